Background: an optimization exercise with open tools, aiming at small area. Do not read the settings as production practice. In this exercise RTL edits were held to simulation tests only and were not proved equivalent to the original. Runs are listed by start time; runs that overlapped did not see each other's results, and the first one shown may already differ from the original design. Some runs may be left out. An edit can pass the tests and still lose a function that they never use. The flow treats the clock pin as an ideal source, which a real chip does not have.

--- flow/run.sh ---
#!/bin/bash
# synth_recipe.tcl (not shown) runs the flow's synth.tcl, then flattens the netlist and writes it again
# the make line also repeats each setting of config.mk as NAME=value (left out here)
make -C /OpenROAD-flow-scripts/flow DESIGN_CONFIG=/design/flow/config.mk WORK_HOME=/design/flow/orfs CLKGATE_MAP_FILE= SYNTH_SCRIPT=/design/flow/synth_recipe.tcl finish
--- flow/config.mk ---
export PLATFORM = sky130hd
export DESIGN_NAME = rvvi_trace_bridge
export DESIGN_NICKNAME = rvvi_trace_bridge
export VERILOG_FILES = /design/flow/design.v
export SDC_FILE = /design/flow/constraint.sdc
export NUM_CORES = 4
export LEC_CHECK = 0
export CAP_MARGIN = 20
export CORE_MARGIN = 2
export CORE_UTILIZATION = 40
export SLEW_MARGIN = 20
--- flow/constraint.sdc ---
create_clock -name core_clock -period 6.0 [get_ports {rvvi}]
set_input_delay 1.2000 -clock core_clock [delete_from_list [all_inputs] [get_ports {rvvi}]]
set_output_delay 1.2000 -clock core_clock [all_outputs]
set_load 0.01 [all_outputs]
--- flow/design.v ---
package rvvi_bridge_pkg;
    localparam int XLEN         = 32;
    localparam int ORDER_W      = 64;
    localparam int CSR_ADDR_W   = 12;
    localparam int NUM_CSRS     = 5;
    localparam int REG_ADDR_W   = 5;
    localparam int MSTATUS_RAW_W = 6;
    localparam int MIE_RAW_W     = 19;
    localparam int MCAUSE_RAW_W  = 7;
    typedef enum logic [2:0] {
        CSR_MSTATUS,
        CSR_MIE,
        CSR_MCAUSE,
        CSR_MSCRATCH,
        CSR_MEPC
    } csr_idx_e;
    localparam logic [NUM_CSRS*CSR_ADDR_W-1:0] CSR_ADDR =
        {12'h341, 12'h340, 12'h342, 12'h304, 12'h300};
    typedef enum logic {
        BEAT_RETIRE,
        BEAT_CSR
    } beat_kind_e;
    typedef logic [NUM_CSRS-1:0]           csr_mask_t;
    typedef logic [NUM_CSRS*XLEN-1:0]      csr_vals_t;
    localparam int MSTATUS_TW_BIT   = 21;
    localparam int MSTATUS_MPRV_BIT = 17;
    localparam int MSTATUS_MPP_LSB  = 11;
    localparam int MSTATUS_MPIE_BIT = 7;
    localparam int MSTATUS_MIE_BIT  = 3;
    localparam int MIE_FAST_LSB     = 16;
    localparam int MIE_EXT_BIT      = 11;
    localparam int MIE_TIMER_BIT    = 7;
    localparam int MIE_SW_BIT       = 3;
    localparam int MCAUSE_IRQ_BIT   = 31;
    localparam int MCAUSE_CODE_W    = 6;
    typedef struct packed {
        logic [ORDER_W-1:0]    order;
        logic [XLEN-1:0]       insn;
        logic [XLEN-1:0]       pc_rdata;
        logic [XLEN-1:0]       pc_wdata;
        logic                  trap;
        logic                  intr;
        logic [REG_ADDR_W-1:0] rd_addr;
        logic [XLEN-1:0]       rd_wdata;
        csr_vals_t             csr_val;
        csr_mask_t             csr_mask;
    } retire_rec_t;
    localparam int REC_W = ORDER_W + 3*XLEN + 2 + REG_ADDR_W + XLEN + NUM_CSRS*XLEN + NUM_CSRS;
endpackage
`timescale 1ns/10ps
module retire_capture (
    input  logic                                     rvvi,
    input  logic                                     arst_n_i,
    input  logic                                     rvfi_valid_i,
    input  logic [rvvi_bridge_pkg::ORDER_W-1:0]      rvfi_order_i,
    input  logic [rvvi_bridge_pkg::XLEN-1:0]         rvfi_insn_i,
    input  logic [rvvi_bridge_pkg::XLEN-1:0]         rvfi_pc_rdata_i,
    input  logic [rvvi_bridge_pkg::XLEN-1:0]         rvfi_pc_wdata_i,
    input  logic                                     rvfi_trap_i,
    input  logic                                     rvfi_intr_i,
    input  logic [rvvi_bridge_pkg::REG_ADDR_W-1:0]   rvfi_rd_addr_i,
    input  logic [rvvi_bridge_pkg::XLEN-1:0]         rvfi_rd_wdata_i,
    input  logic [rvvi_bridge_pkg::MSTATUS_RAW_W-1:0] mstatus_raw_i,
    input  logic [rvvi_bridge_pkg::MIE_RAW_W-1:0]    mie_raw_i,
    input  logic [rvvi_bridge_pkg::MCAUSE_RAW_W-1:0] mcause_raw_i,
    input  logic [rvvi_bridge_pkg::XLEN-1:0]         mscratch_i,
    input  logic [rvvi_bridge_pkg::XLEN-1:0]         mepc_i,
    output logic                                     push_o,
    output rvvi_bridge_pkg::retire_rec_t             rec_o
);
    rvvi_bridge_pkg::csr_vals_t   csr_now;
    rvvi_bridge_pkg::csr_vals_t   csr_prev_q;
    rvvi_bridge_pkg::csr_mask_t   changed;
    rvvi_bridge_pkg::csr_mask_t   pending_q;
    logic        push_q;
    rvvi_bridge_pkg::retire_rec_t rec_q;
    localparam int ST = int'(rvvi_bridge_pkg::CSR_MSTATUS)  * rvvi_bridge_pkg::XLEN;
    localparam int IE = int'(rvvi_bridge_pkg::CSR_MIE)      * rvvi_bridge_pkg::XLEN;
    localparam int CA = int'(rvvi_bridge_pkg::CSR_MCAUSE)   * rvvi_bridge_pkg::XLEN;
    localparam int SC = int'(rvvi_bridge_pkg::CSR_MSCRATCH) * rvvi_bridge_pkg::XLEN;
    localparam int EP = int'(rvvi_bridge_pkg::CSR_MEPC)     * rvvi_bridge_pkg::XLEN;
    always_comb begin
        csr_now = '0;
        csr_now[ST + rvvi_bridge_pkg::MSTATUS_TW_BIT]          = mstatus_raw_i[0];
        csr_now[ST + rvvi_bridge_pkg::MSTATUS_MPRV_BIT]        = mstatus_raw_i[1];
        csr_now[ST + rvvi_bridge_pkg::MSTATUS_MPP_LSB +: 2]    = mstatus_raw_i[3:2];
        csr_now[ST + rvvi_bridge_pkg::MSTATUS_MPIE_BIT]        = mstatus_raw_i[4];
        csr_now[ST + rvvi_bridge_pkg::MSTATUS_MIE_BIT]         = mstatus_raw_i[5];
        csr_now[IE + rvvi_bridge_pkg::MIE_FAST_LSB +: 16]      = mie_raw_i[15:0];
        csr_now[IE + rvvi_bridge_pkg::MIE_EXT_BIT]             = mie_raw_i[16];
        csr_now[IE + rvvi_bridge_pkg::MIE_TIMER_BIT]           = mie_raw_i[17];
        csr_now[IE + rvvi_bridge_pkg::MIE_SW_BIT]              = mie_raw_i[18];
        csr_now[CA + rvvi_bridge_pkg::MCAUSE_IRQ_BIT]          = mcause_raw_i[6];
        csr_now[CA +: rvvi_bridge_pkg::MCAUSE_CODE_W]          = mcause_raw_i[rvvi_bridge_pkg::MCAUSE_CODE_W-1:0];
        csr_now[SC +: rvvi_bridge_pkg::XLEN]                   = mscratch_i;
        csr_now[EP +: rvvi_bridge_pkg::XLEN]                   = mepc_i;
    end
    always_comb begin
        for (int i = 0; i < rvvi_bridge_pkg::NUM_CSRS; i++) begin
            changed[i] = (csr_now[i*rvvi_bridge_pkg::XLEN +: rvvi_bridge_pkg::XLEN] != csr_prev_q[i*rvvi_bridge_pkg::XLEN +: rvvi_bridge_pkg::XLEN]);
        end
    end
    always_ff @(posedge rvvi or negedge arst_n_i) begin
        if (!arst_n_i) begin
            csr_prev_q <= '0;
            pending_q  <= '0;
            push_q     <= 1'b0;
        end else begin
            csr_prev_q <= csr_now;
            push_q     <= rvfi_valid_i;
            if (rvfi_valid_i) begin
                pending_q <= '0;
            end else begin
                pending_q <= pending_q | changed;
            end
        end
    end
    always_ff @(posedge rvvi) begin
        if (rvfi_valid_i) begin
            rec_q.order    <= rvfi_order_i;
            rec_q.insn     <= rvfi_insn_i;
            rec_q.pc_rdata <= rvfi_pc_rdata_i;
            rec_q.pc_wdata <= rvfi_pc_wdata_i;
            rec_q.trap     <= rvfi_trap_i;
            rec_q.intr     <= rvfi_intr_i;
            rec_q.rd_addr  <= rvfi_rd_addr_i;
            rec_q.rd_wdata <= rvfi_rd_wdata_i;
            rec_q.csr_val  <= csr_now;
            rec_q.csr_mask <= pending_q | changed;
        end
    end
    assign push_o = push_q;
    assign rec_o  = rec_q;
endmodule
`timescale 1ns/10ps
module trace_fifo #(
    parameter int FIFO_DEPTH = 4
) (
    input  logic                         rvvi,
    input  logic                         arst_n_i,
    input  logic                         push_i,
    input  rvvi_bridge_pkg::retire_rec_t rec_i,
    input  logic                         pop_i,
    output logic                         empty_o,
    output rvvi_bridge_pkg::retire_rec_t head_o,
    output logic                         overflow_o
);
    localparam int PTR_W = (FIFO_DEPTH > 1) ? $clog2(FIFO_DEPTH) : 1;
    localparam int CNT_W = $clog2(FIFO_DEPTH + 1);
    logic [rvvi_bridge_pkg::REC_W-1:0] mem [0:FIFO_DEPTH-1];
    logic [PTR_W-1:0] wr_ptr_q;
    logic [PTR_W-1:0] rd_ptr_q;
    logic [CNT_W-1:0] count_q;
    logic             overflow_q;
    logic             full;
    logic             push_ok;
    logic             pop_ok;
    assign full    = (count_q == CNT_W'(FIFO_DEPTH));
    assign empty_o = (count_q == '0);
    assign push_ok = push_i && !full;
    assign pop_ok  = pop_i && !empty_o;
    always_ff @(posedge rvvi or negedge arst_n_i) begin
        if (!arst_n_i) begin
            wr_ptr_q   <= '0;
            rd_ptr_q   <= '0;
            count_q    <= '0;
            overflow_q <= 1'b0;
        end else begin
            if (push_ok) begin
                wr_ptr_q <= (wr_ptr_q == PTR_W'(FIFO_DEPTH - 1)) ? '0 : wr_ptr_q + 1'b1;
            end
            if (pop_ok) begin
                rd_ptr_q <= (rd_ptr_q == PTR_W'(FIFO_DEPTH - 1)) ? '0 : rd_ptr_q + 1'b1;
            end
            if (push_ok && !pop_ok) begin
                count_q <= count_q + 1'b1;
            end else if (pop_ok && !push_ok) begin
                count_q <= count_q - 1'b1;
            end
            if (push_i && full) begin
                overflow_q <= 1'b1;
            end
        end
    end
    always_ff @(posedge rvvi) begin
        if (push_ok) begin
            mem[wr_ptr_q] <= rec_i;
        end
    end
    assign head_o     = mem[rd_ptr_q];
    assign overflow_o = overflow_q;
endmodule
`timescale 1ns/10ps
module trace_serializer (
    input  logic                                  rvvi,
    input  logic                                  arst_n_i,
    input  logic                                  empty_i,
    input  rvvi_bridge_pkg::retire_rec_t          head_i,
    output logic                                  pop_o,
    output logic                                  beat_valid_o,
    output rvvi_bridge_pkg::beat_kind_e           beat_kind_o,
    output logic [rvvi_bridge_pkg::ORDER_W-1:0]   order_o,
    output logic [rvvi_bridge_pkg::XLEN-1:0]      insn_o,
    output logic [rvvi_bridge_pkg::XLEN-1:0]      pc_rdata_o,
    output logic [rvvi_bridge_pkg::XLEN-1:0]      pc_wdata_o,
    output logic                                  trap_o,
    output logic                                  intr_o,
    output logic [rvvi_bridge_pkg::XLEN-1:0]      x_wb_o,
    output logic [rvvi_bridge_pkg::XLEN-1:0]      x_wdata_o,
    output logic [rvvi_bridge_pkg::CSR_ADDR_W-1:0] csr_addr_o,
    output logic [rvvi_bridge_pkg::XLEN-1:0]      csr_data_o
);
    typedef enum logic {
        SER_IDLE,
        SER_CSR
    } ser_state_e;
    ser_state_e  state_q;
    rvvi_bridge_pkg::retire_rec_t rec_q;
    rvvi_bridge_pkg::csr_mask_t   remain_q;
    rvvi_bridge_pkg::csr_mask_t   remain_next;
    rvvi_bridge_pkg::csr_idx_e    csr_sel_q;
    rvvi_bridge_pkg::csr_idx_e    csr_next;
    logic        valid_q;
    rvvi_bridge_pkg::beat_kind_e  kind_q;
    assign pop_o = !empty_i && (state_q == SER_IDLE);
    always_comb begin
        csr_next = rvvi_bridge_pkg::CSR_MSTATUS;
        for (int i = rvvi_bridge_pkg::NUM_CSRS - 1; i >= 0; i--) begin
            if (remain_q[i]) begin
                csr_next = rvvi_bridge_pkg::csr_idx_e'(i);
            end
        end
        remain_next = remain_q & ~(rvvi_bridge_pkg::csr_mask_t'(1) << csr_next);
    end
    always_ff @(posedge rvvi or negedge arst_n_i) begin
        if (!arst_n_i) begin
            state_q   <= SER_IDLE;
            remain_q  <= '0;
            csr_sel_q <= rvvi_bridge_pkg::CSR_MSTATUS;
            valid_q   <= 1'b0;
            kind_q    <= rvvi_bridge_pkg::BEAT_RETIRE;
        end else if (pop_o) begin
            valid_q  <= 1'b1;
            kind_q   <= rvvi_bridge_pkg::BEAT_RETIRE;
            remain_q <= head_i.csr_mask;
            state_q  <= (head_i.csr_mask != '0) ? SER_CSR : SER_IDLE;
        end else if (state_q == SER_CSR) begin
            valid_q   <= 1'b1;
            kind_q    <= rvvi_bridge_pkg::BEAT_CSR;
            csr_sel_q <= csr_next;
            remain_q  <= remain_next;
            state_q   <= (remain_next != '0) ? SER_CSR : SER_IDLE;
        end else begin
            valid_q <= 1'b0;
            kind_q  <= rvvi_bridge_pkg::BEAT_RETIRE;
        end
    end
    always_ff @(posedge rvvi) begin
        if (pop_o) begin
            rec_q <= head_i;
        end
    end
    assign beat_valid_o = valid_q;
    assign beat_kind_o  = kind_q;
    assign order_o      = rec_q.order;
    assign insn_o       = rec_q.insn;
    assign pc_rdata_o   = rec_q.pc_rdata;
    assign pc_wdata_o   = rec_q.pc_wdata;
    assign trap_o       = rec_q.trap;
    assign intr_o       = rec_q.intr;
    assign x_wb_o       = (rec_q.rd_addr == '0) ? '0 :
                          ({{(rvvi_bridge_pkg::XLEN-1){1'b0}}, 1'b1} << rec_q.rd_addr);
    assign x_wdata_o    = rec_q.rd_wdata;
    assign csr_addr_o   = rvvi_bridge_pkg::CSR_ADDR[csr_sel_q*rvvi_bridge_pkg::CSR_ADDR_W +: rvvi_bridge_pkg::CSR_ADDR_W];
    assign csr_data_o   = rec_q.csr_val[csr_sel_q*rvvi_bridge_pkg::XLEN +: rvvi_bridge_pkg::XLEN];
endmodule
`timescale 1ns/10ps
module rvvi_trace_bridge #(
    parameter int FIFO_DEPTH = 4
) (
    input  logic                                      rvvi,
    input  logic                                      arst_n_i,
    input  logic                                      rvfi_valid_i,
    input  logic [rvvi_bridge_pkg::ORDER_W-1:0]       rvfi_order_i,
    input  logic [rvvi_bridge_pkg::XLEN-1:0]          rvfi_insn_i,
    input  logic [rvvi_bridge_pkg::XLEN-1:0]          rvfi_pc_rdata_i,
    input  logic [rvvi_bridge_pkg::XLEN-1:0]          rvfi_pc_wdata_i,
    input  logic                                      rvfi_trap_i,
    input  logic                                      rvfi_intr_i,
    input  logic [rvvi_bridge_pkg::REG_ADDR_W-1:0]    rvfi_rd_addr_i,
    input  logic [rvvi_bridge_pkg::XLEN-1:0]          rvfi_rd_wdata_i,
    input  logic [rvvi_bridge_pkg::MSTATUS_RAW_W-1:0] mstatus_raw_i,
    input  logic [rvvi_bridge_pkg::MIE_RAW_W-1:0]     mie_raw_i,
    input  logic [rvvi_bridge_pkg::MCAUSE_RAW_W-1:0]  mcause_raw_i,
    input  logic [rvvi_bridge_pkg::XLEN-1:0]          mscratch_i,
    input  logic [rvvi_bridge_pkg::XLEN-1:0]          mepc_i,
    output logic                                      beat_valid_o,
    output rvvi_bridge_pkg::beat_kind_e               beat_kind_o,
    output logic [rvvi_bridge_pkg::ORDER_W-1:0]       order_o,
    output logic [rvvi_bridge_pkg::XLEN-1:0]          insn_o,
    output logic [rvvi_bridge_pkg::XLEN-1:0]          pc_rdata_o,
    output logic [rvvi_bridge_pkg::XLEN-1:0]          pc_wdata_o,
    output logic                                      trap_o,
    output logic                                      intr_o,
    output logic [rvvi_bridge_pkg::XLEN-1:0]          x_wb_o,
    output logic [rvvi_bridge_pkg::XLEN-1:0]          x_wdata_o,
    output logic [rvvi_bridge_pkg::CSR_ADDR_W-1:0]    csr_addr_o,
    output logic [rvvi_bridge_pkg::XLEN-1:0]          csr_data_o,
    output logic                                      overflow_o
);
    logic        cap_push;
    rvvi_bridge_pkg::retire_rec_t cap_rec;
    logic        fifo_empty;
    rvvi_bridge_pkg::retire_rec_t fifo_head;
    logic        ser_pop;
    retire_capture retire_capture_i (
        .rvvi            (rvvi),
        .arst_n_i        (arst_n_i),
        .rvfi_valid_i    (rvfi_valid_i),
        .rvfi_order_i    (rvfi_order_i),
        .rvfi_insn_i     (rvfi_insn_i),
        .rvfi_pc_rdata_i (rvfi_pc_rdata_i),
        .rvfi_pc_wdata_i (rvfi_pc_wdata_i),
        .rvfi_trap_i     (rvfi_trap_i),
        .rvfi_intr_i     (rvfi_intr_i),
        .rvfi_rd_addr_i  (rvfi_rd_addr_i),
        .rvfi_rd_wdata_i (rvfi_rd_wdata_i),
        .mstatus_raw_i   (mstatus_raw_i),
        .mie_raw_i       (mie_raw_i),
        .mcause_raw_i    (mcause_raw_i),
        .mscratch_i      (mscratch_i),
        .mepc_i          (mepc_i),
        .push_o          (cap_push),
        .rec_o           (cap_rec)
    );
    trace_fifo #(
        .FIFO_DEPTH (FIFO_DEPTH)
    ) trace_fifo_i (
        .rvvi       (rvvi),
        .arst_n_i   (arst_n_i),
        .push_i     (cap_push),
        .rec_i      (cap_rec),
        .pop_i      (ser_pop),
        .empty_o    (fifo_empty),
        .head_o     (fifo_head),
        .overflow_o (overflow_o)
    );
    trace_serializer trace_serializer_i (
        .rvvi         (rvvi),
        .arst_n_i     (arst_n_i),
        .empty_i      (fifo_empty),
        .head_i       (fifo_head),
        .pop_o        (ser_pop),
        .beat_valid_o (beat_valid_o),
        .beat_kind_o  (beat_kind_o),
        .order_o      (order_o),
        .insn_o       (insn_o),
        .pc_rdata_o   (pc_rdata_o),
        .pc_wdata_o   (pc_wdata_o),
        .trap_o       (trap_o),
        .intr_o       (intr_o),
        .x_wb_o       (x_wb_o),
        .x_wdata_o    (x_wdata_o),
        .csr_addr_o   (csr_addr_o),
        .csr_data_o   (csr_data_o)
    );
endmodule
==> results of run 1 <==
[how the worst min path moves through the flow]
stage               slack, ps                                 from                                         to
finish                    320                             arst_n_i  retire_capture_i.csr_prev_q[97]$_DFF_PN0_
global route              280                             arst_n_i  retire_capture_i.csr_prev_q[97]$_DFF_PN0_
CTS                       250                             arst_n_i  retire_capture_i.csr_prev_q[97]$_DFF_PN0_
detailed placement        470  trace_fifo_i.overflow_q$_DFFE_PN0P_        trace_fifo_i.overflow_q$_DFFE_PN0P_
global placement          460  trace_fifo_i.overflow_q$_DFFE_PN0P_        trace_fifo_i.overflow_q$_DFFE_PN0P_
floorplan                 460  retire_capture_i.rec_q[0]$_DFFE_PP_           trace_fifo_i.mem[0][0]$_DFFE_PP_
[registers in the layout, summed over array words and instances, names as in the netlist, 3 cells and up]
register and cells:
trace_serializer_i.rec_q 295, trace_fifo_i.mem 1200, trace_serializer_i.remain_q 5, trace_fifo_i.count_q 3, trace_serializer_i.csr_sel_q 3, retire_capture_i.csr_prev_q 96, retire_capture_i.pending_q 5, retire_capture_i.rec_q 300
[logic make-up after synthesis]
| logic type | after synthesis | share of synthesized area (%) |
|---|---|---|
| compound gates | 62 | 0.595 |
| xor+xnor | 98 | 1.26 |
| fa+ha+maj | 8 | 0.155 |
| buf+inv | 293 | 2.82 |
| flops | 1916 | 83.8 |
| mux | 329 | 10.4 |
| other cells | 1 | 0.00552 |
| simple gates | 141 | 1.01 |
[placed cells by master, fill, tap and decap left out, types with 6 or more instances in the layout]
cell type and instances:
a22o_1 11, buf_12 19, buf_4 15, bufinv_16 10, clkbuf_1 72, clkbuf_16 196
clkdlybuf4s50_1 561, clkinv_1 36, clkinv_2 26, clkinvlp_4 6, conb_1 7, dfrtp_1 119
diode_2 6, edfxtp_1 1795, ha_1 6, inv_1 8, inv_6 6, mux2i_1 24
mux4_2 301, nand2_1 39, nand4_1 12, nor2_1 33, nor3_1 15, nor4_1 13
o21ai_0 24, o22ai_1 6, xnor2_1 53, xor2_1 45
[per-stage QoR]
stage / hold WS (ps) / utilization, %
floorplan: 459 / -
global placement: 463 / 44.4
detailed placement: 468 / 44.4
CTS: 249 / 48.0
global route: 283 / 48.0
finish: 316 / 48.0
[layer usage]
| layer | share of wire, % | routed length (µm) | vias up |
|---|---|---|---|
| li1 | - | - | 12458 |
| met1 | 41 | 57800 | 15116 |
| met2 | 51 | 72700 | 834 |
| met3 | 5.4 | 7670 | 216 |
| met4 | 3.0 | 4270 | 14 |
| met5 | 0.061 | 87 | - |
[critical path, cell delays in order, from the launching register on]
cell	delay, ps
dfrtp_1	320
buf_4	370
nor2b_1	660
and2_1	710
nand2_1	170
o21ai_0	310
clkdlybuf4s50_1	660
[final cells by class]
class | instances | area (µm²) | area share [%]
multi-input combinational | 645 | 9160 | 11.3
sequential | 1916 | 56900 | 70.2
clock inverter | 95 | 872 | 1.07
timing repair buffer | 597 | 6130 | 7.56
inverter | 8 | 30.0 | 0.0370
clock buffer | 272 | 5230 | 6.44
tap | 2218 | 2780 | 3.42
antenna | 6 | 15.0 | 0.0185
==> summary.txt, run 1 <==
GRT
The global-route met2 utilization is between 20% and 30%. The via count of the first global-routing pass came to 29257. The met1 capacity usage during global routing is roughly a fifth. The global router's overall resource usage is around 16%.

The met3 track utilization from global routing is under 10%. The first global-routing pass estimated 204000 µm of wire. The overall overflow remaining after global route is 0. Entering global routing, the biggest net connects 133 pins. The initial antenna violation count is 20.

The busiest layer in global routing is met2.

Layout
The finished cells cover about 81000 µm². The final layout net count is roughly 3700. The signed area change from the synthesized netlist to the final layout is 19.4%. Excluding fillers, the count of instances in the completed layout stands at about 5800. Of the cells placed in the final design, the portion with a size suffix greater than 1 is 17.3%. The total of fill cells in the finished design is 13651.

Synthesis
Each instance of the synthesized netlist takes up on average 23.9 µm². The synthesized design devotes to its leading area cell type 79.3% of total area. The part of the Yosys area used for sequential elements is between 80% and 90%.

Counting flops with a built-in enable in the synthesized netlist gives 1795. Counting every instance in the synthesized netlist gives between 2000 and 3000. Ranked by instance count, the synthesized netlist is headed by edfxtp_1, mux4_2, buf_4, dfrtp_1, xnor2_1. Sorting the synthesized cells by area gives the leading types as edfxtp_1, mux4_2, dfrtp_1. The distinct cell type count of the synthesized netlist is 45. The commonest register cell after synthesis is edfxtp_1. The most common cell in the synthesized netlist is edfxtp_1. The count of warnings emitted by yosys is 3. The largest area contributor in the netlist is edfxtp_1.

The flip-flop and latch count after synthesis is roughly 1900. Counting flops with an async set or reset pin after synthesis yields a share of under 10%. The post-synth design cell area is 68000 µm².

Clocking
The clock root buffer is clkbuf_16. The number of gates resized after CTS is 0. TritonCTS built the clock tree. The number of hold buffers added after CTS is 0.

The H-tree depth is 4. The clock reaches the later pin of the worst-skew pair after 830 ps. The clock-pin slew on the worst setup and hold paths is around 60 ps. The CTS buffer count is between 150 and 200. Counting every sink on the clock net gives about 1900. The number of buffers on the longest clock path is 3. In this run the post-CTS setup repair buffer count came out at 0.

Placed design
After legalization and detailed placement, the total HPWL measured 83800 µm. The number of port buffers is around 560. The number of placed instances with taps included is between 5000 and 6000. Routability-driven placement finished with a final weighted congestion of between 0.7 and 0.8. After detailed placement, the total cell area comes to ~75000 µm². The worst setup slack after placement is approximately 1600 ps.

Floorplanning
The floorplan core area is approximately 170000 µm². The die covers roughly 170000 µm². In this run the count of I/O pins placed on the die edge is ~570. The floorplan step set the die width to ~420 µm. Once the floorplan was initialized, standard cells occupied around two fifths of the core. The initialized floorplan defines 151 standard-cell rows. The floorplan step set the die height to roughly 420 µm.

Worst setup path
The type of destination of the critical path is an output port. In this run the critical register-to-register path is launched from trace_fifo_i.count_q[0]$_DFFE_PN0P_. In this run the register-to-register setup slack is around 3000 ps.

The count of cells along the worst register-to-register path is 4. The type of origin of the critical path is a flip-flop. The worst reg2reg path endpoint is trace_fifo_i.mem[0][285]$_DFFE_PP_. The data arrival time of the critical path is between 4000 and 5000 ps. The launching instance or port of the critical path is trace_serializer_i.csr_sel_q[1]$_DFFE_PN0P_. The setup path with the least slack is of type flip-flop to output port. The maximum fanout along the worst path is 25. At the worst endpoint, the required time is 4800 ps. In this run the worst setup path terminates at csr_data_o[12].

STA
In the final timing run, aggregate negative setup slack is 0 ps. The count of pins over their slew limit is 0. The slew at the pin closest to its max-slew limit is roughly 1300 ps. The final worst setup slack is roughly 770 ps. The clock period could shrink to around 5200 ps. Timing would allow up to 0.191 GHz. The count of final hold-check violations was 0. Setup repair after global routing left no endpoint under its margin.

The share of the clock period used by the worst path is between 80 and 90%. Headroom to the max-slew limit came out at approximately 15%. The total setup violations reported at the end of the flow is 0.

The clock arrives with between 20 and 30 ps of skew.

Detailed routing
The first-pass detailed-route iteration total is 5. The final wirelength is 143000 µm. The average via count per standard cell is 4.97. The average wire per standard cell is between 20 and 25 µm. Across all layers, the routed design uses ~29000 vias. The remaining antenna violation count is 0. The first routing iteration left roughly 2200 violations.

The number of design rule violations left after detail routing is 0.

Flow run
The max-cap violation count is 0.

Min path
The class of the worst hold path is input pin to asynchronous set/reset pin.

Status
The flow ran to the end and the layout has no timing, DRC or antenna violations.
Power of run 1 is not shown: the default activity estimate is doubtful for this run.
==> run 2, diff against run 1 <==
==> flow/design.v (replaced) <==
package rvvi_bridge_pkg;
    localparam int XLEN         = 32;
    localparam int ORDER_W      = 64;
    localparam int CSR_ADDR_W   = 12;
    localparam int NUM_CSRS     = 5;
    localparam int REG_ADDR_W   = 5;
    localparam int MSTATUS_RAW_W = 6;
    localparam int MIE_RAW_W     = 19;
    localparam int MCAUSE_RAW_W  = 7;
    typedef enum logic [2:0] {
        CSR_MSTATUS,
        CSR_MIE,
        CSR_MCAUSE,
        CSR_MSCRATCH,
        CSR_MEPC
    } csr_idx_e;
    localparam logic [NUM_CSRS*CSR_ADDR_W-1:0] CSR_ADDR =
        {12'h341, 12'h340, 12'h342, 12'h304, 12'h300};
    typedef enum logic {
        BEAT_RETIRE,
        BEAT_CSR
    } beat_kind_e;
    typedef logic [NUM_CSRS-1:0]           csr_mask_t;
    typedef logic [NUM_CSRS*XLEN-1:0]      csr_vals_t;
    localparam int MSTATUS_TW_BIT   = 21;
    localparam int MSTATUS_MPRV_BIT = 17;
    localparam int MSTATUS_MPP_LSB  = 11;
    localparam int MSTATUS_MPIE_BIT = 7;
    localparam int MSTATUS_MIE_BIT  = 3;
    localparam int MIE_FAST_LSB     = 16;
    localparam int MIE_EXT_BIT      = 11;
    localparam int MIE_TIMER_BIT    = 7;
    localparam int MIE_SW_BIT       = 3;
    localparam int MCAUSE_IRQ_BIT   = 31;
    localparam int MCAUSE_CODE_W    = 6;
    typedef struct packed {
        logic [ORDER_W-1:0]    order;
        logic [XLEN-1:0]       insn;
        logic [XLEN-1:0]       pc_rdata;
        logic [XLEN-1:0]       pc_wdata;
        logic                  trap;
        logic                  intr;
        logic [REG_ADDR_W-1:0] rd_addr;
        logic [XLEN-1:0]       rd_wdata;
        csr_vals_t             csr_val;
        csr_mask_t             csr_mask;
    } retire_rec_t;
    localparam int REC_W = ORDER_W + 3*XLEN + 2 + REG_ADDR_W + XLEN + NUM_CSRS*XLEN + NUM_CSRS;
endpackage
`timescale 1ns/10ps
module rvvi_trace_bridge #(
    parameter int FIFO_DEPTH = 4
) (
    input  logic                                      rvvi,
    input  logic                                      arst_n_i,
    input  logic                                      rvfi_valid_i,
    input  logic [rvvi_bridge_pkg::ORDER_W-1:0]       rvfi_order_i,
    input  logic [rvvi_bridge_pkg::XLEN-1:0]          rvfi_insn_i,
    input  logic [rvvi_bridge_pkg::XLEN-1:0]          rvfi_pc_rdata_i,
    input  logic [rvvi_bridge_pkg::XLEN-1:0]          rvfi_pc_wdata_i,
    input  logic                                      rvfi_trap_i,
    input  logic                                      rvfi_intr_i,
    input  logic [rvvi_bridge_pkg::REG_ADDR_W-1:0]    rvfi_rd_addr_i,
    input  logic [rvvi_bridge_pkg::XLEN-1:0]          rvfi_rd_wdata_i,
    input  logic [rvvi_bridge_pkg::MSTATUS_RAW_W-1:0] mstatus_raw_i,
    input  logic [rvvi_bridge_pkg::MIE_RAW_W-1:0]     mie_raw_i,
    input  logic [rvvi_bridge_pkg::MCAUSE_RAW_W-1:0]  mcause_raw_i,
    input  logic [rvvi_bridge_pkg::XLEN-1:0]          mscratch_i,
    input  logic [rvvi_bridge_pkg::XLEN-1:0]          mepc_i,
    output logic                                      beat_valid_o,
    output rvvi_bridge_pkg::beat_kind_e               beat_kind_o,
    output logic [rvvi_bridge_pkg::ORDER_W-1:0]       order_o,
    output logic [rvvi_bridge_pkg::XLEN-1:0]          insn_o,
    output logic [rvvi_bridge_pkg::XLEN-1:0]          pc_rdata_o,
    output logic [rvvi_bridge_pkg::XLEN-1:0]          pc_wdata_o,
    output logic                                      trap_o,
    output logic                                      intr_o,
    output logic [rvvi_bridge_pkg::XLEN-1:0]          x_wb_o,
    output logic [rvvi_bridge_pkg::XLEN-1:0]          x_wdata_o,
    output logic [rvvi_bridge_pkg::CSR_ADDR_W-1:0]    csr_addr_o,
    output logic [rvvi_bridge_pkg::XLEN-1:0]          csr_data_o,
    output logic                                      overflow_o
);
    localparam int XLEN = rvvi_bridge_pkg::XLEN;
    localparam int NC   = rvvi_bridge_pkg::NUM_CSRS;
    localparam int RW   = rvvi_bridge_pkg::ORDER_W + 4*XLEN + 2 + rvvi_bridge_pkg::REG_ADDR_W;
    localparam int CW   = 6 + 19 + 7 + 2*XLEN;
    localparam int NS   = FIFO_DEPTH + 1;    
    logic [CW-1:0] csr_now;
    logic [CW-1:0] prev_q;
    logic          first_q;      
    logic [NC-1:0] changed;
    logic [NC-1:0] pending_q;
    logic [NC-1:0] cmask_q;
    logic          push_q;
    logic [RW-1:0] cap_q;
    assign csr_now = {mepc_i, mscratch_i, mcause_raw_i, mie_raw_i, mstatus_raw_i};
    always_comb begin
        if (first_q) begin
            changed[0] = |csr_now[5:0];
            changed[1] = |csr_now[24:6];
            changed[2] = |csr_now[31:25];
            changed[3] = |csr_now[63:32];
            changed[4] = |csr_now[95:64];
        end else begin
            changed[0] = csr_now[5:0]   != prev_q[5:0];
            changed[1] = csr_now[24:6]  != prev_q[24:6];
            changed[2] = csr_now[31:25] != prev_q[31:25];
            changed[3] = csr_now[63:32] != prev_q[63:32];
            changed[4] = csr_now[95:64] != prev_q[95:64];
        end
    end
    always_ff @(posedge rvvi or negedge arst_n_i) begin
        if (!arst_n_i) begin
            first_q   <= 1'b1;
            pending_q <= '0;
            push_q    <= 1'b0;
        end else begin
            first_q   <= 1'b0;
            push_q    <= rvfi_valid_i;
            if (rvfi_valid_i) begin
                pending_q <= '0;
            end else begin
                pending_q <= pending_q | changed;
            end
        end
    end
    always_ff @(posedge rvvi) begin
        prev_q  <= csr_now;
        cmask_q <= pending_q | changed;
        cap_q   <= {rvfi_order_i, rvfi_insn_i, rvfi_pc_rdata_i, rvfi_pc_wdata_i,
                    rvfi_trap_i, rvfi_intr_i, rvfi_rd_addr_i, rvfi_rd_wdata_i};
    end
    logic [RW-1:0]         mem_r [0:FIFO_DEPTH-1];
    logic [NC-1:0]         mem_m [0:FIFO_DEPTH-1];
    logic [CW-1:0]         mem_c [0:NS-1];
    logic [FIFO_DEPTH-1:0] wr_oh_q, rd_oh_q;     
    logic [NS-1:0]         wc_oh_q, rc_oh_q;     
    logic [2:0]            count_q;
    logic                  overflow_q;
    logic                  full, empty, push_ok, pop;
    assign full    = (count_q == 3'(FIFO_DEPTH));
    assign empty   = (count_q == 3'd0);
    assign push_ok = push_q && !full;
    always_ff @(posedge rvvi or negedge arst_n_i) begin
        if (!arst_n_i) begin
            wr_oh_q    <= FIFO_DEPTH'(1);
            rd_oh_q    <= FIFO_DEPTH'(1);
            wc_oh_q    <= NS'(1);
            rc_oh_q    <= NS'(1);
            count_q    <= '0;
            overflow_q <= 1'b0;
        end else begin
            if (push_ok) begin
                wr_oh_q <= {wr_oh_q[FIFO_DEPTH-2:0], wr_oh_q[FIFO_DEPTH-1]};
                wc_oh_q <= {wc_oh_q[NS-2:0], wc_oh_q[NS-1]};
            end
            if (pop) begin
                rd_oh_q <= {rd_oh_q[FIFO_DEPTH-2:0], rd_oh_q[FIFO_DEPTH-1]};
                rc_oh_q <= {rc_oh_q[NS-2:0], rc_oh_q[NS-1]};
            end
            if (push_ok && !pop) begin
                count_q <= count_q + 1'b1;
            end else if (pop && !push_ok) begin
                count_q <= count_q - 1'b1;
            end
            if (push_q && full) begin
                overflow_q <= 1'b1;
            end
        end
    end
    always_ff @(posedge rvvi) begin
        for (int i = 0; i < FIFO_DEPTH; i++) begin
            if (push_ok && wr_oh_q[i]) begin
                mem_r[i] <= cap_q;
                mem_m[i] <= cmask_q;
            end
        end
        for (int i = 0; i < NS; i++) begin
            if (push_ok && wc_oh_q[i]) begin
                mem_c[i] <= prev_q;
            end
        end
    end
    logic [NC-1:0] head_mask;
    logic [NC-1:0] remain_q;
    logic [NC-1:0] remain_next;
    logic [NC-1:0] sel_oh_q;     
    logic [NC-1:0] sel_next;
    logic          valid_q;
    logic          kind_q;
    always_comb begin
        head_mask = '0;
        for (int i = 0; i < FIFO_DEPTH; i++) begin
            head_mask |= mem_m[i] & {NC{rd_oh_q[i]}};
        end
    end
    assign pop = !empty && (remain_q == '0);
    assign sel_next    = remain_q & (~remain_q + 1'b1);
    assign remain_next = remain_q & ~sel_next;
    always_ff @(posedge rvvi or negedge arst_n_i) begin
        if (!arst_n_i) begin
            remain_q <= '0;
            sel_oh_q <= '0;
            valid_q  <= 1'b0;
            kind_q   <= 1'b0;
        end else if (pop) begin
            valid_q  <= 1'b1;
            kind_q   <= 1'b0;
            remain_q <= head_mask;
        end else if (remain_q != '0) begin
            valid_q  <= 1'b1;
            kind_q   <= 1'b1;
            sel_oh_q <= sel_next;
            remain_q <= remain_next;
        end else begin
            valid_q <= 1'b0;
            kind_q  <= 1'b0;
        end
    end
    logic [FIFO_DEPTH-1:0] out_oh;
    logic [NS-1:0]         cur_oh;
    logic [RW-1:0]         out_r;
    logic [XLEN-1:0]       csr_sel_val [0:NS-1];
    logic [XLEN-1:0]       csr_data;
    logic [4:0]            rd_addr;
    assign out_oh = {rd_oh_q[0], rd_oh_q[FIFO_DEPTH-1:1]};
    assign cur_oh = {rc_oh_q[0], rc_oh_q[NS-1:1]};
    always_comb begin
        out_r = '0;
        for (int i = 0; i < FIFO_DEPTH; i++) begin
            out_r |= mem_r[i] & {RW{out_oh[i]}};
        end
    end
    always_comb begin
        csr_data = '0;
        for (int s = 0; s < NS; s++) begin
            csr_data |= {XLEN{cur_oh[s] & sel_oh_q[0]}} &
                        {10'b0, mem_c[s][0], 3'b0, mem_c[s][1], 4'b0, mem_c[s][3:2], 3'b0,
                         mem_c[s][4], 3'b0, mem_c[s][5], 3'b0};
            csr_data |= {XLEN{cur_oh[s] & sel_oh_q[1]}} &
                        {mem_c[s][21:6], 4'b0, mem_c[s][22], 3'b0, mem_c[s][23], 3'b0,
                         mem_c[s][24], 3'b0};
            csr_data |= {XLEN{cur_oh[s] & sel_oh_q[2]}} &
                        {mem_c[s][31], 25'b0, mem_c[s][30:25]};
            csr_data |= {XLEN{cur_oh[s] & sel_oh_q[3]}} & mem_c[s][63:32];
            csr_data |= {XLEN{cur_oh[s] & sel_oh_q[4]}} & mem_c[s][95:64];
        end
    end
    assign {order_o, insn_o, pc_rdata_o, pc_wdata_o, trap_o, intr_o, rd_addr, x_wdata_o} = out_r;
    assign x_wb_o = (rd_addr == '0) ? '0 : (32'd1 << rd_addr);
    always_comb begin
        csr_addr_o = '0;
        for (int i = 0; i < NC; i++) begin
            csr_addr_o |= {rvvi_bridge_pkg::CSR_ADDR_W{sel_oh_q[i]}} &
                          rvvi_bridge_pkg::CSR_ADDR[i*rvvi_bridge_pkg::CSR_ADDR_W +: rvvi_bridge_pkg::CSR_ADDR_W];
        end
    end
    assign beat_valid_o = valid_q;
    assign beat_kind_o  = rvvi_bridge_pkg::beat_kind_e'(kind_q);
    assign csr_data_o   = csr_data;
    assign overflow_o   = overflow_q;
endmodule
==> run 2 against run 1 <==
  * Still clean on timing, DRC and antenna
  * Worst hold slack improved by 150 ps
  * Core utilization up 1.9 points
  * Via count is 5.9% higher
  * Synthesized cell count grew 7.0%
  * Final cell count fell by 2.3%
  * Die area shrank 19%
  * Critical path depth increased by 1
  * Sequential share of layout area fell by 3.0 points
  * Critical path type unchanged
  * Highest routed layer unchanged
==> summary.txt, run 2 <==
Status
The flow ran to the end and the layout has no timing, DRC or antenna violations.

Detailed routing
The routed design uses ~70000 µm of met2 wire. Wire segments on met3 add up to 13500 µm in the final route. The remaining antenna violation count is 0.

The count of routing violations after the opening detailed-route iteration is between 2000 and 3000. After detailed routing, the wire length on met1 is 56900 µm. The first detailed-routing pass ran for 6 iterations. The final wirelength is around 140000 µm.

Summing over every cut layer, the via total after detailed routing is 30321. After detailed routing, no signal wire sits above met5. The average wire per standard cell is about 26 µm. For this run, design rule violations remaining after detail routing come to 0. Using the TritonRoute via totals, the vias-per-cell ratio works out to around 5.4.

Layout
The number of flip-flops under the largest register name is between 700 and 800. Summing all multi-input logic gate instances after layout gives about 8400 µm². Fill cells in the final layout number between 10000 and 15000. The post-route netlist has 9.07% of its cells at a drive strength greater than 1. The register with the highest flop count is mem_r. In the layout the commonest cells are edfxtp_1, clkdlybuf4s50_1, a22oi_1. Leaving out fill and tap cells, the most frequent cell in the layout is edfxtp_1. From synthesis to final layout, the design area changed by 24.2%. The flip-flop and latch area is between 40000 and 50000 µm².

The largest registers in the layout are mem_r: 796 flops, mem_c: 480 flops, cap_q: 199 flops. The final layout net count is approximately 4000.

GRT
The via count of the first global-routing pass is 30456. The global-route wire length before repair is about 210000 µm. The global router's overall resource usage is approximately 20%.

The overall overflow remaining after global route is 0. The initial antenna violation count is 33. Entering global routing, the biggest net connects 130 pins.

Flow run
Across the run, the number of max-cap violations was 0.

Min path
The class of the worst hold path is flip-flop to flip-flop.

Clocking
The number of hold buffers added after CTS is 0. The insertion delay of the later-clocked pin in the worst-skew pair is ~790 ps. The post-CTS setup buffer count is 0. After clock tree synthesis, the clock-pin slew on the worst setup and hold paths is approximately 60 ps. The number of buffers on the longest clock path is 3. The clock tree from TritonCTS is done. The TritonCTS sink count is approximately 1600.

The H-tree generated during clock tree synthesis spans 4 levels. Clock tree synthesis inserted a total of between 150 and 200 buffers. The number of gates resized after CTS is 0. Clock tree synthesis selected as its root buffer the cell clkbuf_16.

STA
Setup repair after global routing left no endpoint under its margin. The count of pins over their slew limit came to 0. The total setup violations reported at the end of the flow is 0.

The slew at the pin closest to its max-slew limit is around 1000 ps. The final-layout worst hold slack is between 400 and 500 ps. The headroom to the max-slew limit is 30.8%.

Clock skew on the completed layout was measured at 49.6 ps. Dividing the final minimum period by the clock period gives between 80% and 90%. The final total negative setup slack is 0 ps. The count of final hold-check violations came to 0.

The minimum clock period is around 5300 ps. Static timing analysis puts the maximum clock frequency at 0.190 GHz.

Synthesis
Yosys printed 4 warnings. The post-synth design cell area is 55100 µm². The flip-flop and latch count after synthesis is 1637. Synthesis instantiated 55 different standard cells from the library. Summing the sequential cell areas from Yosys gives around 83% of the chip area. The largest area contributor in the netlist is edfxtp_1. The proportion of netlist area held by the largest area contributor is 70.7%.

Ranked by total cell area, the synthesized netlist is headed by edfxtp_1, dfxtp_1, a22oi_1. The average footprint of a synthesized cell is about 18 µm². The number of synthesized flops with an enable pin is about 1300. By instance count, the leading cell after synthesis is edfxtp_1.

The share of async-settable or async-resettable flops after synthesis is under 10%. The cell count after synthesis came out at just over 3000. In the synthesized netlist the dominant register cell turns out to be edfxtp_1. The commonest cells after synthesis are edfxtp_1, a22oi_1, dfxtp_1, nand2_1, clkbuf_1.

Worst setup path
The largest single stage delay on the critical path is between 800 and 900 ps. For the worst setup path, the data required time is between 4000 and 5000 ps. Along the worst path, the maximum fanout reaches 17. The data arrival time of the critical path is 4070 ps.

The signal on the critical path passes through inv_1, nor2_2, buf_4, a22oi_1, and3_1, nand4_1, clkdlybuf4s50_1. The critical path is of the flip-flop to output port type. The slowest stage of the critical path is the dfrtp_1 cell.

The type of destination of the critical path is an output port. The type of origin of the critical path is a flip-flop.

Floorplanning
The floorplan core area is 137000 µm². The die outline height is roughly 380 µm. The die covers around 140000 µm². The die is about 380 µm wide. The number of placement rows is 136. For this configuration, the core starts out at a cell density of around two fifths. between 500 and 600 I/O pins were placed.

Placed design
Buffers placed on the I/O ports in this run total between 500 and 600. The congestion estimate from routability-driven global placement came to between 0.8 and 0.9. The wire-length estimate of the detail-placed layout is 89500 µm.
==> run 2: cell count changes in the layout (fill, tap and decap cells not counted), moves of 27 or more <==
| cell | before | now |
|---|---|---|
| a22o_1 | 11 | 52 |
| a222oi_1 | 0 | 40 |
| mux4_2 | 301 | 0 |
| a221oi_1 | 0 | 27 |
| dfrtp_1 | 119 | 33 |
| nand2_1 | 39 | 234 |
| xor2_1 | 45 | 77 |
| a22oi_1 | 5 | 515 |
| edfxtp_1 | 1795 | 1296 |
| dfxtp_1 | 0 | 300 |
| xnor2_1 | 53 | 22 |
==> run 2: layout make-up <==
cell class | count | share of cell area [%]
Antenna cell | 14 | 0.0512
Clock buffer | 244 | 7.05
Clock inverter | 67 | 1.04
Inverter | 12 | 0.0658
Multi-Input combinational cell | 1241 | 12.3
Sequential cell | 1637 | 67.2
Tap cell | 1794 | 3.28
Timing Repair Buffer | 615 | 9.00
==> run 2: logic make-up (layout without fill, tap and decap cells) <==
family	Yosys count	in the layout	share of synthesized area, %
AND/OR/NAND/NOR	444	444	3.79
AO/OA/AOI/OAI	678	678	9.53
other	1	22	0.00681
buffers and inverters	177	938	1.40
adder cells (fa/ha/maj)	2	2	0.0591
flip-flops	1637	1637	83.4
multiplexers	10	10	0.204
XOR/XNOR	99	99	1.57
==> run 2: metal layers <==
| metal | global-route usage, % | up-vias |
|---|---|---|
| li1 | - | 13449 |
| met1 | 25.6 | 15381 |
| met2 | 32.4 | 1204 |
| met3 | 6.75 | 251 |
| met4 | 7.24 | 36 |
| met5 | 0 | - |
==> run 2: path summary, 6_finish.rpt <==
path / startpoint / end / cells after the start / slack, ps
max in group asynchronous: arst_n_i / rd_oh_q[2]$_DFFE_PN0P_ / 2 / 4870
worst max-delay path: sel_oh_q[4]$_DFFE_PN0P_ / csr_data_o[23] / 7 / 730
min in group asynchronous: arst_n_i / pending_q[3]$_DFF_PN0_ / 2 / 560
worst min-delay path: cap_q[82]$_DFF_P_ / mem_r[1][82]$_DFFE_PP_ / 0 / 470
worst max register to register: count_q[0]$_DFFE_PN0P_ / mem_c[0][71]$_DFFE_PP_ / 5 / 2560
worst min register to register: cap_q[82]$_DFF_P_ / mem_r[1][82]$_DFFE_PP_ / 0 / 470
==> run 2: critical path: cells and delay by family (launching register included) <==
kind,cells,cell delay (ps)
buffers and inverters,3,1170
AOI/OAI and AO/OA,1,110
DFF,1,830
and+or+nand+nor,3,1200
==> run 2: stage by stage <==
stage / util [%] / cells / cell area, µm² / setup WS, ps
6_report: 49.9 / 5624 / 68400 / 729
4_1_cts: 49.8 / 5610 / 68400 / 662
2_1_floorplan: - / 3055 / 55100 / 1950
5_1_grt: 49.9 / 5621 / 68400 / 595
3_5_place_dp: 45.8 / 5299 / 62800 / 1520
3_3_place_gp: 45.8 / 5299 / 62800 / 1610
Power of run 2 is not shown: the default activity estimate is doubtful for this run.
==> run 3, diff against run 2 <==
==> flow/flow/run.sh (new file) <==
#!/bin/bash
# Standard ORFS layout (standard.sh), with smaller port buffers and a clock tree
# built from smaller buffers without dummy loads.
set -euo pipefail
export BUFFER_PORTS_ARGS="-buffer_cell sky130_fd_sc_hd__buf_1"
export CTS_ARGS="-sink_clustering_enable -repair_clock_nets -dont_use_dummy_load -buf_list {sky130_fd_sc_hd__clkbuf_4 sky130_fd_sc_hd__clkbuf_8}"
bash standard.sh > standard.log 2>&1
==> flow/standard.sh (new file) <==
#!/bin/bash
# synth_recipe.tcl (not shown) runs the flow's synth.tcl, then flattens the netlist and writes it again
# the make line also repeats each setting of config.mk as NAME=value (left out here)
make -C /OpenROAD-flow-scripts/flow DESIGN_CONFIG=/design/flow/config.mk WORK_HOME=/design/flow/orfs CLKGATE_MAP_FILE= SYNTH_SCRIPT=/design/flow/synth_recipe.tcl "${@:-finish}"
removed: flow/run.sh
==> run 3 against run 2 <==
  * Still clean
  * Sequential cell count stayed put
  * Clock-buffer cell count up 37
  * Final cell count fell by 0.87%
  * Sequential share of layout area rose by 5.6 points
  * Maximum frequency is 5.4% higher
  * Worst hold slack lost 150 ps
  * Core utilization down 3.9 points
  * Global-route usage fell by 0.74 points
  * Largest cell class unchanged
==> summary.txt, run 3 <==
Worst setup path
The worst-case register-to-register setup slack is between 3000 and 4000 ps. The critical-path cell with the highest stage delay is nor2_2. The number of buffers and inverters on the critical path is 2.

Broken down by cell family, the worst path's largest delay share belongs to simple AND/OR/NAND/NOR gates. The critical path goes through inv_1, nor2_2, a221oi_1, and3_1, o2111ai_1, buf_1. The count of cells along the worst register-to-register path is 5. The longest individual stage delay on the worst path is 870 ps. Counting buffers and inverters, the worst setup path is 6 cells deep. At the worst endpoint, the arrival time is roughly 3800 ps. The critical path data required time is 4800 ps. In this run the critical register-to-register path is launched from count_q[0]$_DFFE_PN0P_. The worst setup path is captured at an output port. The critical path class is flip-flop to output port.

Along the worst path, the maximum fanout reaches 17. STA classifies the critical path startpoint as a flip-flop. The worst reg2reg path endpoint is mem_c[0][92]$_DFFE_PP_.

Floorplanning
The die is around 380 µm wide. approximately 570 I/O pins were placed. The floorplan has approximately 140 rows. The die outline height is approximately 380 µm. The overall die area is 141000 µm².

The core region is 137000 µm². The initial core utilization is roughly two fifths.

Min path
The class of the worst hold path is input pin to flip-flop. The startpoint identified for the worst hold timing path is rvfi_rd_wdata_i[30]. Counting instances, the worst hold path has a depth of 1. The worst hold path terminates at cap_q[30]$_DFF_P_.

Clocking
TritonCTS built the clock tree. The insertion delay of the later-clocked pin in the worst-skew pair is 980 ps. The longest clock path from root to sink contains 4 buffers. CTS built an H-tree with a depth of 5.

The number of hold buffers added after CTS is 0. The TritonCTS sink count is between 1500 and 2000. After clock tree synthesis, the setup repair step added 0 buffers.

The clock-pin slew on the worst setup and hold paths is 60 ps. The clock root buffer is clkbuf_8. Clock tree synthesis inserted a total of about 280 buffers. Once the clock tree was built, the resizer swapped 0 gates to a different size.

GRT
Global routing used between 10% and 20% of the available tracks. The first global-routing pass estimated a little over 200000 µm of wire. The via count of the first global-routing pass is just over 30000. The initial antenna violation count was 33. Entering global routing, the biggest net connects about 160 pins.

The overall overflow remaining after global route is 0.

Synthesis
The distinct cell type count of the synthesized netlist is 55. The count of warnings emitted by yosys is 4. The largest area contributor in the netlist is edfxtp_1.

The post-synth design cell area is around 55000 µm². For this run, asynchronously set or reset flops after synthesis account for under 10%. The share of the synthesized area in compound gates (AO/OA/AOI/OAI) is under 10%.

The post-synthesis adder-cell area fraction is less than 1%. Counting every instance in the synthesized netlist gives a little over 3000. The commonest cells after synthesis are edfxtp_1, a22oi_1, dfxtp_1, nand2_1, clkbuf_1.

The proportion of netlist area held by the largest area contributor is a little over two thirds. Yosys attributes the largest share of cell area to edfxtp_1, dfxtp_1, a22oi_1. The synthesized design contains ~1600 register bits. After Yosys synthesis, and, or, nand and nor cells account for 3.79% of the synthesized area.

Yosys mapped a number of flops with a built-in enable equal to 1296. The most common cell in the synthesized netlist is edfxtp_1. Among all flip-flop cells after synthesis, the most frequent one is edfxtp_1.

By area, the combinational part of the netlist is dominated by compound AO/OA/AOI/OAI gates. The average footprint of a synthesized cell is 18.1 µm². The part of the Yosys area used for sequential elements is around 83%. Measured against the total synthesized area, the mux share comes to less than 1%. After Yosys synthesis, XOR and XNOR cells account for between 1.5 and 2% of the synthesized area.

Layout
The largest registers in the layout are mem_r: 796 flops, mem_c: 480 flops, cap_q: 199 flops. The register with the most flip-flops in the layout has about 800 of them. The leading cell type in the layout, fill and taps excluded is edfxtp_1.

Leaving out fill and tap cells, the most frequent cells in the layout are edfxtp_1, buf_1, a22oi_1. After routing the design area is between 60000 and 70000 µm². From synthesis to final layout, the design area changed by 14.6%.

Ranked by flip-flop count, first place goes to mem_r. The final layout net count is just over 4000. Cells with a size suffix above 1 make up between 9 and 10% of the layout. The total of fill cells in the finished design is 11861.

Detailed routing
The final wirelength is ~140000 µm. Dividing the detail-routed wire length by the instance count gives around 25 µm. Summing over every cut layer, the via total after detailed routing is 30327.

Using the TritonRoute via totals, the vias-per-cell ratio works out to 5.44. The first-pass detailed-route iteration total is 6. The number of design rule violations left after detail routing is 0. The remaining antenna violation count is 0.

The first routing iteration left about 2500 violations.

STA
For this run, the top clock speed supported by timing is between 0.15 and 0.2 GHz. Setup repair after global routing left no endpoint under its margin. The headroom to the max-slew limit is a little over a fifth. Setup violations remaining at the end of the flow were counted as 0. The count of pins over their slew limit is 0. The tightest hold path in the finished design has a slack of ~310 ps.

The final worst setup slack is 997 ps. The count of final hold-check violations was 0. The minimum clock period is approximately 5000 ps. The final total negative setup slack is 0 ps. In the finished design, the share of the clock period the worst path needs comes to between 80% and 90%. Between clock sinks in the finished design, the worst skew comes to 111 ps. At the pin with the least slew margin, the transition time is about 1200 ps.

Placed design
After legalization and detailed placement, the total HPWL measured roughly 84000 µm. The area of placed instances is between 50000 and 60000 µm². The worst setup slack after placement is slightly below 2000 ps.

At the end of routability-driven placement, the weighted congestion stood at between 0.8 and 0.9. During placement, the flow inserted port buffers numbering ~560.

Flow run
The tool flagged a number of max-cap violations equal to 0.

Status
The flow ran to the end and the layout has no timing, DRC or antenna violations.
[run 3: logic make-up (layout without fill, tap and decap cells)]
family	Yosys count	after routing
flip-flops	1637	1637
AO/OA/AOI/OAI	678	678
AND/OR/NAND/NOR	444	444
buffers and inverters	177	897
XOR/XNOR	99	99
multiplexers	10	10
adder cells (fa/ha/maj)	2	2
other	1	14
[run 3: worst max path at each step]
stage | start | endpoint
after floorplan | count_q[0]$_DFFE_PN0P_ | mem_m[0][0]$_DFFE_PP_
after global placement | sel_oh_q[4]$_DFFE_PN0P_ | csr_data_o[25]
after detailed placement | sel_oh_q[4]$_DFFE_PN0P_ | csr_data_o[2]
after CTS | sel_oh_q[4]$_DFFE_PN0P_ | csr_data_o[2]
after global routing | sel_oh_q[4]$_DFFE_PN0P_ | csr_data_o[11]
final | sel_oh_q[4]$_DFFE_PN0P_ | csr_data_o[11]
[run 3: layout make-up]
cell class / instances / area [µm²] / share of cell area (%)
antenna: 6 / 15.0 / 0.0238
clock buffer: 281 / 3870 / 6.13
inverter: 12 / 45.0 / 0.0714
multi-input combinational: 1241 / 8410 / 13.3
sequential: 1637 / 46000 / 72.8
tap: 1794 / 2240 / 3.56
timing repair buffer: 604 / 2570 / 4.07
[run 3: per-layer routing]
metal / vias up / wire length, µm / GRT usage (%)
met4: 44 / 4560 / 7.59
met5: - / 281 / 0
met3: 308 / 14200 / 7.57
li1: 13471 / - / -
met1: 15253 / 53700 / 23.6
met2: 1251 / 68100 / 31.4
[run 3: stage by stage]
| step | utilization, % | std cells |
|---|---|---|
| final | 46.0 | 5575 |
| after global routing | 46.0 | 5574 |
| after CTS | 46.0 | 5568 |
| after detailed placement | 43.2 | 5287 |
| after global placement | 43.2 | 5287 |
| after floorplan | - | 3055 |
[run 3: worst register-to-register path: cells and delay by family (launching register included)]
| family | cells | cell delay (ps) |
|---|---|---|
| compound gates | 1 | 150 |
| buf+inv | 2 | 1080 |
| simple gates | 2 | 820 |
| flops | 1 | 420 |
Power of run 3 is not shown: the default activity estimate is doubtful for this run.
==> run 4, diff against run 3 <==
==> flow/flow/run.sh (replaced) <==
#!/bin/bash
# Standard ORFS layout (standard.sh), with smaller port buffers and a clock tree
# built from smaller buffers without dummy loads.
set -euo pipefail
export BUFFER_PORTS_ARGS="-buffer_cell sky130_fd_sc_hd__buf_1"
export CTS_ARGS="-sink_clustering_enable -repair_clock_nets -dont_use_dummy_load -sink_clustering_size 30 -sink_clustering_max_diameter 80 -buf_list {sky130_fd_sc_hd__clkbuf_16}"
bash standard.sh > standard.log 2>&1
--- a/flow/config.mk
+++ b/flow/config.mk
@@ -9,3 +9,3 @@
 export CORE_MARGIN = 2
-export CORE_UTILIZATION = 40
+export CORE_UTILIZATION = 70
 export SLEW_MARGIN = 20
==> run 4 against run 3 <==
  * Highest routed layer unchanged
  * Non-clock buffer count decreased by 5
  * Core utilization increased by 31 points
  * Die area decreased by 42%
  * Cell area decreased by 5.3%
  * Critical endpoint is now csr_data_o[3]
==> summary.txt, run 4 <==
STA
Setup repair after global routing left no endpoint under its margin. At the pin with the least slew margin, the transition time is ~1100 ps. The headroom to the max-slew limit is 28.0%.

The count of final hold-check violations came to 0. The maximum operating frequency is between 0.2 and 0.25 GHz. The final-layout worst hold slack is around 450 ps. Setup violations remaining at the end of the flow were counted as 0. After layout, the worst path uses about 80% of the clock period. The count of pins over their slew limit is 0. The final total negative setup slack is 0 ps. The worst clock skew is around 33 ps. Subtracting the final worst setup slack from the clock period gives 4900 ps.

Min path
The path class of the tightest hold or removal check is flip-flop to flip-flop.

Synthesis
After Yosys synthesis, XOR and XNOR cells account for 1.57% of the synthesized area. A synthesized cell averages roughly 18 µm². The share of the synthesized area in compound gates (AO/OA/AOI/OAI) is 9.53%. The share of the Yosys chip area taken by registers is between 80% and 90%. After synthesis, the largest family of logic cells by area is compound AO/OA/AOI/OAI gates.

After synthesis, the share of cell area in mux cells is less than 1%. The proportion of netlist area held by the largest area contributor is a little over two thirds. The synthesized design contains roughly 1300 enable-type register cells. The commonest register cell after synthesis is edfxtp_1.

After synthesis the cells add up to 55100 µm². The flip-flop and latch count after synthesis is between 1500 and 2000. Of all cell types, the one taking the most synthesized area is edfxtp_1. Of the total synthesized cell area, the portion taken by full adders, half adders and majority gates is less than 1%.

After Yosys synthesis, and, or, nand and nor cells account for between 3 and 4% of the synthesized area. After synthesis, the most frequently instantiated cells are edfxtp_1, a22oi_1, dfxtp_1, nand2_1, clkbuf_1. The number of different library cells used by synthesis comes to 55. In the synthesized netlist the async set-or-reset flop fraction comes to 2.50%.

The number of cells produced by synthesis is 3048. The count of warnings emitted by yosys is 4. The most common cell in the synthesized netlist is edfxtp_1. Ranked by total cell area, the synthesized netlist is headed by edfxtp_1, dfxtp_1, a22oi_1.

Detailed routing
The remaining antenna violation count is 0. The average wire per standard cell is ~28 µm. The highest metal layer used by the detailed router is met5. The routed length on met3 is 11900 µm. The average via count per standard cell is between 6 and 7. After detailed routing, the met2 layer carries between 60000 and 70000 µm of wire.

The wire length on met1 is about 46000 µm. The first-pass detailed-route iteration total is 8. The first routing iteration left roughly 3500 violations.

After detailed routing, the number of remaining DRC violations is 0. The final wirelength is 129000 µm. The total number of vias is 29938.

Clocking
After clock tree synthesis, the clock-pin slew on the worst setup and hold paths is ~110 ps. Buffers added to address setup during post-CTS repair amount to 0. After clock tree synthesis, the repair step resized 0 gates.

The number of hold buffers added after CTS was 0. The TritonCTS sink count is between 1500 and 2000. The clock tree from TritonCTS is done. The CTS buffer count is between 60 and 70. The H-tree depth is 2.

The clock root buffer is clkbuf_16. The number of buffers on the longest clock path is 3. The insertion delay of the later-clocked pin in the worst-skew pair is roughly 680 ps.

Layout
The number of flip-flops under the largest register name is ~800. At the end of the flow, the number of nets in the layout was 3852. The layout has between 4000 and 5000 filler cells.

The register with the highest flop count is mem_r. In the final layout, the registers with the most flip-flops are mem_r: 796 flops, mem_c: 480 flops, cap_q: 199 flops. Of the cells placed in the final design, the portion with a size suffix greater than 1 is 4.11%. The signed area change from the synthesized netlist to the final layout is 8.54%. The leading cell type in the layout, fill and taps excluded is edfxtp_1. The flip-flop and latch area is about 46000 µm². Summing all multi-input logic gate instances after layout gives between 8000 and 9000 µm².

In the layout the commonest cells are edfxtp_1, buf_1, a22oi_1.

Status
The run finished with no timing, DRC or antenna violations.

Worst setup path
Walking the worst path, the cells encountered are inv_1, nor2_2, buf_4, a222oi_1, nand4_1, or3_1, buf_1. Together, buffers and inverters on the worst path number 3. The data arrival time of the critical path is roughly 3700 ps. On the worst path, the slowest cell contributes a delay of 850 ps. Data on the critical path is required at its endpoint by roughly 4800 ps. The setup check on the worst reg-to-reg path leaves a slack of around 3000 ps.

The type of destination of the critical path is an output port. The worst setup path is launched from a flip-flop. On the critical path, the stage with the largest delay is an instance of nor2_2. The kind of cell with the highest combined delay along the critical path is simple AND/OR/NAND/NOR gates. The critical path class is flip-flop to output port.

Of all nets on the critical path, the largest fanout is 17.

GRT
The initial antenna violation count is 27. Entering global routing, the biggest net connects 144 pins. After global routing the overflow that remains totals 0. The first global-routing pass estimated ~190000 µm of wire.

The via count of the first global-routing pass was 30254. The global router's overall resource usage is between 30% and 40%.

Floorplanning
The die is between 200 and 300 µm wide. The die covers roughly 80000 µm². The initial utilization of the core area, before any placement, comes to a little under three quarters.

The die is 285 µm tall. After floorplanning, the core was divided into approximately 100 placement rows. After floorplanning, the core was sized to cover approximately 78000 µm².

For this design the top-level I/O count stands at 571.

Placed design
The number of port buffers is 563. The sum of net half-perimeters after detailed placement is about 80000 µm. Routability-driven placement finished with a final weighted congestion of between 0.9 and 1.

Flow run
The max-cap violation count is 0.
[run 4: cell count changes in the layout (fill, tap and decap cells not counted), moves of 4 or more]
cell | before | now
and2_2 | 2 | 6
buf_12 | 10 | 6
clkbuf_8 | 281 | 0
clkbuf_16 | 0 | 61
diode_2 | 6 | 17
and2_1 | 15 | 11
[run 4: final timing paths]
kind                       cells after the start                      to                    start
max                                            7           csr_data_o[3]  sel_oh_q[4]$_DFFE_PN0P_
min                                            0  mem_r[0][65]$_DFFE_PP_        cap_q[65]$_DFF_P_
max reg2reg                                    9  count_q[1]$_DFFE_PN0P_  remain_q[0]$_DFFE_PN0P_
min reg2reg                                    0  mem_r[0][65]$_DFFE_PP_        cap_q[65]$_DFF_P_
max in group asynchronous                      2  rd_oh_q[3]$_DFFE_PN0P_                 arst_n_i
min in group asynchronous                      2  pending_q[3]$_DFF_PN0_                 arst_n_i
[run 4: cell type report]
cell class	instances	share of cell area, %
antenna	17	0.0712
multi-input combinational	1241	14.1
clock buffer	61	2.55
sequential	1637	76.9
tap	1040	2.18
inverter	12	0.0753
timing repair buffer	599	4.15
[run 4: cells by family (layout without fill, tap and decap cells)]
| kind of cell | Yosys count | in the layout |
|---|---|---|
| other | 1 | 25 |
| AOI/OAI and AO/OA | 678 | 678 |
| and+or+nand+nor | 444 | 444 |
| muxes | 10 | 10 |
| adders and majority gates | 2 | 2 |
| DFF | 1637 | 1637 |
| xor gates and xnor gates | 99 | 99 |
| buffers and inverters | 177 | 672 |
[run 4: per-layer routing]
metal | GRT usage, % | vias to the layer above
met1 | 40.6 | 15161
met4 | 12.2 | 22
met5 | 0 | -
met3 | 7.15 | 286
met2 | 52.0 | 1445
li1 | - | 13024
[run 4: per-stage QoR]
stage | instance area, µm² | cells | setup WS [ps] | util, %
3_5_place_dp | 58200 | 4528 | 1890 | 74.9
2_1_floorplan | 55100 | 3055 | 1950 | -
3_3_place_gp | 58200 | 4528 | 1860 | 74.9
6_report | 59800 | 4607 | 1100 | 76.9
5_1_grt | 59800 | 4602 | 991 | 76.9
4_1_cts | 59700 | 4589 | 1130 | 76.8
Power of run 4 is not shown: the default activity estimate is doubtful for this run.
==> run 5, diff against run 4 <==
==> flow/flow/run.sh (replaced) <==
#!/bin/bash
# Standard ORFS layout (standard.sh), with smaller port buffers and a clock tree
# built from smaller buffers without dummy loads.
set -euo pipefail
export BUFFER_PORTS_ARGS="-buffer_cell sky130_fd_sc_hd__buf_1"
export CTS_ARGS="-sink_clustering_enable -repair_clock_nets -dont_use_dummy_load -sink_clustering_size 20 -sink_clustering_max_diameter 60 -buf_list {sky130_fd_sc_hd__clkbuf_8}"
bash standard.sh > standard.log 2>&1
==> run 5 against run 4 <==
  * Critical path depth unchanged
  * Maximum frequency shrank 0.12%
  * Final cell count grew 0.74%
  * Via count increased by 0.78%
  * Routed wire length grew 0.10%
  * Synthesized cell count did not move
  * Register-to-register slack about the same
  * Global-route usage increased by 0.23 points
  * Clock-buffer cell count is 38 higher
  * Sequential share of layout area up 0.25 points
  * Critical path type unchanged
  * Highest routed layer unchanged
==> summary.txt, run 5 <==
Synthesis
The post-synth design cell area is between 50000 and 60000 µm². In the post-synthesis netlist, the cell with the most instances is edfxtp_1. In the post-synthesis netlist, the biggest area contributors are edfxtp_1, dfxtp_1, a22oi_1.

The largest area contributor in the netlist is edfxtp_1. The commonest register cell after synthesis is edfxtp_1. The average footprint of a synthesized cell is 18.1 µm². The flip-flop and latch count after synthesis is ~1600.

The proportion of netlist area held by the largest area contributor is a little over two thirds. The distinct cell type count of the synthesized netlist is 55. Yosys mapped a number of flops with a built-in enable equal to 1296. Synthesis handed over a netlist of 3048 instances. The share of the Yosys chip area taken by registers is between 80 and 90%. The share of async-settable or async-resettable flops after synthesis is 2.50%. The count of warnings emitted by yosys is 4. The commonest cells after synthesis are edfxtp_1, a22oi_1, dfxtp_1, nand2_1, clkbuf_1.

GRT
Entering global routing, the biggest net connects 144 pins. The via count of the first global-routing pass is just over 30000. The overall overflow remaining after global route is 0. The first global-routing pass estimated ~190000 µm of wire. Global routing consumed, over all layers together, about a third of the routing resources. The initial antenna violation count is 24.

Worst setup path
The type of origin of the critical path is a flip-flop. STA puts the critical path data required time at about 4800 ps. The critical path class is flip-flop to output port. For the worst setup path, the data arrival time is roughly 3700 ps.

The type of destination of the critical path is an output port. The maximum fanout along the worst path is 17.

Layout
Measured on the finished design, the core utilization comes to around three quarters. The signed area change from the synthesized netlist to the final layout is 8.19%. The final cell area excluding filler cells is 59600 µm².

The number of flip-flops under the largest register name is about 800. Cells with a size suffix above 1 make up just over 5% of the layout. The final layout net count is just under 4000. The library cells used most frequently in the layout, excluding fill and tap cells, are edfxtp_1, buf_1, a22oi_1. The total of fill cells in the finished design is between 4000 and 5000. The register with the highest flop count is mem_r. The leading cell type in the layout, fill and taps excluded is edfxtp_1. The largest registers in the layout are mem_r: 796 flops, mem_c: 480 flops, cap_q: 199 flops. Once layout is complete, the cells apart from fillers number roughly 4600.

STA
The count of final hold-check violations is 0. Setup repair after global routing left no endpoint under its margin. For the final database, setup skew stands at 84.5 ps. The final total negative setup slack is 0 ps. The maximum operating frequency is around 0.2 GHz. The headroom to the max-slew limit is between 20% and 30%. The total setup violations reported at the end of the flow is 0.

Of the available clock period, the critical path in the final layout requires around four fifths. The slew at the pin closest to its max-slew limit is roughly 1100 ps. Counting I/O delays and the setup requirement, the final critical path takes slightly below 5000 ps. The count of pins over their slew limit was 0.

Clocking
Clock-pin slew was measured on the worst setup and hold paths at approximately 110 ps. CTS saw approximately 1600 sinks. In this run the deepest clock path goes through 3 buffers. For this design, the CTS-stage hold fixing added 0 buffers.

Clock tree synthesis inserted a total of 99 buffers. After clock tree synthesis, the repair step resized 0 gates. The insertion delay of the later-clocked pin in the worst-skew pair is around 760 ps. The post-CTS setup buffer count is 0.

The H-tree depth is 3. The clock tree from TritonCTS is done. The clock root buffer is clkbuf_8.

Detailed routing
Summed over all layers, the routed wires come to 129000 µm. The pre-antenna-repair detailed-routing pass consisted of 6 iterations. The average wire per standard cell is approximately 28 µm.

The total number of vias is between 30000 and 40000. After detailed routing, the number of remaining DRC violations is 0. The remaining antenna violation count is 0. The count of routing violations after the opening detailed-route iteration is 3400. The average via count per standard cell is ~6.5.

Placed design
After legalization and detailed placement, the total HPWL measured approximately 80000 µm. The placer congestion estimate is between 0.9 and 1. The number of placed instances with taps included is about 4500. Port buffering added between 500 and 600 buffers. The placed instances occupy a cell area of between 50000 and 60000 µm².

Floorplanning
The chip width is approximately 280 µm. Row generation in the floorplan step produced approximately 100 rows. roughly 570 I/O pins were placed. For this configuration, the core starts out at a cell density of 70.9%. The overall die area is around 80000 µm².

The die outline height is between 200 and 300 µm. The floorplan step defined a core boundary enclosing 77700 µm².

Min path
The class of the worst hold path is flip-flop to flip-flop.

Status
The flow ran to the end and the layout has no timing, DRC or antenna violations.

Flow run
The max-cap violation count is 0.
==> run 5: cell counts after synthesis <==
Identical to the previous run, type by type.
==> run 5: worst paths after layout <==
path	from	end	slack [ps]	depth (start not counted)
max	sel_oh_q[4]$_DFFE_PN0P_	csr_data_o[3]	1090	7
min	cap_q[110]$_DFF_P_	mem_r[0][110]$_DFFE_PP_	450	0
max reg2reg	remain_q[0]$_DFFE_PN0P_	count_q[1]$_DFFE_PN0P_	3020	9
min reg2reg	cap_q[110]$_DFF_P_	mem_r[0][110]$_DFFE_PP_	450	0
max in group asynchronous	arst_n_i	rd_oh_q[1]$_DFFE_PN0P_	4930	2
min in group asynchronous	arst_n_i	pending_q[4]$_DFF_PN0_	520	2
==> run 5: critical path: stages, from the launching register on <==
cell      delay, ps
dfrtp_1         800
inv_1           290
nor2_2          860
buf_4           430
a222oi_1        160
nand4_1         150
or3_1           150
buf_1           160
==> run 5: cell type report <==
cell class                 instances  area (µm²)  share of cell area, %
clock buffer                      99        1360                   2.29
inverter                          12        45.0                 0.0756
antenna                           14        35.0                 0.0588
tap                             1040        1300                   2.18
timing repair buffer             598        2460                   4.12
sequential                      1637       46000                   77.1
multi-input combinational       1241        8420                   14.1
==> run 5: cell families after synthesis <==
| logic type | Yosys count | synth area share, % |
|---|---|---|
| DFF | 1637 | 83.4 |
| AOI/OAI and AO/OA | 678 | 9.53 |
| and+or+nand+nor | 444 | 3.79 |
| buffers and inverters | 177 | 1.40 |
| xor gates and xnor gates | 99 | 1.57 |
| muxes | 10 | 0.204 |
| adders and majority gates | 2 | 0.0591 |
| other | 1 | 0.00681 |
==> run 5: per-stage QoR <==
step	hold slack [ps]	setup WS (ps)
6_report	454	1090
5_1_grt	463	972
4_1_cts	453	1100
3_5_place_dp	428	1890
3_3_place_gp	433	1860
2_1_floorplan	410	1950
==> run 5: routing by layer <==
| metal | vias to the layer above | GRT usage [%] | share of wire [%] |
|---|---|---|---|
| met5 | - | 0 | 0.13 |
| met4 | 24 | 12.3 | 4.3 |
| met3 | 314 | 7.73 | 9.8 |
| met2 | 1557 | 51.9 | 50 |
| met1 | 15199 | 41.0 | 35 |
| li1 | 13077 | - | - |
Power of run 5 is not shown: the default activity estimate is doubtful for this run.
==> run 6, diff against run 5 <==
--- a/flow/design.v
+++ b/flow/design.v
@@ -136,9 +136,10 @@
     logic [CW-1:0]         mem_c [0:NS-1];
-    logic [FIFO_DEPTH-1:0] wr_oh_q, rd_oh_q;     
+    logic [1:0]            wr_q, rd_q;           
     logic [NS-1:0]         wc_oh_q, rc_oh_q;     
-    logic [2:0]            count_q;
+    logic [NS-1:0]         cur_oh;               
     logic                  overflow_q;
     logic                  full, empty, push_ok, pop;
-    assign full    = (count_q == 3'(FIFO_DEPTH));
-    assign empty   = (count_q == 3'd0);
+    assign cur_oh  = {rc_oh_q[0], rc_oh_q[NS-1:1]};
+    assign empty   = |(wc_oh_q & rc_oh_q);
+    assign full    = |(wc_oh_q & cur_oh);
     assign push_ok = push_q && !full;
@@ -146,7 +147,6 @@
         if (!arst_n_i) begin
-            wr_oh_q    <= FIFO_DEPTH'(1);
-            rd_oh_q    <= FIFO_DEPTH'(1);
+            wr_q       <= '0;
+            rd_q       <= '0;
             wc_oh_q    <= NS'(1);
             rc_oh_q    <= NS'(1);
-            count_q    <= '0;
             overflow_q <= 1'b0;
@@ -154,3 +154,3 @@
             if (push_ok) begin
-                wr_oh_q <= {wr_oh_q[FIFO_DEPTH-2:0], wr_oh_q[FIFO_DEPTH-1]};
+                wr_q    <= wr_q + 1'b1;
                 wc_oh_q <= {wc_oh_q[NS-2:0], wc_oh_q[NS-1]};
@@ -158,9 +158,4 @@
             if (pop) begin
-                rd_oh_q <= {rd_oh_q[FIFO_DEPTH-2:0], rd_oh_q[FIFO_DEPTH-1]};
+                rd_q    <= rd_q + 1'b1;
                 rc_oh_q <= {rc_oh_q[NS-2:0], rc_oh_q[NS-1]};
-            end
-            if (push_ok && !pop) begin
-                count_q <= count_q + 1'b1;
-            end else if (pop && !push_ok) begin
-                count_q <= count_q - 1'b1;
             end
@@ -173,3 +168,3 @@
         for (int i = 0; i < FIFO_DEPTH; i++) begin
-            if (push_ok && wr_oh_q[i]) begin
+            if (push_ok && wr_q == 2'(i)) begin
                 mem_r[i] <= cap_q;
@@ -194,3 +189,3 @@
         for (int i = 0; i < FIFO_DEPTH; i++) begin
-            head_mask |= mem_m[i] & {NC{rd_oh_q[i]}};
+            head_mask |= mem_m[i] & {NC{rd_q == 2'(i)}};
         end
@@ -221,3 +216,3 @@
     logic [FIFO_DEPTH-1:0] out_oh;
-    logic [NS-1:0]         cur_oh;
+    logic [1:0]            out_ptr;
     logic [RW-1:0]         out_r;
@@ -226,4 +221,6 @@
     logic [4:0]            rd_addr;
-    assign out_oh = {rd_oh_q[0], rd_oh_q[FIFO_DEPTH-1:1]};
-    assign cur_oh = {rc_oh_q[0], rc_oh_q[NS-1:1]};
+    assign out_ptr = rd_q - 1'b1;
+    always_comb begin
+        for (int i = 0; i < FIFO_DEPTH; i++) out_oh[i] = (out_ptr == 2'(i));
+    end
     always_comb begin
--- a/flow/config.mk
+++ b/flow/config.mk
@@ -7,5 +7,5 @@
 export LEC_CHECK = 0
-export CAP_MARGIN = 20
+export CAP_MARGIN = 0
 export CORE_MARGIN = 2
 export CORE_UTILIZATION = 70
-export SLEW_MARGIN = 20
+export SLEW_MARGIN = 0
==> run 6 against run 5 <==
  * Sequential cell count down 7
  * Final cell count about the same
  * Critical path depth down 1
  * Critical path type unchanged
  * Largest cell class unchanged
==> summary.txt, run 6 <==
Floorplanning
The floorplan core area is 77600 µm². The initial core utilization is between 70% and 80%. The die outline height is around 280 µm. The floorplan step defined a die boundary enclosing slightly above 80000 µm². After floorplanning, the core was divided into about 100 placement rows. In this run the count of I/O pins placed on the die edge is ~570. From left edge to right edge, the die measures 284 µm.

Clocking
The number of hold buffers added after CTS is 0. The clock root buffer is clkbuf_8. The number of buffers on the longest clock path is 3. TritonCTS built the clock tree. After clock tree synthesis, the clock-pin slew on the worst setup and hold paths is around 110 ps. In this run, CTS created clock tree buffers numbering 99. The H-tree depth is 3. The post-CTS setup buffer count is 0. The TritonCTS sink count is ~1600. The insertion delay of the later-clocked pin in the worst-skew pair is ~750 ps. The number of gates resized after CTS is 0.

Worst setup path
STA classifies the critical path startpoint as a flip-flop. The longest individual stage delay on the worst path is between 700 and 800 ps. The worst setup path is captured at an output port. The critical path runs through a total of 6 cells.

The setup check on the worst reg-to-reg path leaves a slack of around 2200 ps. The critical path contains buffers and inverters numbering 3 combined. STA puts the critical path data required time at 4800 ps. Measured in cells, the most critical reg-to-reg path has a length of 4. Traced cell by cell, the critical path runs through inv_1, ha_4, buf_12, a22oi_1, nand2_1, buf_1. The startpoint identified for the worst register-to-register timing path is rc_oh_q[1]$_DFFE_PN0P_. The critical path class is flip-flop to output port.

Tracing the worst setup path back leads to its startpoint at rd_q[1]$_DFFE_PN0P_. The worst reg2reg path endpoint is mem_c[3][2]$_DFFE_PP_. The critical-path cell with the highest stage delay is ha_4. The maximum fanout along the worst path is 148. The data arrival time of the critical path is approximately 3500 ps. Grouping stages by cell kind, the critical path spends the most delay in buffers and inverters.

GRT
The global-route met2 utilization is between 50 and 60%. For met1 alone, demand over resource in global routing was a little over two fifths. Global routing used under 10% of the available met3 tracks.

The first global-routing pass estimated 189000 µm of wire. The initial antenna violation count is 31. The overall overflow remaining after global route is 0. Entering global routing, the biggest net connects approximately 150 pins. The via count of the first global-routing pass is around 30000.

The global router's overall resource usage is between 30% and 40%. The busiest layer in global routing is met2.

Detailed routing
The pre-antenna-repair detailed-routing pass consisted of 8 iterations. The first routing iteration left 3367 violations. The average via count per standard cell is approximately 6.5. The final wirelength is roughly 130000 µm.

For this run, design rule violations remaining after detail routing come to 0. The total number of vias is 30052. The count of nets left with antenna violations once routing finished came out at 0. After detailed routing, the average wire length per cell comes to 27.9 µm.

STA
The minimum clock period is approximately 4700 ps. The share of the clock period used by the worst path is 77.5%. The slew at the pin closest to its max-slew limit is around 1200 ps.

The count of final hold-check violations is 0. The count of pins over their slew limit is 0. The headroom to the max-slew limit is between 20% and 30%.

The final total negative setup slack is 0 ps. Setup repair after global routing left no endpoint under its margin. Setup violations remaining at the end of the flow were counted as 0. The maximum operating frequency is 0.215 GHz.

Across the routed clock network, the largest skew measured is 68.4 ps.

Synthesis
By count the netlist is led by edfxtp_1, a22oi_1, dfxtp_1, nand2_1, clkbuf_1. Among all cell types in the netlist, the one instantiated most often is edfxtp_1. The largest area contributor in the netlist is edfxtp_1. The number of cells produced by synthesis is slightly above 3000.

Yosys mapped a number of flops with a built-in enable equal to approximately 1300. The share of async-settable or async-resettable flops after synthesis is ~2.1%. The count of warnings emitted by yosys is 4.

After synthesis, the largest area contributor takes up between 70 and 80% of total cell area. The part of the Yosys area used for sequential elements is a little over four fifths. The distinct cell type count of the synthesized netlist is 54.

The average footprint of a synthesized cell is approximately 18 µm². By area the synthesized netlist is led by edfxtp_1, dfxtp_1, a22oi_1. The synthesized netlist occupies a cell area of 54900 µm². The synthesized design contains between 1500 and 2000 register bits. For this run, the leading register cell type out of synthesis is edfxtp_1.

Min path
The count of cells along the worst hold path is 0. The startpoint identified for the worst hold timing path is cap_q[38]$_DFF_P_. The end point of the worst hold path is mem_r[3][38]$_DFFE_PP_. The tightest min-delay check is of the flip-flop to flip-flop type.

Layout
The top cell types in the final layout, fill and taps aside, are edfxtp_1, buf_1, a22oi_1. The largest registers in the layout are mem_r: 796 flops, mem_c: 480 flops, cap_q: 199 flops. The total of fill cells in the finished design is around 4600.

mem_r holds more flip-flops than any other register. In the final layout, the share of cells above drive strength 1 is 5.06%. The signed area change from the synthesized netlist to the final layout is 8.52%. In the final design database the tool counted 3885 nets. The number of flip-flops under the largest register name is around 800. The library cell used most frequently in the layout, excluding fill and tap cells, is edfxtp_1.

Placed design
The sum of net half-perimeters after detailed placement is 80600 µm. The placer congestion estimate is around 0.95. In this run the tool buffered the top-level ports with approximately 560 buffer cells.

Flow run
Max-cap violations in this run came to 0.

Status
The run finished with no timing, DRC or antenna violations.
-- run 6: worst reg2reg max path, cell delays in order (launching register included) --
cell	delay (ps)
dfrtp_1	650
a222oi_1	510
and3_1	650
and2_4	1000
buf_4	630
-- run 6: cells by family (layout without fill, tap and decap cells) --
| kind of cell | after synthesis | in the layout | synth area share, % |
|---|---|---|---|
| fa+ha+maj | 8 | 8 | 0.182 |
| flops | 1630 | 1630 | 83.4 |
| compound gates | 676 | 676 | 9.55 |
| other cells | 1 | 29 | 0.00683 |
| buf+inv | 173 | 720 | 1.40 |
| mux | 11 | 11 | 0.214 |
| simple gates | 426 | 426 | 3.66 |
| xor+xnor | 98 | 98 | 1.56 |
-- run 6: routing by layer --
metal	part of all wire (%)	up-vias
met3	9.2	235
met5	0.12	-
met4	3.5	24
li1	-	13043
met1	37	15333
met2	50	1417
-- run 6: worst max-delay path by stage --
stage | to | slack (ps)
global placement | csr_data_o[12] | 2140
CTS | x_wdata_o[16] | 1300
global route | pc_wdata_o[29] | 1190
floorplan | mem_m[0][0]$_DFFE_PP_ | 1760
detailed placement | csr_data_o[12] | 2100
finish | pc_rdata_o[4] | 1350
-- run 6: stage by stage --
step | cell area, µm² | std cells | util [%] | worst slack, ps | hold slack, ps
after floorplan | 54900 | 3030 | - | 1760 | 410
after global placement | 58100 | 4518 | 74.9 | 2140 | 433
after detailed placement | 58100 | 4518 | 74.9 | 2100 | 435
after CTS | 59500 | 4617 | 76.7 | 1300 | 444
after global routing | 59500 | 4632 | 76.7 | 1190 | 457
final | 59600 | 4638 | 76.7 | 1350 | 429
-- run 6: cell type report --
class                      instances  area, µm²  area share (%)
antenna                           21       52.6          0.0882
clock buffer                      99       1360            2.29
inverter                          14       52.6          0.0882
multi-input combinational       1227       8430            14.2
sequential                      1630      45800            76.9
tap                             1040       1300            2.19
timing repair buffer             607       2570            4.32
Power of run 6 is not shown: the default activity estimate is doubtful for this run.
==> run 7, diff against run 6 <==
--- a/flow/config.mk
+++ b/flow/config.mk
@@ -7,5 +7,5 @@
 export LEC_CHECK = 0
-export CAP_MARGIN = 0
+export CAP_MARGIN = 20
 export CORE_MARGIN = 2
 export CORE_UTILIZATION = 70
-export SLEW_MARGIN = 0
+export SLEW_MARGIN = 20
==> run 7 against run 6 <==
  * Critical path depth unchanged
  * First-iteration DRC count down 0.86%
  * Clock-buffer cell count unchanged
  * Global-route usage unchanged
  * Die area unchanged
  * Largest cell class unchanged
  * Via count down 0.27%
  * Synthesized cell count unchanged
  * Core utilization about the same
==> summary.txt, run 7 <==
Status
The flow ran to the end and the layout has no timing, DRC or antenna violations.

Synthesis
After synthesis, the cell types taking the most area are edfxtp_1, dfxtp_1, a22oi_1. The most used flip-flop cell after synthesis is edfxtp_1. The share of async-settable or async-resettable flops after synthesis is approximately 2.1%. In this run, synthesis produced a sequential element count of 1630. Counting flops with a built-in enable in the synthesized netlist gives 1296. The post-synth design cell area is around 55000 µm². Counting instances in the post-synthesis netlist gives the leading cell types as edfxtp_1, a22oi_1, dfxtp_1, nand2_1, clkbuf_1. The proportion of netlist area held by the largest area contributor is a little under three quarters. For this run, the number of Yosys warnings is 4. Of all cell types, the one taking the most synthesized area is edfxtp_1. The part of the Yosys area used for sequential elements is around 83%.

Dividing the synthesized area by the synthesized cell count gives 18.2 µm². The synthesized netlist contains 54 unique library cells. Among all cell types in the netlist, the one instantiated most often is edfxtp_1.

Synthesis handed over a netlist of roughly 3000 instances.

Floorplanning
After floorplanning, the core was divided into ~100 placement rows. Once the floorplan was initialized, standard cells occupied 70.7% of the core. The number of placed I/O pins is roughly 570. The floorplan core area is about 78000 µm². In this run the horizontal extent of the chip is 284 µm. The die covers about 80000 µm². The die is between 200 and 300 µm tall.

Worst setup path
The type of destination of the critical path is an output port. Along the worst path, the maximum fanout reaches 148. For the worst setup path, the data required time is ~4800 ps. The data arrival time of the critical path is between 3000 and 4000 ps. The worst register-to-register path has a setup slack of between 2000 and 2500 ps. STA classifies the critical path startpoint as a flip-flop. The critical path class is flip-flop to output port.

Detailed routing
The wire length on met1 is around 47000 µm. The count of routing violations after the opening detailed-route iteration is roughly 3300. The final layout contains routed wiring with a total length of 130000 µm.

The first TritonRoute pass finished after 7 iterations. The routed length on met3 is 12500 µm. The remaining antenna violation count is 0.

The number of design rule violations left after detail routing is 0. After detailed routing, the average wire length per cell comes to about 28 µm. Wire segments on met2 add up to approximately 65000 µm in the final route. In this run the top signal layer used is met5. The average via count per standard cell is 6.46. The total number of vias is about 30000.

Clocking
Clock latency on the worst-skew pair, taken at its later pin, is between 700 and 800 ps. The H-tree depth is 3. The clock tree from TritonCTS is done. The CTS buffer count is 99. The number of gates resized after CTS is 0. The number of buffers on the longest clock path is 3. The number of hold buffers added after CTS is 0. The clock root buffer is clkbuf_8.

In this run the post-CTS setup repair buffer count came out at 0. The TritonCTS sink count is 1630. After clock tree synthesis, the clock-pin slew on the worst setup and hold paths is ~110 ps.

STA
The count of pins over their slew limit came to 0. The count of final hold-check violations is 0. The slew at the pin closest to its max-slew limit is 1180 ps. Setup repair after global routing left no endpoint under its margin. For the finished layout, the period the worst path requires is roughly 4700 ps. Static timing analysis puts the maximum clock frequency at 0.214 GHz. The final-layout worst hold slack is around 430 ps. The worst clock skew is approximately 70 ps. The headroom to the max-slew limit is a little over a fifth.

Setup violations remaining at the end of the flow were counted as 0. For the final routed database, the setup TNS stands at 0 ps. The share of the clock period used by the worst path is between 70% and 80%.

GRT
The initial antenna violation count is 31. Summed over all layers, the global routing overflow is 0. The global router's overall resource usage is a little under a third. The via count of the first global-routing pass is around 30000.

Entering global routing, the biggest net connects between 100 and 150 pins. The global-route wire length before repair is 189000 µm.

Placed design
The congestion estimate from routability-driven global placement came to roughly 0.95. The number of port buffers is between 500 and 600. The sum of net half-perimeters after detailed placement is 80600 µm.

Flow run
The max-cap violation count is 0.

Layout
The total of fill cells in the finished design is roughly 4600. Of the cells placed in the final design, the portion with a size suffix greater than 1 is between 5 and 6%. The final core utilization is between 70% and 80%. The leading cell type in the layout, fill and taps excluded is edfxtp_1. In the final layout, the registers with the most flip-flops are mem_r: 796 flops, mem_c: 480 flops, cap_q: 199 flops. The top cell types in the final layout, fill and taps aside, are edfxtp_1, buf_1, a22oi_1. The register with the most flip-flops in the layout has just under 800 of them. Compared with the post-synthesis result, the final layout area differs by 8.55%.

For this run, the post-layout net count is slightly below 4000. The register with the highest flop count is mem_r.

Min path
The worst hold path belongs to the class flip-flop to flip-flop.
[run 7: cell counts after synthesis]
Identical to the previous run, type by type.
[run 7: cell type report]
type,count,area [µm²],area share (%)
diodes,19,47.5,0.0798
clock buffers,99,1360,2.29
inverters,14,52.6,0.0882
multi-input cells,1227,8430,14.2
flip-flops and latches,1630,45800,76.9
well taps,1040,1300,2.18
repair buffers,608,2590,4.35
[run 7: cells by family after synthesis]
kind of cell	share of synthesized area, %
compound gates	9.55
fa+ha+maj	0.182
mux	0.214
other cells	0.00683
flops	83.4
buf+inv	1.40
simple gates	3.66
xor+xnor	1.56
[run 7: worst paths after layout]
| path | startpoint | to | depth (start not counted) |
|---|---|---|---|
| max | rd_q[1]$_DFFE_PN0P_ | pc_rdata_o[4] | 6 |
| min | cap_q[38]$_DFF_P_ | mem_r[1][38]$_DFFE_PP_ | 0 |
| max reg2reg | rc_oh_q[1]$_DFFE_PN0P_ | mem_r[0][50]$_DFFE_PP_ | 4 |
| min reg2reg | cap_q[38]$_DFF_P_ | mem_r[1][38]$_DFFE_PP_ | 0 |
| max in group asynchronous | arst_n_i | sel_oh_q[4]$_DFFE_PN0P_ | 2 |
| min in group asynchronous | arst_n_i | pending_q[4]$_DFF_PN0_ | 2 |
[run 7: through the flow]
stage	area (µm²)	setup slack, ps	instances
final	59600	1340	4637
after global routing	59600	1190	4633
after CTS	59500	1300	4617
after detailed placement	58100	2100	4518
after global placement	58100	2140	4518
after floorplan	54900	1760	3030
[run 7: per-layer routing]
layer  GRT usage [%]  vias up
met2            52.8     1502
met5               0        -
met1            41.7    15173
li1                -    13040
met3            7.49      235
met4            12.1       22
[run 7: critical path, cell delays in order, from the launching register on]
cell and delay [ps]:
dfrtp_1 460, inv_1 170, ha_4 710, buf_12 540
a22oi_1 160, nand2_1 120, buf_1 290
Power of run 7 is not shown: the default activity estimate is doubtful for this run.
==> run 8, diff against run 7 <==
--- a/flow/config.mk
+++ b/flow/config.mk
@@ -10,2 +10,4 @@
 export CORE_UTILIZATION = 70
+export GPL_ROUTABILITY_DRIVEN = 0
+export GPL_TIMING_DRIVEN = 0
 export SLEW_MARGIN = 20
==> run 8 against run 7 <==
  * Sequential share of layout area is 1.1 points lower
  * First-iteration DRC count is 14% higher
  * Synthesized area stayed put
  * Core utilization is 1.2 points higher
  * Routed wire length is 4.8% higher
  * Critical path type unchanged
  * Via count is 3.7% higher
  * Critical endpoint is now insn_o[29]
==> summary.txt, run 8 <==
STA
The final worst setup slack is 961 ps. Measured against its own limit, the worst slew margin works out to about a fifth. The count of pins over their slew limit is 0.

The count of final hold-check violations is 0. The routed design could run at a clock period as short as between 5000 and 6000 ps. The final total negative setup slack is 0 ps.

Across the routed clock network, the largest skew measured is roughly 60 ps. The final critical path takes up between 80% and 90% of the cycle. At the pin with the least slew margin, the transition time is about 1200 ps. The maximum operating frequency is 0.198 GHz. Setup repair after global routing left no endpoint under its margin.

The total setup violations reported at the end of the flow is 0.

Detailed routing
The routed layout has between 30000 and 40000 vias. For this run, design rule violations remaining after detail routing come to 0. The final wirelength is about 140000 µm. Dividing the detail-routed wire length by the instance count gives ~28 µm. The average via count per standard cell is 6.49. Before antenna repair, the detailed router went through 8 iterations.

Once detail routing completed, the nets flagged for antenna violations numbered 0. After the first detailed-routing iteration, the DRC count stood at approximately 3800.

Worst setup path
In this design, the critical path's most frequently occurring cell is clkbuf_1. The largest single stage delay on the critical path is about 710 ps. For this design, the slowest cell found on the critical path is clkbuf_1. The critical path is of the flip-flop to output port type. Of all nets on the critical path, the largest fanout is 10.

The type of destination of the critical path is an output port. The largest delay contributor family on the critical path is buffers and inverters. The critical path goes through inv_1, ha_1, buf_2, clkbuf_1, clkbuf_1, a22oi_1, nand2_1, buf_1. The critical path data required time is approximately 4800 ps.

STA puts the critical path data arrival time at between 3000 and 4000 ps. The type of origin of the critical path is a flip-flop. Together, buffers and inverters on the worst path number 5.

Layout
After routing the design area is 60500 µm². The post-route netlist has about 5.7% of its cells at a drive strength greater than 1. The number of flip-flops under the largest register name is approximately 800.

The total of fill cells in the finished design is roughly 4500. The final layout net count is approximately 4000. The top cell types in the final layout, fill and taps aside, are edfxtp_1, buf_1, a22oi_1. In the final layout, the registers with the most flip-flops are mem_r: 796 flops, mem_c: 480 flops, cap_q: 199 flops. The leading cell type in the layout, fill and taps excluded is edfxtp_1. The flip-flop and latch area is between 40000 and 50000 µm². The combined area of the multi-input logic cells is between 8000 and 9000 µm². The signed area change from the synthesized netlist to the final layout is 10.2%. Counting flops per register, the top entry is mem_r.

Floorplanning
The initial core utilization is between 70% and 80%. Measured along the x axis, the die boundary spans 284 µm. The initialized floorplan defines between 100 and 150 standard-cell rows. The overall die area is 80600 µm². The floorplan core area is around 78000 µm². between 500 and 600 I/O pins were placed. The die outline height is between 200 and 300 µm.

Synthesis
Averaged over all synthesized cells, the footprint is 18.2 µm². By area the synthesized netlist is led by edfxtp_1, dfxtp_1, a22oi_1. Yosys mapped a number of flops with a built-in enable equal to approximately 1300. The proportion of netlist area held by the largest area contributor is 70.9%.

The part of the Yosys area used for sequential elements is between 80 and 90%. The most common cell in the synthesized netlist is edfxtp_1. The most used flip-flop cell after synthesis is edfxtp_1. For this run, the number of Yosys warnings is 4. By count the netlist is led by edfxtp_1, a22oi_1, dfxtp_1, nand2_1, clkbuf_1. The netlist uses 54 different library cells. The largest area contributor in the netlist is edfxtp_1. The share of async-settable or async-resettable flops after synthesis is between 2 and 2.5%.

The flip-flop and latch count after synthesis is 1630. The post-synth design cell area is around 55000 µm². Synthesis produced approximately 3000 cells.

GRT
The global router's overall resource usage is 33.2%. The global-route wire length before repair is slightly below 200000 µm. The initial antenna violation count was 36.

Entering global routing, the biggest net connects 45 pins. The via count of the first global-routing pass is 30725. The overall overflow remaining after global route is 0.

Clocking
Clock-pin slew was measured on the worst setup and hold paths at approximately 120 ps. Hold repair after CTS inserted 0 buffers. The H-tree depth is 3. The tree built by TritonCTS fans out to between 1500 and 2000 sinks. The clock reaches the later pin of the worst-skew pair after approximately 760 ps. The clock passes through at most 3 buffers. The number of gates resized after CTS is 0. Buffers inserted during clock tree synthesis total 98. The clock root buffer is clkbuf_8. In this run the post-CTS setup repair buffer count came out at 0.

TritonCTS built the clock tree.

Min path
The class of the worst hold path is input pin to asynchronous set/reset pin.

Placed design
The number of port buffers is 563. Summing all placed instances gives a cell area of ~59000 µm². Once detailed placement completed, the half-perimeter wirelength came to 92200 µm.

The worst setup slack after placement is between 1500 and 2000 ps.

Flow run
Max-cap violations in this run came to 0.

Status
The run finished with no timing, DRC or antenna violations.
## run 8: cell counts after synthesis
Identical to the previous run, type by type.
## run 8: worst register-to-register path, cell delays in order, from the launching register on
cell and delay [ps]:
dfrtp_1 470, a222oi_1 430, and3_1 220, buf_2 190, buf_2 240, and2_4 530, buf_16 310, buf_12 310
buf_16 300, buf_12 300
## run 8: layer usage
layer | track usage, % | vias up | share of wire [%] | wire length (µm)
met3 | 8.33 | 318 | 10 | 14000
met5 | 0 | - | 0.16 | 218
met2 | 54.3 | 1667 | 50 | 67500
met4 | 13.1 | 34 | 4.1 | 5610
li1 | - | 13370 | - | -
met1 | 43.6 | 15680 | 36 | 48500
## run 8: area by class of cell
class	count	share of cell area [%]
Antenna cell	22	0.0911
Sequential cell	1630	75.7
Tap cell	1040	2.15
Buffer	159	1.19
Clock buffer	98	2.23
Inverter	14	0.0869
Multi-Input combinational cell	1227	13.9
Timing Repair Buffer	594	4.69
## run 8: final timing paths
| kind | from | endpoint | slack (ps) | cells past startpoint |
|---|---|---|---|---|
| setup / recovery | rd_q[0]$_DFFE_PN0P_ | insn_o[29] | 960 | 8 |
| hold / removal | arst_n_i | rc_oh_q[1]$_DFFE_PN0P_ | 380 | 1 |
| setup reg to reg | rc_oh_q[1]$_DFFE_PN0P_ | mem_r[0][89]$_DFFE_PP_ | 2310 | 9 |
| hold reg to reg | cap_q[97]$_DFF_P_ | mem_r[2][97]$_DFFE_PP_ | 440 | 0 |
| max in group asynchronous | arst_n_i | first_q$_DFF_PN1_ | 5030 | 2 |
| min in group core_clock | cap_q[97]$_DFF_P_ | mem_r[2][97]$_DFFE_PP_ | 440 | 0 |
## run 8: stage by stage
| stage | hold WS [ps] | util (%) | std cells |
|---|---|---|---|
| 6_report | 379 | 77.9 | 4784 |
| 5_1_grt | 367 | 77.9 | 4778 |
| 4_1_cts | 339 | 77.9 | 4762 |
| 3_5_place_dp | 438 | 76.1 | 4664 |
| 3_3_place_gp | 442 | 75.2 | 4633 |
| 2_1_floorplan | 410 | - | 3030 |
## run 8: kinds of logic after synthesis
kind of cell | share of synthesized area [%]
AND/OR/NAND/NOR | 3.66
AO/OA/AOI/OAI | 9.55
buffers and inverters | 1.40
flip-flops | 83.4
adder cells (fa/ha/maj) | 0.182
other | 0.00683
XOR/XNOR | 1.56
multiplexers | 0.214
Power of run 8 is not shown: the default activity estimate is doubtful for this run.
==> run 9, diff against run 8 <==
==> flow/flow/run.sh (replaced) <==
#!/bin/bash
# Standard ORFS layout (standard.sh), with smaller port buffers and a clock tree
# built from smaller buffers without dummy loads.
set -euo pipefail
export BUFFER_PORTS_ARGS="-buffer_cell sky130_fd_sc_hd__buf_1"
export CTS_ARGS="-sink_clustering_enable -repair_clock_nets -dont_use_dummy_load -sink_clustering_size 10 -sink_clustering_max_diameter 40 -buf_list {sky130_fd_sc_hd__clkbuf_4}"
bash standard.sh > standard.log 2>&1
--- a/flow/config.mk
+++ b/flow/config.mk
@@ -10,4 +10,2 @@
 export CORE_UTILIZATION = 70
-export GPL_ROUTABILITY_DRIVEN = 0
-export GPL_TIMING_DRIVEN = 0
 export SLEW_MARGIN = 20
==> run 9 against run 8 <==
  * Worst hold slack got worse by 180 ps
  * Register-to-register slack got worse by 120 ps
  * Maximum frequency rose by 0.67%
  * Sequential cell count stayed put
  * Clock skew rose by 58 ps
  * First-iteration DRC count fell by 14%
  * Sequential share of layout area increased by 1.1 points
  * Core utilization is 1.1 points lower
  * Global-route usage down 0.85 points
==> summary.txt, run 9 <==
Floorplanning
The floorplan core area is between 70000 and 80000 µm². The die outline height is between 200 and 300 µm. The number of placed I/O pins is approximately 570. The chip width is approximately 280 µm.

The number of placement rows is 102. The initial core utilization is just over 70%. The die covers between 80000 and 90000 µm².

Clocking
The number of buffers on the longest clock path is 3. The insertion delay of the later-clocked pin in the worst-skew pair is approximately 1100 ps. The clock root buffer is clkbuf_4. The clock tree from TritonCTS is done. The post-CTS setup buffer count is 0.

In this run, CTS created clock tree buffers numbering roughly 190. The clock-pin slew on the worst setup and hold paths is around 110 ps. For this design, the sink count on the clock tree is ~1600. The number of gates resized after CTS is 0. For this design, the CTS-stage hold fixing added 0 buffers. The clock tree synthesis step divided the H-tree into 4 levels.

Worst setup path
The type of destination of the critical path is an output port. The setup check on the worst reg-to-reg path leaves a slack of 2190 ps. The longest individual stage delay on the worst path is 820 ps.

Among cell families on the critical path, the largest total delay comes from flip-flops. The count of cells along the worst register-to-register path is 4. The data arrival time of the critical path is between 3000 and 4000 ps.

Walking the worst path, the cells encountered are and2_1, buf_4, a221oi_1, o221a_2, o211ai_1, buf_1. The worst reg2reg path endpoint is mem_r[0][136]$_DFFE_PP_. For the worst setup path, the data required time is 4800 ps. The number of buffers and inverters on the critical path is 2.

The critical-path cell with the highest stage delay is dfstp_2. The worst setup path is launched from a flip-flop. The critical path class is flip-flop to output port. The maximum fanout along the worst path is 17.

The worst register-to-register path begins at rc_oh_q[1]$_DFFE_PN0P_.

Synthesis
Yosys instantiated no cell more often than edfxtp_1. The post-synth design cell area is between 50000 and 60000 µm². The part of the Yosys area used for sequential elements is a little over four fifths. The top cell type by area accounts for 70.9% of the synthesized area. The Yosys step of the flow raised 4 warnings.

The largest total area in the synthesized netlist belongs to edfxtp_1. For this run, the leading register cell type out of synthesis is edfxtp_1. Ranked by total cell area, the synthesized netlist is headed by edfxtp_1, dfxtp_1, a22oi_1. After technology mapping, the gate count stands at a little over 3000. In the synthesized netlist the async set-or-reset flop fraction comes to 2.09%.

Counting flops with a built-in enable in the synthesized netlist gives between 1000 and 1500. By count the netlist is led by edfxtp_1, a22oi_1, dfxtp_1, nand2_1, clkbuf_1. Yosys mapped the design onto 54 distinct sky130hd cell types. The flip-flop and latch count after synthesis is around 1600. After synthesis, the mean cell area works out to around 18 µm².

STA
Setup violations remaining at the end of the flow were counted as 0. Counting I/O delays and the setup requirement, the final critical path takes ~5000 ps. The slew at the pin closest to its max-slew limit is around 1200 ps. The headroom to the max-slew limit is 21.6%. The final worst setup slack is ~990 ps. The share of the clock period used by the worst path is 83.4%. The count of pins over their slew limit was 0.

Based on the critical path, the design can be clocked at up to 0.200 GHz. Setup total negative slack on the finished layout was measured at 0 ps. Setup repair after global routing left no endpoint under its margin. The clock arrives with between 100 and 150 ps of skew. The count of final hold-check violations came to 0.

Detailed routing
In this run, the number of DRC markers left after iteration 0 of detailed routing was 3246. The routed layout has between 30000 and 40000 vias. The average via count per standard cell is approximately 6.5. The remaining antenna violation count is 0. The average wire per standard cell is about 28 µm. The first-pass detailed-route iteration total is 6. For this run, design rule violations remaining after detail routing come to 0.

The final wirelength is around 130000 µm.

Layout
The register with the highest flop count is mem_r. The fraction of final layout cells with drive strength greater than 1 is ~7.4%. The final cell area excluding filler cells is 59600 µm². The final layout net count is approximately 4000. Fill cells in the final layout number ~4600. Leaving out fill and tap cells, the most frequent cell in the layout is edfxtp_1. The number of flip-flops under the largest register name is roughly 800.

The signed area change from the synthesized netlist to the final layout is 8.65%. The largest registers in the layout are mem_r: 796 flops, mem_c: 480 flops, cap_q: 199 flops. Leaving out fill and tap cells, the most frequent cells in the layout are edfxtp_1, buf_1, a22oi_1.

Min path
The count of cells along the worst hold path is 1. The worst hold path terminates at cap_q[190]$_DFF_P_. The class of the worst hold path is input pin to flip-flop. The worst hold path startpoint is rvfi_order_i[55].

Status
The run finished with no timing, DRC or antenna violations.

GRT
The first global-routing pass estimated roughly 190000 µm of wire. Entering global routing, the biggest net connects roughly 150 pins. Summed over all layers, the global routing overflow is 0. The global router's overall resource usage is about 32%. The initial antenna violation count is 25.

The via count of the first global-routing pass was approximately 31000.

Placed design
The HPWL after detailed placement is about 80000 µm. The number of port buffers is roughly 560. The placer congestion estimate is between 0.9 and 1.

Once placement finished, the instance area stood at about 58000 µm². Before CTS, the worst setup slack after placement is roughly 2100 ps.

Flow run
The max-cap violation count is 0.
[run 9: changes by cell type in the layout (fill, tap and decap cells not counted), moves of 23 or more]
cell      previous run  this run
buf_4               11        34
clkbuf_4             0       189
clkbuf_1            80         0
buf_1              586       562
buf_2               40         0
clkbuf_8            98         0
[run 9: cell families after synthesis]
family	count (synthesis)	synth area share (%)
DFF	1630	83.4
AOI/OAI and AO/OA	676	9.55
and+or+nand+nor	426	3.66
buffers and inverters	173	1.40
xor gates and xnor gates	98	1.56
muxes	11	0.214
adders and majority gates	8	0.182
other	1	0.00683
[run 9: how the worst max path moves through the flow]
stage               slack, ps                     to  depth (start not counted)                   start
floorplan                1760  mem_m[0][0]$_DFFE_PP_                          5  rc_oh_q[4]$_DFFE_PN0P_
global placement         2140         csr_data_o[12]                          6  rc_oh_q[0]$_DFFE_PN1P_
detailed placement       2100         csr_data_o[12]                          6  rc_oh_q[0]$_DFFE_PN1P_
CTS                       910         csr_data_o[12]                          6  rc_oh_q[0]$_DFFE_PN1P_
global route              810         csr_data_o[11]                          6  rc_oh_q[0]$_DFFE_PN1P_
finish                    990         csr_data_o[12]                          6  rc_oh_q[0]$_DFFE_PN1P_
[run 9: metrics by stage]
step | util (%) | hold WS [ps] | cells
2_1_floorplan | - | 410 | 3030
3_3_place_gp | 74.9 | 433 | 4518
3_5_place_dp | 74.9 | 435 | 4518
4_1_cts | 76.8 | 98.8 | 4707
5_1_grt | 76.8 | 113 | 4717
6_report | 76.8 | 199 | 4726
[run 9: layer usage]
layer / global-route usage [%] / up-vias / wire (µm)
li1: - / 13313 / -
met1: 41.5 / 15316 / 47300
met2: 53.4 / 1574 / 65500
met3: 9.07 / 271 / 12800
met4: 12.5 / 20 / 4680
met5: 0 / - / 137
[run 9: area by class of cell]
class	count	area [µm²]	share of cell area (%)
tap	1040	1300	2.18
inverter	14	52.6	0.0881
timing repair buffer	608	2590	4.34
clock buffer	189	1420	2.38
sequential	1630	45800	76.8
multi-input combinational	1227	8430	14.1
antenna	18	45.0	0.0756
Power of run 9 is not shown: the default activity estimate is doubtful for this run.

==> re-timing with driven ports <==
In the flow no input, the clock included, has a driving cell. The finished layouts below were timed again as built, in two steps.
Step 1 assumes that a clkbuf_16 drives the clock port and a buf_2 every other input.
Step 2, shift: input delay + t, output delay - t, t = (earliest + latest rising clock arrival at the registers) / 2. This alone moves slack from input paths to output paths.
a / b / c = no drivers / after step 1 / after step 2; a / b = the first two.
| run | shift t [ns] | setup slack, ns | worst setup path at the end | slew at the worst register clock pin (ns) |
|---|---|---|---|---|
| run 1 | 0.895 | 0.766 / 0.689 / 1.584 | register to output | 0.06 / 0.06 |
| run 2 | 0.844 | 0.729 / 0.647 / 1.491 | register to output | 0.06 / 0.06 |
| run 3 | 0.999 | 0.997 / 0.919 / 1.918 | register to output | 0.07 / 0.07 |
| run 4 | 0.734 | 1.098 / 1.026 / 1.761 | register to output | 0.11 / 0.11 |
| run 5 | 0.794 | 1.092 / 1.023 / 1.817 | register to output | 0.12 / 0.12 |
| run 6 | 0.784 | 1.347 / 1.278 / 2.062 | register to output | 0.12 / 0.12 |
| run 7 | 0.787 | 1.336 / 1.264 / 2.052 | register to output | 0.12 / 0.12 |
| run 8 | 0.800 | 0.961 / 0.889 / 1.689 | register to output | 0.12 / 0.12 |
| run 9 | 1.085 | 0.995 / 0.924 / 2.009 | register to output | 0.11 / 0.11 |
After both steps every run listed still meets setup and hold.
